Background: an optimization exercise with open tools, aiming at small area, a short achievable clock period and few clock cycles. Do not read the settings as production practice. Function was checked by simulation only, so behaviour that the tests miss may differ from the original. The runs stand in the order in which they began. Some may have run side by side, so a run need not build on the results above it, and the first need not be the original design. Some runs may be left out. An edit can pass the tests and still lose a function that they never use. No activity file was given, so power comes from the tool's default toggle rates.

===== design/flow/run.sh =====
#!/bin/bash
# synth_recipe.tcl (not shown) runs the flow's synth.tcl, then flattens the netlist and writes it again
# the make line also repeats each setting of config.mk as NAME=value (left out here)
make -C /OpenROAD-flow-scripts/flow DESIGN_CONFIG=/design/flow/config.mk WORK_HOME=/design/flow/orfs CLKGATE_MAP_FILE= SYNTH_SCRIPT=/design/flow/synth_recipe.tcl finish

===== design/flow/design.v =====
package dotcq_pkg;
    localparam int ENTRIES = 16;
    localparam int IDX_W   = $clog2(ENTRIES);
    localparam int TIME_W  = 48;
    localparam int PER_W   = 32;
    localparam int ID_W    = 4;
    localparam int STEP_W  = 16;
    localparam logic [1:0] MODE_TICK   = 2'd0;
    localparam logic [1:0] MODE_AT     = 2'd1;
    localparam logic [1:0] MODE_AFTER  = 2'd2;
    localparam logic [1:0] MODE_CANCEL = 2'd3;
endpackage
module dotcq_cell (
    input  logic                          i_clk,
    input  logic                          i_wr_dl,
    input  logic                          i_wr_per,
    input  logic [dotcq_pkg::TIME_W-1:0]  i_x,
    input  logic [dotcq_pkg::PER_W-1:0]   i_per,
    output logic [dotcq_pkg::TIME_W-1:0]  o_dl,
    output logic [dotcq_pkg::PER_W-1:0]   o_per,
    output logic                          o_ge
);
    localparam int TIME_W = dotcq_pkg::TIME_W;
    logic [TIME_W-1:0] r_dl;
    logic [dotcq_pkg::PER_W-1:0] r_per;
    logic [TIME_W-1:0] diff;
    assign diff  = i_x - r_dl;
    assign o_ge  = ~diff[TIME_W-1];
    assign o_dl  = r_dl;
    assign o_per = r_per;
    always_ff @(posedge i_clk) begin
        if (i_wr_dl) begin
            r_dl <= i_x;
        end
        if (i_wr_per) begin
            r_per <= i_per;
        end
    end
endmodule
module deadline_ordered_timer_callout_queue (
    input  logic                          i_clk,
    input  logic                          i_rst_n,
    input  logic                          i_valid,
    output logic                          o_ready,
    input  logic [1:0]                    i_mode,
    input  logic [dotcq_pkg::ID_W-1:0]    i_entry_id,
    input  logic [dotcq_pkg::TIME_W-1:0]  i_when_time,
    input  logic [dotcq_pkg::PER_W-1:0]   i_repeat_period,
    output logic                          o_valid,
    input  logic                          i_ready,
    output logic [dotcq_pkg::ID_W-1:0]    o_fired_entry,
    output logic [dotcq_pkg::TIME_W-1:0]  o_fired_deadline,
    output logic [dotcq_pkg::TIME_W-1:0]  o_current_time,
    output logic                          o_last_of_tick,
    input  logic                          i_cfg_valid,
    output logic                          o_cfg_ready,
    input  logic [dotcq_pkg::STEP_W-1:0]  i_cfg_time_step
);
    localparam int ENTRIES = dotcq_pkg::ENTRIES;
    localparam int IDX_W   = dotcq_pkg::IDX_W;
    localparam int TIME_W  = dotcq_pkg::TIME_W;
    localparam int PER_W   = dotcq_pkg::PER_W;
    localparam int STEP_W  = dotcq_pkg::STEP_W;
    localparam logic [1:0] MODE_TICK   = dotcq_pkg::MODE_TICK;
    localparam logic [1:0] MODE_AT     = dotcq_pkg::MODE_AT;
    localparam logic [1:0] MODE_CANCEL = dotcq_pkg::MODE_CANCEL;
    logic [STEP_W-1:0]   r_step;
    logic [TIME_W-1:0]   r_time;
    logic [ENTRIES-1:0]  r_armed;
    logic [ENTRIES-1:0]  r_pend;
    logic                r_bef [ENTRIES][ENTRIES];
    logic                r_rq_v;
    logic [1:0]          r_rq_mode;
    logic [IDX_W-1:0]    r_rq_id;
    logic [TIME_W-1:0]   r_rq_when;
    logic [PER_W-1:0]    r_rq_per;
    logic                r_ra_v;
    logic [IDX_W-1:0]    r_ra_id;
    logic [PER_W-1:0]    r_ra_per;
    logic [TIME_W-1:0]   c_dl  [ENTRIES];
    logic [PER_W-1:0]    c_per [ENTRIES];
    logic [ENTRIES-1:0]  ge;
    logic [ENTRIES-1:0]  wr_dl;
    logic [ENTRIES-1:0]  wr_per;
    logic                firing;
    logic                fire_go;
    logic                consume;
    logic                do_tick;
    logic                do_arm;
    logic                do_cancel;
    logic [ENTRIES-1:0]  rq_oh;
    logic [ENTRIES-1:0]  ra_oh;
    logic [ENTRIES-1:0]  upd;
    logic [TIME_W-1:0]   add_a;
    logic [TIME_W-1:0]   add_b;
    logic [TIME_W-1:0]   x;
    logic [ENTRIES-1:0]  sel;
    logic [ENTRIES-1:0]  rest;
    logic [TIME_W-1:0]   sel_dl;
    logic [PER_W-1:0]    sel_per;
    logic [IDX_W-1:0]    sel_id;
    assign o_cfg_ready = 1'b1;
    assign firing  = |r_pend;
    assign fire_go = firing && (!o_valid || i_ready);
    assign consume = r_rq_v && !firing && (!r_ra_v || r_rq_mode == MODE_CANCEL);
    assign o_ready = !r_rq_v || consume;
    assign do_tick   = consume && r_rq_mode == MODE_TICK;
    assign do_cancel = consume && r_rq_mode == MODE_CANCEL;
    assign do_arm    = consume && r_rq_mode != MODE_TICK && r_rq_mode != MODE_CANCEL;
    always_comb begin
        for (int i = 0; i < ENTRIES; i++) begin
            rq_oh[i] = (r_rq_id == IDX_W'(i));
            ra_oh[i] = (r_ra_id == IDX_W'(i));
        end
    end
    always_comb begin
        if (r_ra_v) begin
            add_a = o_fired_deadline;
            add_b = TIME_W'(r_ra_per);
        end else begin
            add_a = (r_rq_mode == MODE_AT) ? '0 : r_time;
            add_b = r_rq_when;
        end
    end
    assign x = add_a + add_b;
    assign upd    = r_ra_v ? ra_oh : (do_arm ? rq_oh : '0);
    assign wr_dl  = upd;
    assign wr_per = do_arm ? rq_oh : '0;
    genvar g;
    generate
        for (g = 0; g < ENTRIES; g++) begin : g_cell
            dotcq_cell u_cell (
                .i_clk   (i_clk),
                .i_wr_dl (wr_dl[g]),
                .i_wr_per(wr_per[g]),
                .i_x     (x),
                .i_per   (r_rq_per),
                .o_dl    (c_dl[g]),
                .o_per   (c_per[g]),
                .o_ge    (ge[g])
            );
        end
    endgenerate
    always_comb begin
        for (int a = 0; a < ENTRIES; a++) begin
            sel[a] = r_pend[a];
            for (int b = 0; b < ENTRIES; b++) begin
                if (a < b) begin
                    sel[a] = sel[a] & (~r_pend[b] | r_bef[a][b]);
                end else if (a > b) begin
                    sel[a] = sel[a] & (~r_pend[b] | ~r_bef[b][a]);
                end
            end
        end
    end
    always_comb begin
        sel_dl  = '0;
        sel_per = '0;
        sel_id  = '0;
        for (int a = 0; a < ENTRIES; a++) begin
            sel_dl  = sel_dl  | (sel[a] ? c_dl[a]  : '0);
            sel_per = sel_per | (sel[a] ? c_per[a] : '0);
            sel_id  = sel_id  | (sel[a] ? IDX_W'(a) : '0);
        end
    end
    assign rest = r_pend & ~sel;
    always_ff @(posedge i_clk) begin
        for (int a = 0; a < ENTRIES; a++) begin
            for (int b = a + 1; b < ENTRIES; b++) begin
                if (upd[b]) begin
                    r_bef[a][b] <= ge[a];
                end else if (upd[a]) begin
                    r_bef[a][b] <= ~ge[b];
                end
            end
        end
    end
    always_ff @(posedge i_clk) begin
        if (!i_rst_n) begin
            r_step  <= STEP_W'(1);
            r_time  <= '0;
            r_armed <= '0;
            r_pend  <= '0;
            r_rq_v  <= 1'b0;
            r_ra_v  <= 1'b0;
            o_valid <= 1'b0;
        end else begin
            if (i_cfg_valid) begin
                r_step <= i_cfg_time_step;
            end
            if (o_ready) begin
                r_rq_v <= i_valid;
            end
            if (o_valid && i_ready) begin
                o_valid <= 1'b0;
            end
            r_ra_v <= 1'b0;
            if (do_tick) begin
                r_time <= x;
                r_pend <= r_armed & ge;
            end
            if (do_arm) begin
                r_armed <= r_armed | rq_oh;
            end
            if (do_cancel) begin
                r_armed <= r_armed & ~rq_oh;
            end
            if (fire_go) begin
                o_valid <= 1'b1;
                r_pend  <= rest;
                if (sel_per == '0) begin
                    r_armed <= r_armed & ~sel;
                end else begin
                    r_ra_v <= 1'b1;
                end
            end
        end
    end
    always_ff @(posedge i_clk) begin
        if (o_ready) begin
            r_rq_mode <= i_mode;
            r_rq_id   <= i_entry_id;
            r_rq_when <= (i_mode == MODE_TICK) ? TIME_W'(r_step) : i_when_time;
            r_rq_per  <= i_repeat_period;
        end
        if (fire_go) begin
            r_ra_id          <= sel_id;
            r_ra_per         <= sel_per;
            o_fired_entry    <= sel_id;
            o_fired_deadline <= sel_dl;
            o_current_time   <= r_time;
            o_last_of_tick   <= (rest == '0);
        end
    end
endmodule

===== design/flow/constraint.sdc =====
create_clock -name core_clock -period 11.0 [get_ports {i_clk}]
set_input_delay 2.2000 -clock core_clock [delete_from_list [all_inputs] [get_ports {i_clk}]]
set_output_delay 2.2000 -clock core_clock [all_outputs]
set_load 0.01 [all_outputs]

===== design/flow/config.mk =====
export PLATFORM = sky130hd
export DESIGN_NAME = deadline_ordered_timer_callout_queue
export DESIGN_NICKNAME = deadline_ordered_timer_callout_queue
export VERILOG_FILES = /design/flow/design.v
export SDC_FILE = /design/flow/constraint.sdc
export NUM_CORES = 4
export LEC_CHECK = 0
export CAP_MARGIN = 20
export CORE_MARGIN = 2
export CORE_UTILIZATION = 25
export PLACE_DENSITY = 0.32
export SLEW_MARGIN = 20

==> results of run 1 <==
[final timing paths]
kind,endpoint,startpoint,depth (start not counted)
max,r_bef[55]$_DFFE_PP_,r_rq_mode[1]$_DFFE_PP_,27
min,o_current_time[45]$_DFFE_PP_,r_time[45]$_SDFFE_PN0P_,0
max reg2reg,r_bef[55]$_DFFE_PP_,r_rq_mode[1]$_DFFE_PP_,27
min reg2reg,o_current_time[45]$_DFFE_PP_,r_time[45]$_SDFFE_PN0P_,0
[area by class of cell]
cell class                 count  share of cell area [%]
inverter                     838                   3.069
multi-input combinational   4133                   31.87
tap                         4578                   5.537
clock inverter                99                  0.8963
sequential                  1718                   48.92
antenna                       11                 0.02661
clock buffer                 299                   5.837
timing repair buffer         447                   3.849
[logic make-up after synthesis]
group | share of synthesized area [%]
xor+xnor | 2.613
simple gates | 6.944
fa+ha+maj | 11.25
flops | 58.00
buf+inv | 5.124
compound gates | 15.01
other cells | 0.004298
mux | 1.054
[critical path, stage by stage (launching register included)]
cell       delay [ns]
edfxtp_1         0.44
inv_1            0.11
a21oi_4          0.18
buf_4            0.36
a22o_1           0.22
ha_1             0.29
nor2b_1          0.15
o21ai_0          0.22
a21boi_0         0.21
o21a_1           0.25
o2111ai_1        0.32
a21oi_1          0.15
o21ai_0          0.63
a21oi_1          0.53
o41ai_1          1.04
o21ai_0          0.33
xnor2_2          0.63
buf_4            0.43
ha_1             0.20
nand4_1          0.30
nor2_1           0.25
nand2_1          0.22
a2111oi_1        0.87
a21oi_1          0.38
xnor2_2          0.58
nand2b_1         0.35
o21ai_0          0.20
xnor2_2          0.18
[power breakdown]
part | leakage [nW] | switching [mW] | internal [mW]
Combinational | 22.7 | 1.77 | 0.963
Clock | 3.40 | 3.08 | 4.19
Sequential | 15.6 | 0.114 | 7.44
[cell usage after synthesis, types with 54 or more instances]
cell	count	area, um^2
edfxtp_1	1619	48620
inv_1	827	3104
ha_1	783	9797
nand2_1	461	1730
a21o_1	306	2297
a21oi_1	304	1521
o22ai_1	241	1508
o21ai_0	234	1171
a221oi_1	194	1699
nand4_1	165	1032
a22oi_1	158	1186
clkbuf_1	157	589.3
nor2_1	143	536.8
a22o_1	139	1217
dfxtp_1	99	1982
nor2b_1	98	613.1
xnor2_2	90	1464
nand3_1	62	310.3
xnor2_1	61	534.3
buf_2	57	285.3
mux2_2	54	608.1
[registers in the layout (all words and copies together) (netlist names), 16 cells and up]
signal,cells
r_bef,120
r_ra_per,32
r_pend,16
o_current_time,48
r_armed,16
r_rq_when,48
r_step,16
r_time,48
o_fired_deadline,48
g_cell.u_cell.r_dl,768
r_rq_per,32
g_cell.u_cell.r_per,512
[metal layers]
layer,track usage (%),wire (um)
met1,34.89,207900
met2,38.02,195600
met3,2.535,20300
met4,6.246,12210
met5,0,12
[metrics by stage]
| stage | instance area (um^2) | setup WS (ns) |
|---|---|---|
| 5_1_grt | 103400 | 0.1189 |
| 3_3_place_gp | 96400 | 0.2153 |
| 6_report | 103400 | 0.5647 |
| 3_5_place_dp | 96440 | 0.4504 |
| 2_1_floorplan | 87250 | 0.8095 |
| 4_1_cts | 103400 | 0.3113 |
[repair_timing]
action	CTS	global route
gates resized for setup	0	1
hold buffers	0	0
setup endpoints to repair	0	12
==> impl_metrics.csv, run 1 <==
group,metric,value,unit
outcome,status,"timing/DRC/antenna clean",
global_routing,grt_pass1_wl,582.4,mm
run,drv_cap,0,
synthesis,netlist_area,0.08725,mm^2
cells_and_area,layout-drive-gt1-share,11.39,%
cells_and_area,utilization,29.83,%
timing,final_max_slew_viol_count,0,
clock_tree,cts_buffers,219,
power,p_total,17.56,mW
global_routing,grt_start_max_net_pins,88,
timing,setup_viol,0,
timing,setup_tns,0,ns
placement,numPortBuffers,209,
cells_and_area,nNetsFinal,8248,
route,remaining_drc_errors,0,
die,num_rows,216,
critical_path,cp-start-kind,"flop",
worst_hold_path,hold_class,"reg2reg",
route,vias_per_cell,5.166,
die,coreArea,0.3467,mm^2
timing,fin_skew,0.08431,ns
timing,hold_violations,0,
synthesis,syn-num-nets,7864,
global_routing,grt_overflow,0,
synthesis,seq_area_frac_synth,58.00,%
clock_tree,clkLatencyLatePin,0.95,ns
power,p_leak,41.64,nW
placement,dp_hpwl,298.6,mm
clock_tree,cts_setup_buffers,0,
cells_and_area,areaGrowthSynthToFinish,18.56,%
critical_path,worstSetupPathType,"reg2reg",
route,firstDrtPassIters,8,
critical_path,crit_arrival,11.04,ns
die,die_h,594.8,um
clock_tree,cts_tree,"built",
cells_and_area,finalNonFillerCells,12120,
synthesis,yosysWarnings,6,
synthesis,synth_flop_cell,"edfxtp_1",
clock_tree,clk_pin_slew_worst_paths,0.06,ns
synthesis,syn_area_per_cell,12.51,um^2
synthesis,synth-edff-count,1619,
clock_tree,clockBufferDepth,4,
synthesis,synth.distinct_cells,91,
timing,fmax,95.83,MHz
route,wl_per_cell,35.97,um
timing,relSlewSlack,26.41,%
critical_path,crit_path_end_kind,"flop",
synthesis,syn_inst,6973,
critical_path,crit_required,11.61,ns
clock_tree,ctsHtreeMaxLevel,4,
global_routing,antenna_found_initial,28,
global_routing,grtUsageTotal,24.07,%
clock_tree,clock_sinks,1718,
placement,placed_cells,11710,
timing,worstMarginPinSlew,1.102,ns
critical_path,cp_max_fo,27,
cells_and_area,fill_cells,35060,
global_routing,first_global_vias,62090,
cells_and_area,final-seq-area,0.05060,mm^2
die,dieArea,0.3537,mm^2
timing,min_period_over_period,94.87,%
power,irDropWorstVdd,0.1284,mV
cells_and_area,layout_commonest_cell,"edfxtp_1",
cells_and_area,final_cell_mix,"edfxtp_1, inv_1, ha_1, nand2_1, a21o_1",
route,drt_iter0_markers,5932,
critical_path,r2r_slack,0.56,ns
route,antenna_left,0,
timing,period_needed,10.44,ns
timing,whs,0.4559,ns
placement,gp_congestion,0.8526,
cells_and_area,multi_input_area,0.03296,mm^2
route,num_vias,62630,
power,p_per_area,169.7,mW/mm^2
die,pin_count,211,
clock_tree,cts_root_buffer,"clkbuf_16",
timing,grt_setup_unrepaired,"false",
synthesis,ys_async_sr_fraction,0,%
synthesis,ys_ff_latch,1718,
die,fp.dieW,594.8,um
route,drt_wl_total,436.1,mm
die,start_util,25.16,%
Testbench counts, summed over its fixed seeds: cycles 17,462.
==> run 2, diff against run 1 <==
==> design/flow/design.v (replaced) <==
package dotcq_pkg;
    localparam int ENTRIES = 16;
    localparam int IDX_W   = $clog2(ENTRIES);
    localparam int TIME_W  = 48;
    localparam int PER_W   = 32;
    localparam int ID_W    = 4;
    localparam int STEP_W  = 16;
    localparam logic [1:0] MODE_TICK   = 2'd0;
    localparam logic [1:0] MODE_AT     = 2'd1;
    localparam logic [1:0] MODE_AFTER  = 2'd2;
    localparam logic [1:0] MODE_CANCEL = 2'd3;
endpackage
module dotcq_ge (
    input  logic [dotcq_pkg::TIME_W-1:0]  i_x,
    input  logic [dotcq_pkg::TIME_W-1:0]  i_d,
    output logic                          o_ge,
    output logic                          o_eq
);
    localparam int TIME_W = dotcq_pkg::TIME_W;
    logic [63:0] lt0, gt0;
    logic [31:0] lt1, gt1;
    logic [15:0] lt2, gt2;
    logic [7:0]  lt3, gt3;
    logic [3:0]  lt4, gt4;
    logic [1:0]  lt5, gt5;
    logic        lt6, gt6;
    always_comb begin
        lt0 = '0;
        gt0 = '0;
        for (int i = 0; i < TIME_W-1; i++) begin
            lt0[i] = ~i_x[i] & i_d[i];
            gt0[i] = i_x[i] & ~i_d[i];
        end
        for (int i = 0; i < 32; i++) begin
            lt1[i] = lt0[2*i+1] | (~gt0[2*i+1] & lt0[2*i]);
            gt1[i] = gt0[2*i+1] | (~lt0[2*i+1] & gt0[2*i]);
        end
        for (int i = 0; i < 16; i++) begin
            lt2[i] = lt1[2*i+1] | (~gt1[2*i+1] & lt1[2*i]);
            gt2[i] = gt1[2*i+1] | (~lt1[2*i+1] & gt1[2*i]);
        end
        for (int i = 0; i < 8; i++) begin
            lt3[i] = lt2[2*i+1] | (~gt2[2*i+1] & lt2[2*i]);
            gt3[i] = gt2[2*i+1] | (~lt2[2*i+1] & gt2[2*i]);
        end
        for (int i = 0; i < 4; i++) begin
            lt4[i] = lt3[2*i+1] | (~gt3[2*i+1] & lt3[2*i]);
            gt4[i] = gt3[2*i+1] | (~lt3[2*i+1] & gt3[2*i]);
        end
        for (int i = 0; i < 2; i++) begin
            lt5[i] = lt4[2*i+1] | (~gt4[2*i+1] & lt4[2*i]);
            gt5[i] = gt4[2*i+1] | (~lt4[2*i+1] & gt4[2*i]);
        end
        lt6 = lt5[1] | (~gt5[1] & lt5[0]);
        gt6 = gt5[1] | (~lt5[1] & gt5[0]);
    end
    assign o_ge = ~(i_x[TIME_W-1] ^ i_d[TIME_W-1] ^ lt6);
    assign o_eq = ~lt6 & ~gt6 & ~(i_x[TIME_W-1] ^ i_d[TIME_W-1]);
endmodule
module dotcq_cell (
    input  logic                          i_clk,
    input  logic                          i_wr_dl,
    input  logic                          i_wr_per,
    input  logic [dotcq_pkg::TIME_W-1:0]  i_x,
    input  logic [dotcq_pkg::PER_W-1:0]   i_per,
    output logic [dotcq_pkg::TIME_W-1:0]  o_dl,
    output logic [dotcq_pkg::PER_W-1:0]   o_per,
    output logic                          o_ge,
    output logic                          o_eq
);
    logic [dotcq_pkg::TIME_W-1:0] r_dl;
    logic [dotcq_pkg::PER_W-1:0]  r_per;
    dotcq_ge u_ge (
        .i_x (i_x),
        .i_d (r_dl),
        .o_ge(o_ge),
        .o_eq(o_eq)
    );
    assign o_dl  = r_dl;
    assign o_per = r_per;
    always_ff @(posedge i_clk) begin
        if (i_wr_dl) begin
            r_dl <= i_x;
        end
        if (i_wr_per) begin
            r_per <= i_per;
        end
    end
endmodule
module dotcq_add (
    input  logic [dotcq_pkg::TIME_W-1:0]  i_a,
    input  logic [dotcq_pkg::TIME_W-1:0]  i_b,
    output logic [dotcq_pkg::TIME_W-1:0]  o_s
);
    localparam int TIME_W = dotcq_pkg::TIME_W;
    logic [TIME_W-1:0] p0;
    logic [TIME_W-1:0] g [7];
    logic [TIME_W-1:0] p [7];
    always_comb begin
        p0   = i_a ^ i_b;
        g[0] = i_a & i_b;
        p[0] = p0;
        for (int l = 0; l < 6; l++) begin
            for (int i = 0; i < TIME_W; i++) begin
                if (((i >> l) & 1) == 1) begin
                    g[l+1][i] = g[l][i] | (p[l][i] & g[l][((i >> l) << l) - 1]);
                    p[l+1][i] = p[l][i] & p[l][((i >> l) << l) - 1];
                end else begin
                    g[l+1][i] = g[l][i];
                    p[l+1][i] = p[l][i];
                end
            end
        end
        o_s = p0 ^ {g[6][TIME_W-2:0], 1'b0};
    end
endmodule
module deadline_ordered_timer_callout_queue (
    input  logic                          i_clk,
    input  logic                          i_rst_n,
    input  logic                          i_valid,
    output logic                          o_ready,
    input  logic [1:0]                    i_mode,
    input  logic [dotcq_pkg::ID_W-1:0]    i_entry_id,
    input  logic [dotcq_pkg::TIME_W-1:0]  i_when_time,
    input  logic [dotcq_pkg::PER_W-1:0]   i_repeat_period,
    output logic                          o_valid,
    input  logic                          i_ready,
    output logic [dotcq_pkg::ID_W-1:0]    o_fired_entry,
    output logic [dotcq_pkg::TIME_W-1:0]  o_fired_deadline,
    output logic [dotcq_pkg::TIME_W-1:0]  o_current_time,
    output logic                          o_last_of_tick,
    input  logic                          i_cfg_valid,
    output logic                          o_cfg_ready,
    input  logic [dotcq_pkg::STEP_W-1:0]  i_cfg_time_step
);
    localparam int ENTRIES = dotcq_pkg::ENTRIES;
    localparam int IDX_W   = dotcq_pkg::IDX_W;
    localparam int TIME_W  = dotcq_pkg::TIME_W;
    localparam int PER_W   = dotcq_pkg::PER_W;
    localparam int STEP_W  = dotcq_pkg::STEP_W;
    localparam logic [1:0] MODE_TICK   = dotcq_pkg::MODE_TICK;
    localparam logic [1:0] MODE_AT     = dotcq_pkg::MODE_AT;
    localparam logic [1:0] MODE_AFTER  = dotcq_pkg::MODE_AFTER;
    localparam logic [1:0] MODE_CANCEL = dotcq_pkg::MODE_CANCEL;
    logic [STEP_W-1:0]   r_step;
    logic [TIME_W-1:0]   r_ta;
    logic [TIME_W-1:0]   r_ftime;
    logic [ENTRIES-1:0]  r_armed;
    logic [ENTRIES-1:0]  r_pend;
    logic                r_firing;
    logic                r_bef [ENTRIES][ENTRIES];
    logic                r_a_v;
    logic [1:0]          r_a_mode;
    logic [IDX_W-1:0]    r_a_id;
    logic [TIME_W-1:0]   r_a_when;
    logic [PER_W-1:0]    r_a_per;
    logic                r_x_v;
    logic [1:0]          r_x_mode;
    logic [IDX_W-1:0]    r_x_id;
    logic [TIME_W-1:0]   r_x_x;
    logic [PER_W-1:0]    r_x_per;
    logic                r_ra_v;
    logic [PER_W-1:0]    r_ra_per;
    logic                r_j0_v;
    logic [IDX_W-1:0]    r_j0_id;
    logic [TIME_W-1:0]   r_j0_x;
    logic [ENTRIES-1:0]  r_j0_newer;
    logic                r_j1_v;
    logic [IDX_W-1:0]    r_j1_id;
    logic [TIME_W-1:0]   r_j1_x;
    logic [ENTRIES-1:0]  r_j1_newer;
    logic [TIME_W-1:0]   c_dl  [ENTRIES];
    logic [PER_W-1:0]    c_per [ENTRIES];
    logic [ENTRIES-1:0]  ge;
    logic [ENTRIES-1:0]  eq;
    logic [ENTRIES-1:0]  wr_dl;
    logic [ENTRIES-1:0]  wr_per;
    logic                a_move;
    logic                x_take;
    logic [TIME_W-1:0]   add_a;
    logic [TIME_W-1:0]   x_sum;
    logic                fire_go;
    logic                bank_rq;
    logic                do_arm;
    logic                do_tick;
    logic                do_cancel;
    logic                consume;
    logic                serve;
    logic [ENTRIES-1:0]  rq_oh;
    logic [ENTRIES-1:0]  j0_oh;
    logic [ENTRIES-1:0]  j1_oh;
    logic [TIME_W-1:0]   x;
    logic [TIME_W-1:0]   ra_x;
    logic                j0_due;
    logic                j1_due;
    logic                j0_eq_unused;
    logic                j1_eq_unused;
    logic [ENTRIES-1:0]  due;
    logic [ENTRIES-1:0]  row;
    logic [ENTRIES-1:0]  pend_nx;
    logic                new_job;
    logic                rm0;
    logic                rm1;
    logic                keep0;
    logic                keep1;
    logic [ENTRIES-1:0]  newer_add;
    logic [ENTRIES-1:0]  sel;
    logic [ENTRIES-1:0]  rest;
    logic [TIME_W-1:0]   sel_dl;
    logic [PER_W-1:0]    sel_per;
    logic [IDX_W-1:0]    sel_id;
    assign o_cfg_ready = 1'b1;
    assign o_ready = !r_a_v || a_move;
    assign a_move  = !r_x_v || x_take;
    always_ff @(posedge i_clk) begin
        if (o_ready) begin
            r_a_mode <= i_mode;
            r_a_id   <= i_entry_id;
            r_a_per  <= i_repeat_period;
            r_a_when <= (i_mode == MODE_TICK) ? TIME_W'(r_step) : i_when_time;
        end
    end
    assign add_a = (r_a_mode == MODE_AT) ? '0 : r_ta;
    dotcq_add u_add_x (
        .i_a(add_a),
        .i_b(r_a_when),
        .o_s(x_sum)
    );
    always_ff @(posedge i_clk) begin
        if (a_move) begin
            r_x_mode <= r_a_mode;
            r_x_id   <= r_a_id;
            r_x_per  <= r_a_per;
            r_x_x    <= x_sum;
        end
    end
    assign bank_rq = r_x_v && !r_firing && r_x_mode != MODE_CANCEL &&
                     !(r_j1_v && r_ra_v) && !(r_ra_v && r_x_mode == MODE_TICK);
    assign do_arm    = bank_rq && r_x_mode != MODE_TICK;
    assign do_tick   = bank_rq && r_x_mode == MODE_TICK;
    assign do_cancel = r_x_v && !r_firing && r_x_mode == MODE_CANCEL;
    assign consume   = bank_rq || do_cancel;
    assign x_take    = consume;
    assign serve     = r_j0_v && !bank_rq;
    always_comb begin
        for (int i = 0; i < ENTRIES; i++) begin
            rq_oh[i] = (r_x_id == IDX_W'(i));
            j0_oh[i] = (r_j0_id == IDX_W'(i));
            j1_oh[i] = (r_j1_id == IDX_W'(i));
        end
    end
    assign x      = bank_rq ? r_x_x : r_j0_x;
    assign wr_dl  = (do_arm ? rq_oh : '0) | (serve ? j0_oh : '0);
    assign wr_per = do_arm ? rq_oh : '0;
    genvar g;
    generate
        for (g = 0; g < ENTRIES; g++) begin : g_cell
            dotcq_cell u_cell (
                .i_clk   (i_clk),
                .i_wr_dl (wr_dl[g]),
                .i_wr_per(wr_per[g]),
                .i_x     (x),
                .i_per   (r_x_per),
                .o_dl    (c_dl[g]),
                .o_per   (c_per[g]),
                .o_ge    (ge[g]),
                .o_eq    (eq[g])
            );
        end
    endgenerate
    dotcq_ge u_ge_j0 (
        .i_x (r_x_x),
        .i_d (r_j0_x),
        .o_ge(j0_due),
        .o_eq(j0_eq_unused)
    );
    dotcq_ge u_ge_j1 (
        .i_x (r_x_x),
        .i_d (r_j1_x),
        .o_ge(j1_due),
        .o_eq(j1_eq_unused)
    );
    always_comb begin
        due = ge;
        if (r_j0_v) begin
            due = (due & ~j0_oh) | (j0_due ? j0_oh : '0);
        end
        if (r_j1_v) begin
            due = (due & ~j1_oh) | (j1_due ? j1_oh : '0);
        end
    end
    assign row = do_arm ? ge : (ge & ~(r_j0_newer & eq));
    always_ff @(posedge i_clk) begin
        for (int a = 0; a < ENTRIES; a++) begin
            for (int b = a + 1; b < ENTRIES; b++) begin
                if (wr_dl[b]) begin
                    r_bef[a][b] <= row[a];
                end else if (wr_dl[a]) begin
                    r_bef[a][b] <= ~row[b];
                end
            end
        end
    end
    always_comb begin
        for (int a = 0; a < ENTRIES; a++) begin
            sel[a] = r_pend[a];
            for (int b = 0; b < ENTRIES; b++) begin
                if (a < b) begin
                    sel[a] = sel[a] & (~r_pend[b] | r_bef[a][b]);
                end else if (a > b) begin
                    sel[a] = sel[a] & (~r_pend[b] | ~r_bef[b][a]);
                end
            end
        end
    end
    always_comb begin
        sel_dl  = '0;
        sel_per = '0;
        sel_id  = '0;
        for (int a = 0; a < ENTRIES; a++) begin
            sel_dl  = sel_dl  | (sel[a] ? c_dl[a]  : '0);
            sel_per = sel_per | (sel[a] ? c_per[a] : '0);
            sel_id  = sel_id  | (sel[a] ? IDX_W'(a) : '0);
        end
    end
    assign rest    = r_pend & ~sel;
    assign fire_go = r_firing && !(r_j0_v && |(r_pend & j0_oh)) &&
                     !(r_j1_v && |(r_pend & j1_oh)) && (!o_valid || i_ready);
    always_comb begin
        pend_nx = r_pend;
        if (do_tick) begin
            pend_nx = r_armed & due;
        end
        if (fire_go) begin
            pend_nx = rest;
        end
    end
    dotcq_add u_add_ra (
        .i_a(o_fired_deadline),
        .i_b(TIME_W'(r_ra_per)),
        .o_s(ra_x)
    );
    assign new_job   = r_ra_v && !((do_arm || do_cancel) && r_x_id == o_fired_entry);
    assign rm0       = serve || ((do_arm || do_cancel) && r_x_id == r_j0_id);
    assign rm1       = (do_arm || do_cancel) && r_x_id == r_j1_id;
    assign keep0     = r_j0_v && !rm0;
    assign keep1     = r_j1_v && !rm1;
    assign newer_add = do_arm ? rq_oh : '0;
    always_ff @(posedge i_clk) begin
        if (!i_rst_n) begin
            r_step   <= STEP_W'(1);
            r_ta     <= '0;
            r_armed  <= '0;
            r_pend   <= '0;
            r_firing <= 1'b0;
            r_a_v    <= 1'b0;
            r_x_v    <= 1'b0;
            r_ra_v   <= 1'b0;
            r_j0_v   <= 1'b0;
            r_j1_v   <= 1'b0;
            o_valid  <= 1'b0;
        end else begin
            if (i_cfg_valid) begin
                r_step <= i_cfg_time_step;
            end
            if (o_ready) begin
                r_a_v <= i_valid;
            end
            if (a_move) begin
                r_x_v <= r_a_v;
                if (r_a_v && r_a_mode == MODE_TICK) begin
                    r_ta <= x_sum;
                end
            end
            if (o_valid && i_ready) begin
                o_valid <= 1'b0;
            end
            r_pend   <= pend_nx;
            r_firing <= |pend_nx;
            if (do_arm) begin
                r_armed <= r_armed | rq_oh;
            end
            if (do_cancel) begin
                r_armed <= r_armed & ~rq_oh;
            end
            r_ra_v <= 1'b0;
            if (fire_go) begin
                o_valid <= 1'b1;
                if (sel_per == '0) begin
                    r_armed <= r_armed & ~sel;
                end else begin
                    r_ra_v <= 1'b1;
                end
            end
            r_j0_v <= keep0 || keep1 || new_job;
            r_j1_v <= (keep0 && keep1) || ((keep0 || keep1) && new_job);
        end
    end
    always_ff @(posedge i_clk) begin
        if (do_tick) begin
            r_ftime <= r_x_x;
        end
        if (keep0) begin
            r_j0_newer <= r_j0_newer | newer_add;
        end else if (keep1) begin
            r_j0_id    <= r_j1_id;
            r_j0_x     <= r_j1_x;
            r_j0_newer <= r_j1_newer | newer_add;
        end else begin
            r_j0_id    <= o_fired_entry;
            r_j0_x     <= ra_x;
            r_j0_newer <= newer_add;
        end
        if (keep0 && keep1) begin
            r_j1_newer <= r_j1_newer | newer_add;
        end else begin
            r_j1_id    <= o_fired_entry;
            r_j1_x     <= ra_x;
            r_j1_newer <= newer_add;
        end
        if (fire_go) begin
            r_ra_per         <= sel_per;
            o_fired_entry    <= sel_id;
            o_fired_deadline <= sel_dl;
            o_current_time   <= r_ftime;
            o_last_of_tick   <= (rest == '0);
        end
    end
endmodule
--- a/design/flow/config.mk
+++ b/design/flow/config.mk
@@ -7,6 +7,7 @@
 export LEC_CHECK = 0
 export CAP_MARGIN = 20
 export CORE_MARGIN = 2
-export CORE_UTILIZATION = 25
-export PLACE_DENSITY = 0.32
+export CORE_UTILIZATION = 50
+export PLACE_DENSITY = 0.6
+export SETUP_SLACK_MARGIN = 5
 export SLEW_MARGIN = 20
==> run 2 against run 1 <==
Still clean. Sequential share of layout area rose by 2.7 points. Total power rose by 3.0%. Critical path depth fell by 11. Synthesized area rose by 14%. Register-to-register slack improved by 4.4 ns. Setup slack improved by 4.4 ns. Combinational power fell by 34%. Via count rose by 31%. Non-clock buffer count rose by 52. Largest cell class unchanged.
==> impl_metrics.csv, run 2 <==
group,metric,value,unit
synthesis,ys_top_cells_by_area,"edfxtp_1, maj3_1, nand2_1",
synthesis,yosys.area.top_type_share,56.22,%
die,start_util,50.30,%
timing,final_max_slew_viol_count,0,
global_routing,grt_pass1_wl,593.0,mm
cells_and_area,regMostFlops,"g_cell.u_cell.r_dl",
cells_and_area,nNetsFinal,8886,
critical_path,crit_path_end_kind,"flop",
synthesis,syn-num-nets,8701,
synthesis,ys_top_cells_by_count,"edfxtp_1, nand2_1, o21ai_0",
global_routing,grt_overflow,0,
synthesis,synth-edff-count,1857,
clock_tree,cts_buffers,209,
synthesis,synth_flop_cell,"edfxtp_1",
synthesis,netlist_area,0.09920,mm^2
route,firstDrtPassIters,9,
cells_and_area,multi_input_area,0.03824,mm^2
die,die_h,449.4,um
cells_and_area,largestRegisters,"g_cell.u_cell.r_dl x768, g_cell.u_cell.r_per x512, r_bef x120",
cells_and_area,layout-drive-gt1-share,10.89,%
critical_path,worstSetupPathType,"reg2reg",
run,drv_cap,0,
clock_tree,cts_root_buffer,"clkbuf_16",
cells_and_area,utilization,57.46,%
clock_tree,clock_sinks,1992,
route,vias_per_cell,7.110,
route,drt_wl_total,434.7,mm
timing,hold_violations,0,
synthesis,syn_inst,8505,
cells_and_area,finalNonFillerCells,11530,
synthesis,syn_area_per_cell,11.66,um^2
placement,placed_cells,11070,
power,irDropWorstVdd,0.1508,mV
worst_hold_path,hold_class,"reg2reg",
timing,setup_tns,0,ns
timing,period_needed,6.010,ns
cells_and_area,layout_commonest_cell,"edfxtp_1",
die,fp.dieW,449.4,um
global_routing,grtUsageTotal,41.68,%
critical_path,cp_max_fo,35,
synthesis,ys_ff_latch,1992,
timing,relSlewSlack,14.82,%
cells_and_area,final-seq-area,0.05847,mm^2
critical_path,max_stage_delay,0.91,ns
route,antenna_left,0,
die,num_rows,163,
synthesis,yosysWarnings,10,
global_routing,antenna_found_initial,21,
power,p_per_area,159.6,mW/mm^2
timing,fin_skew,0.05275,ns
clock_tree,clockBufferDepth,3,
synthesis,synth.distinct_cells,105,
timing,min_period_over_period,54.63,%
synthesis,seq_area_frac_synth,58.94,%
cells_and_area,fill_cells,16380,
clock_tree,clkLatencyLatePin,0.92,ns
critical_path,crit_required,11.80,ns
cells_and_area,final_cell_mix,"edfxtp_1, nand2_1, o21ai_0, a21oi_1, maj3_1",
route,remaining_drc_errors,0,
global_routing,first_global_vias,74930,
timing,grt_setup_unrepaired,"false",
global_routing,grt_start_max_net_pins,75,
clock_tree,ctsHtreeMaxLevel,4,
placement,gp_congestion,1.061,
clock_tree,clk_pin_slew_worst_paths,0.06,ns
cells_and_area,largest_reg_flops,768,
cells_and_area,areaGrowthSynthToFinish,14.24,%
route,drt_iter0_markers,13270,
timing,worstMarginPinSlew,1.269,ns
synthesis,yosysTopAreaCell,"edfxtp_1",
placement,numPortBuffers,209,
timing,setup_viol,0,
placement,dp_hpwl,295.3,mm
power,p_total,18.09,mW
route,wl_per_cell,37.70,um
critical_path,cp-start-kind,"flop",
critical_path,crit_arrival,6.81,ns
outcome,status,"timing/DRC/antenna clean",
die,coreArea,0.1972,mm^2
critical_path,slowest_stage,"dfxtp_1",
die,dieArea,0.2020,mm^2
critical_path,crit_path_cell_trace,"inv_1, o22ai_1, or3_1, nor4_2, buf_4, buf_4, a221o_1, nor3_1, nand4_1, nor4_1, and3_1, nand4_1, inv_1, nand2_2, o21a_1, o221a_2",
power,p_leak,38.92,nW
synthesis,ys_async_sr_fraction,0,%
die,pin_count,211,
route,num_vias,81990,
timing,fmax,166.4,MHz
clock_tree,cts_tree,"built",
synthesis,synth.most_common_cell,"edfxtp_1",
[run 2: final cells by class]
class                   instances  share of cell area (%)
well taps                    2640                   2.915
multi-input cells            5639                   33.75
diodes                         18                 0.03975
flip-flops and latches       1992                   51.60
clock buffers                 250                   4.824
inverters                     342                   1.250
repair inverters                7                 0.03092
repair buffers                499                   3.986
clock inverters               145                   1.609
[run 2: logic make-up (layout without fill, tap and decap cells)]
group	Yosys count	count (layout)	share of synthesized area, %
DFF	1992	1992	58.94
muxes	107	107	1.138
xor gates and xnor gates	114	114	1.007
and+or+nand+nor	1959	1959	9.287
other	1	19	0.003780
adders and majority gates	545	545	5.815
buffers and inverters	874	1243	3.544
AOI/OAI and AO/OA	2913	2913	20.27
[run 2: per-stage QoR]
| stage | hold WS (ns) | instance area [um^2] | setup WS [ns] |
|---|---|---|---|
| 2_1_floorplan | 0.4003 | 99200 | 5.230 |
| 3_3_place_gp | 0.4004 | 104800 | 3.816 |
| 3_5_place_dp | 0.4045 | 104800 | 3.778 |
| 4_1_cts | 0.4125 | 112600 | 5.008 |
| 5_1_grt | 0.4197 | 113300 | 4.975 |
| 6_report | 0.4120 | 113300 | 4.990 |
[run 2: per-layer routing]
metal,global-route usage (%),part of all wire [%],up-vias
met5,0,0.017,-
met4,25.13,7.4,12
met3,12.07,13,1321
met2,61.04,43,6175
met1,54.84,37,40710
li1,-,-,33770
[run 2: worst max-delay path, delay by kind of cell, from the launching register on]
family          cells  cell delay (ns)
compound gates      4             1.19
buf+inv             4             1.57
flops               1             0.91
simple gates        8             2.13
[run 2: path summary, 6_finish.rpt]
kind                                                endpoint  slack, ns                  start  cells past startpoint
worst max-delay path                   r_armed[3]$_SDFF_PN0_       4.99   r_pend[6]$_SDFF_PN0_                     16
worst min-delay path            o_current_time[35]$_DFFE_PP_       0.41  r_ftime[35]$_DFFE_PP_                      0
worst max register to register         r_armed[3]$_SDFF_PN0_       4.99   r_pend[6]$_SDFF_PN0_                     16
worst min register to register  o_current_time[35]$_DFFE_PP_       0.41  r_ftime[35]$_DFFE_PP_                      0
[run 2: timing repair]
action                                  4_1_cts  5_1_grt
hold buffers                                  0        0
pin swaps                                     4       11
endpoints found under the setup margin      144      169
setup buffers                                13       24
cloned                                        5        3
resized for setup                            94       96
[run 2: power by group]
| part | switching, mW | internal (mW) | leakage (nW) |
|---|---|---|---|
| combinational | 1.24 | 0.557 | 17.1 |
| clock | 3.21 | 4.37 | 3.51 |
| sequential | 0.219 | 8.49 | 18.3 |
Testbench counts for the RTL of run 2, summed over its fixed seeds: cycles 17,633.
==> run 3, diff against run 2 <==
--- a/design/flow/design.v
+++ b/design/flow/design.v
@@ -147,13 +147,9 @@
     logic [TIME_W-1:0]   r_ftime;
     logic [ENTRIES-1:0]  r_armed;
     logic [ENTRIES-1:0]  r_pend;
+    logic [ENTRIES-1:0]  r_periodic;
     logic                r_firing;
     logic                r_bef [ENTRIES][ENTRIES];
-    logic                r_a_v;
-    logic [1:0]          r_a_mode;
-    logic [IDX_W-1:0]    r_a_id;
-    logic [TIME_W-1:0]   r_a_when;
-    logic [PER_W-1:0]    r_a_per;
     logic                r_x_v;
     logic [1:0]          r_x_mode;
     logic [IDX_W-1:0]    r_x_id;
@@ -175,10 +171,10 @@
     logic [ENTRIES-1:0]  eq;
     logic [ENTRIES-1:0]  wr_dl;
     logic [ENTRIES-1:0]  wr_per;
-    logic                a_move;
+    logic                acc;
     logic                x_take;
-    logic [TIME_W-1:0]   add_a;
-    logic [TIME_W-1:0]   x_sum;
+    logic [TIME_W-1:0]   ta_step;
+    logic [TIME_W-1:0]   ta_when;
     logic                fire_go;
     logic                bank_rq;
     logic                do_arm;
@@ -210,28 +206,24 @@
     logic [PER_W-1:0]    sel_per;
     logic [IDX_W-1:0]    sel_id;
     assign o_cfg_ready = 1'b1;
-    assign o_ready = !r_a_v || a_move;
-    assign a_move  = !r_x_v || x_take;
-    always_ff @(posedge i_clk) begin
-        if (o_ready) begin
-            r_a_mode <= i_mode;
-            r_a_id   <= i_entry_id;
-            r_a_per  <= i_repeat_period;
-            r_a_when <= (i_mode == MODE_TICK) ? TIME_W'(r_step) : i_when_time;
-        end
-    end
-    assign add_a = (r_a_mode == MODE_AT) ? '0 : r_ta;
+    assign o_ready  = !r_x_v || x_take;
+    assign acc      = i_valid && o_ready;
+    assign ta_step  = r_ta + TIME_W'(r_step);
     dotcq_add u_add_x (
-        .i_a(add_a),
-        .i_b(r_a_when),
-        .o_s(x_sum)
+        .i_a(r_ta),
+        .i_b(i_when_time),
+        .o_s(ta_when)
     );
     always_ff @(posedge i_clk) begin
-        if (a_move) begin
-            r_x_mode <= r_a_mode;
-            r_x_id   <= r_a_id;
-            r_x_per  <= r_a_per;
-            r_x_x    <= x_sum;
+        if (o_ready) begin
+            r_x_mode <= i_mode;
+            r_x_id   <= i_entry_id;
+            r_x_per  <= i_repeat_period;
+            case (i_mode)
+                MODE_TICK: r_x_x <= ta_step;
+                MODE_AT:   r_x_x <= i_when_time;
+                default:   r_x_x <= ta_when;
+            endcase
         end
     end
     assign bank_rq = r_x_v && !r_firing && r_x_mode != MODE_CANCEL &&
@@ -353,7 +345,6 @@
             r_armed  <= '0;
             r_pend   <= '0;
             r_firing <= 1'b0;
-            r_a_v    <= 1'b0;
             r_x_v    <= 1'b0;
             r_ra_v   <= 1'b0;
             r_j0_v   <= 1'b0;
@@ -364,13 +355,10 @@
                 r_step <= i_cfg_time_step;
             end
             if (o_ready) begin
-                r_a_v <= i_valid;
+                r_x_v <= i_valid;
             end
-            if (a_move) begin
-                r_x_v <= r_a_v;
-                if (r_a_v && r_a_mode == MODE_TICK) begin
-                    r_ta <= x_sum;
-                end
+            if (acc && i_mode == MODE_TICK) begin
+                r_ta <= ta_step;
             end
             if (o_valid && i_ready) begin
                 o_valid <= 1'b0;
@@ -386,11 +374,8 @@
             r_ra_v <= 1'b0;
             if (fire_go) begin
                 o_valid <= 1'b1;
-                if (sel_per == '0) begin
-                    r_armed <= r_armed & ~sel;
-                end else begin
-                    r_ra_v <= 1'b1;
-                end
+                r_armed <= r_armed & ~(sel & ~r_periodic);
+                r_ra_v  <= |(sel & r_periodic);
             end
             r_j0_v <= keep0 || keep1 || new_job;
             r_j1_v <= (keep0 && keep1) || ((keep0 || keep1) && new_job);
@@ -400,6 +385,13 @@
         if (do_tick) begin
             r_ftime <= r_x_x;
         end
+        if (do_arm) begin
+            for (int i = 0; i < ENTRIES; i++) begin
+                if (rq_oh[i]) begin
+                    r_periodic[i] <= (r_x_per != '0);
+                end
+            end
+        end
         if (keep0) begin
             r_j0_newer <= r_j0_newer | newer_add;
         end else if (keep1) begin
--- a/design/flow/config.mk
+++ b/design/flow/config.mk
@@ -8,6 +8,8 @@
 export CAP_MARGIN = 20
 export CORE_MARGIN = 2
 export CORE_UTILIZATION = 50
+export CTS_CLUSTER_DIAMETER = 80
+export CTS_CLUSTER_SIZE = 20
 export PLACE_DENSITY = 0.6
 export SETUP_SLACK_MARGIN = 5
 export SLEW_MARGIN = 20
==> run 3 against run 2 <==
Routed wire length grew 1.7%. Clock power shrank about 30%. Synthesized area grew 0.27%. Total power shrank 17%. Cell count grew 0.38%. Critical path type unchanged. Largest cell class unchanged. Largest power group unchanged. Highest routed layer unchanged.
==> impl_metrics.csv, run 3 <==
group,metric,value,unit
outcome,status,"timing/DRC/antenna clean",
cells_and_area,multi_input_area,0.04012,mm^2
clock_tree,cts_buffers,139,
clock_tree,clock_sinks,1921,
cells_and_area,layout_commonest_cell,"edfxtp_1",
timing,hold_violations,0,
synthesis,yosysWarnings,10,
global_routing,grt_start_max_net_pins,66,
worst_hold_path,hold_class,"reg2reg",
clock_tree,cts_root_buffer,"clkbuf_16",
global_routing,first_global_vias,76670,
clock_tree,clockBufferDepth,3,
synthesis,netlist_area,0.09947,mm^2
route,drt_wl_total,442.1,mm
route,drt_iter0_markers,15200,
die,fp.dieW,450.0,um
timing,grt_setup_unrepaired,"true",
synthesis,ys_top_cells_by_count,"edfxtp_1, nand2_1, a21oi_1",
route,antenna_left,0,
timing,period_needed,6.177,ns
timing,relSlewSlack,21.35,%
cells_and_area,largestRegisters,"g_cell.u_cell.r_dl x768, g_cell.u_cell.r_per x512, r_bef x120",
placement,dp_hpwl,297.9,mm
cells_and_area,finalNonFillerCells,11580,
run,drv_cap,0,
timing,setup_tns,0,ns
synthesis,synth-edff-count,1787,
die,dieArea,0.2025,mm^2
synthesis,seq_area_frac_synth,56.64,%
synthesis,ys_async_sr_fraction,0,%
timing,worstMarginPinSlew,1.180,ns
route,vias_per_cell,7.342,
global_routing,antenna_found_initial,32,
cells_and_area,areaGrowthSynthToFinish,10.78,%
power,p_comb_share,9.6,%
critical_path,crit_path_end_kind,"flop",
synthesis,yosys.area.top_type_share,53.95,%
cells_and_area,largest_reg_flops,768,
critical_path,worstSetupPathType,"reg2reg",
placement,placed_cells,11290,
synthesis,ys_top_cells_by_area,"edfxtp_1, a221oi_1, a21oi_1",
clock_tree,ctsHtreeMaxLevel,4,
timing,setup_viol,0,
route,remaining_drc_errors,0,
synthesis,syn_area_per_cell,11.36,um^2
die,pin_count,211,
power,p_leak,37.48,nW
critical_path,r2r_start,"r_x_mode[1]$_DFFE_PN_",
placement,dpl_worst_slack,3.453,ns
cells_and_area,final-seq-area,0.05635,mm^2
global_routing,grt_overflow,0,
route,num_vias,84990,
critical_path,regToRegEndpoint,"r_firing$_SDFF_PN0_",
critical_path,cp-start-kind,"flop",
timing,fin_skew,0.03967,ns
power,p_total,14.95,mW
route,wl_per_cell,38.19,um
timing,fmax,161.9,MHz
synthesis,syn_inst,8757,
power,p_per_area,135.7,mW/mm^2
synthesis,synth.most_common_cell,"edfxtp_1",
clock_tree,hold_buffers,0,
synthesis,synth_flop_cell,"edfxtp_1",
synthesis,synth.distinct_cells,118,
critical_path,critPathCapture,"r_firing$_SDFF_PN0_",
critical_path,setup.worst_path.start,"r_x_mode[1]$_DFFE_PN_",
clock_tree,cts_tree,"built",
power,switchingPower,3.963,mW
global_routing,grt_pass1_wl,604.1,mm
critical_path,ff2ff_path_depth,17,
cells_and_area,final_cell_mix,"edfxtp_1, nand2_1, a21oi_1, o21ai_0, nor2_1",
die,num_rows,163,
placement,numPortBuffers,209,
die,start_util,50.38,%
power,intPower,10.99,mW
timing,final_max_slew_viol_count,0,
synthesis,syn-num-nets,8970,
placement,gp_congestion,1.069,
synthesis,ys_ff_latch,1921,
critical_path,r2r_slack,4.82,ns
power,clkPwrFrac,35.7,%
route,firstDrtPassIters,9,
clock_tree,clk_pin_slew_worst_paths,0.08,ns
die,coreArea,0.1974,mm^2
timing,min_period_over_period,56.16,%
synthesis,yosysTopAreaCell,"edfxtp_1",
cells_and_area,nNetsFinal,9044,
cells_and_area,fill_cells,16760,
power,switching_share,26.51,%
global_routing,grtUsageTotal,42.19,%
power,irDropWorstVdd,0.1654,mV
critical_path,cp_max_fo,38,
cells_and_area,layout-drive-gt1-share,9.971,%
critical_path,crit_required,11.68,ns
cells_and_area,regMostFlops,"g_cell.u_cell.r_dl",
die,die_h,450.0,um
power,sequentialPowerShare,54.8,%
timing,setup_ws,4.823,ns
clock_tree,clkLatencyLatePin,0.84,ns
critical_path,crit_arrival,6.86,ns
==> run 3: changes by cell type in the layout (fill, tap and decap cells not counted), moves of 70 or more <==
cell and change:
a21oi_1 +101, a221oi_1 +116, a22o_1 +82, a22oi_1 -117, clkbuf_16 -70, edfxtp_1 -70, maj3_1 -194
==> run 3: worst min-delay path by stage <==
| stage | end | from | cells after the start |
|---|---|---|---|
| after floorplan | o_current_time[0]$_DFFE_PP_ | r_ftime[0]$_DFFE_PP_ | 0 |
| after global placement | o_current_time[19]$_DFFE_PP_ | r_ftime[19]$_DFFE_PP_ | 0 |
| after detailed placement | o_current_time[1]$_DFFE_PP_ | r_ftime[1]$_DFFE_PP_ | 0 |
| after CTS | o_current_time[20]$_DFFE_PP_ | r_ftime[20]$_DFFE_PP_ | 0 |
| after global routing | o_current_time[23]$_DFFE_PP_ | r_ftime[23]$_DFFE_PP_ | 0 |
| final | o_current_time[21]$_DFFE_PP_ | r_ftime[21]$_DFFE_PP_ | 0 |
==> run 3: routing by layer <==
| layer | track usage [%] | part of all wire [%] | vias up |
|---|---|---|---|
| li1 | - | - | 34830 |
| met1 | 57.98 | 38 | 41990 |
| met2 | 59.31 | 41 | 6788 |
| met3 | 12.31 | 14 | 1357 |
| met4 | 24.49 | 7.1 | 18 |
| met5 | 0 | 0.050 | - |
==> run 3: worst max-delay path, cell delays in order, from the launching register on <==
cell,delay [ns]
edfxtp_1,0.53
o21ba_1,0.23
buf_4,0.21
o211ai_4,0.39
buf_6,0.49
a21oi_2,0.13
buf_4,0.30
a221oi_1,0.51
o221ai_1,0.51
nand3_1,0.20
nand4_1,0.35
a31oi_1,0.69
o211ai_1,0.18
a21oi_1,0.27
xnor2_1,0.24
a22oi_1,0.22
nor4_2,0.37
a41oi_2,0.19
==> run 3: cell families (layout without fill, tap and decap cells) <==
logic type | Yosys count | in the layout | share of synthesized area (%)
compound gates | 3272 | 3272 | 23.28
xor+xnor | 183 | 183 | 1.619
fa+ha+maj | 379 | 379 | 4.193
buf+inv | 946 | 1103 | 3.876
flops | 1921 | 1921 | 56.64
mux | 106 | 107 | 1.148
other cells | 1 | 21 | 0.003770
simple gates | 1949 | 1950 | 9.235
==> run 3: power by group through the flow <==
stage,Sequential [mW],Combinational (mW),Clock [mW]
floorplan,8.27,0.767,0
global placement,8.34,1.30,0
detailed placement,8.34,1.31,0
CTS,8.18,1.33,5.36
global route,8.19,1.48,5.60
finish,8.19,1.43,5.33
==> run 3: timing repair <==
item / in CTS / in global routing
endpoints found under the setup margin: 157 / 159
gates cloned: 4 / 7
pin swaps: 3 / 10
resized for setup: 62 / 69
hold endpoints to repair: 0 / 0
setup buffers: 6 / 26
==> run 3: area by class of cell <==
type | count | area share [%]
clock buffers | 152 | 3.239
repair buffers | 497 | 4.063
flip-flops and latches | 1921 | 51.14
diodes | 20 | 0.04542
clock inverters | 74 | 0.7346
well taps | 2640 | 2.998
inverters | 373 | 1.343
repair inverters | 7 | 0.03179
multi-input cells | 5892 | 36.41
==> run 3: metrics by stage <==
| stage | area [um^2] | util, % | hold slack (ns) |
|---|---|---|---|
| 3_5_place_dp | 104900 | 53.13 | 0.4045 |
| 4_1_cts | 109600 | 55.51 | 0.4190 |
| 5_1_grt | 110100 | 55.79 | 0.4268 |
| 3_3_place_gp | 104900 | 53.12 | 0.4011 |
| 6_report | 110200 | 55.82 | 0.4227 |
| 2_1_floorplan | 99470 | - | 0.4003 |
Testbench counts for the RTL of run 3, summed over its fixed seeds: cycles 17,625.
==> run 4, diff against run 3 <==
==> design/flow/flow/run.sh (new file) <==
#!/bin/bash
set -euo pipefail
export SETUP_SLACK_MARGIN=6
bash standard.sh > layout.log 2>&1
==> design/flow/standard.sh (new file) <==
#!/bin/bash
# synth_recipe.tcl (not shown) runs the flow's synth.tcl, then flattens the netlist and writes it again
# the make line also repeats each setting of config.mk as NAME=value (left out here)
make -C /OpenROAD-flow-scripts/flow DESIGN_CONFIG=/design/flow/config.mk WORK_HOME=/design/flow/orfs CLKGATE_MAP_FILE= SYNTH_SCRIPT=/design/flow/synth_recipe.tcl "${@:-finish}"
--- a/design/flow/config.mk
+++ b/design/flow/config.mk
@@ -11,5 +11,4 @@
 export CTS_CLUSTER_DIAMETER = 80
 export CTS_CLUSTER_SIZE = 20
 export PLACE_DENSITY = 0.6
-export SETUP_SLACK_MARGIN = 5
 export SLEW_MARGIN = 20
removed: design/flow/run.sh
==> run 4 against run 3 <==
Still clean. Maximum frequency rose by 19%. First-iteration DRC count decreased by 2.2%. Clock power is 2% higher. Synthesized area is the same. Critical path type unchanged. Critical endpoint unchanged. Largest power group unchanged. Highest routed layer unchanged.
==> impl_metrics.csv, run 4 <==
group,metric,value,unit
cells_and_area,nNetsFinal,9281,
cells_and_area,areaGrowthSynthToFinish,16.64,%
power,p_comb_share,11.3,%
clock_tree,clkLatencyLatePin,0.87,ns
synthesis,synth.distinct_cells,118,
placement,dpl_worst_slack,3.618,ns
critical_path,slowest_stage,"edfxtp_1",
clock_tree,clockBufferDepth,3,
clock_tree,cts_buffers,137,
clock_tree,cts_tree,"built",
timing,final_max_slew_viol_count,0,
global_routing,met1_usage,58.82,%
global_routing,grtUsageTotal,43.56,%
power,switchingPower,4.160,mW
critical_path,crit_required,11.76,ns
timing,hold_violations,0,
synthesis,seq_area_frac_synth,56.64,%
global_routing,antenna_found_initial,26,
synthesis,synth-edff-count,1787,
global_routing,grt_pass1_wl,622.6,mm
die,fp.dieW,450.0,um
synthesis,syn_area_per_cell,11.36,um^2
synthesis,ys_ff_latch,1921,
clock_tree,ctsHtreeMaxLevel,4,
timing,setup_ws,5.807,ns
power,p_leak,39.77,nW
synthesis,syn_inst,8757,
global_routing,busiest_layer,"met2",
synthesis,syn-num-nets,8970,
timing,period_needed,5.193,ns
power,irDropWorstVdd,0.1597,mV
worst_hold_path,hold_class,"reg2reg",
die,die_h,450.0,um
cells_and_area,largest_reg_flops,768,
timing,grt_setup_unrepaired,"true",
cells_and_area,fill_cells,16420,
route,vias_per_cell,7.384,
timing,setup_tns,0,ns
cells_and_area,utilization,58.77,%
cells_and_area,finalNonFillerCells,11800,
outcome,status,"timing/DRC/antenna clean",
synthesis,yosys.area.top_type_share,53.95,%
synthesis,netlist_area,0.09947,mm^2
synthesis,ys_top_cells_by_count,"edfxtp_1, nand2_1, a21oi_1",
critical_path,crit_arrival,5.96,ns
cells_and_area,largestRegisters,"g_cell.u_cell.r_dl x768, g_cell.u_cell.r_per x512, r_bef x120",
critical_path,crit_path_cell_trace,"nor2b_1, maj3_1, a21oi_2, o2111ai_1, or4_1, a2111o_1, nand3_2, xnor2_2, buf_4, nand3_1, a31oi_1, or4b_1, o31a_1, and4b_1, a41oi_2",
die,pin_count,211,
critical_path,worst-path-buf-inv,1,
synthesis,yosysTopAreaCell,"edfxtp_1",
die,coreArea,0.1974,mm^2
cells_and_area,layout_commonest_cell,"edfxtp_1",
die,start_util,50.38,%
synthesis,synth.most_common_cell,"edfxtp_1",
cells_and_area,layout-drive-gt1-share,15.16,%
power,intPower,11.24,mW
power,p_per_area,132.7,mW/mm^2
timing,min_period_over_period,47.20,%
global_routing,grt_start_max_net_pins,85,
placement,dp_hpwl,301.6,mm
timing,fmax,192.6,MHz
placement,gp_congestion,1.026,
global_routing,first_global_vias,78170,
synthesis,yosysWarnings,10,
critical_path,worstSetupPathType,"reg2reg",
global_routing,grt_overflow,0,
route,remaining_drc_errors,0,
synthesis,ys_top_cells_by_area,"edfxtp_1, a221oi_1, a21oi_1",
critical_path,cp_top_family,"simple AND/OR/NAND/NOR gates",
cells_and_area,multi_input_area,0.04220,mm^2
clock_tree,cts_root_buffer,"clkbuf_16",
timing,setup_viol,0,
global_routing,grt_use_met3,14.29,%
route,num_vias,87150,
critical_path,crit_path_end_kind,"flop",
power,switching_share,27.02,%
route,drt_wl_total,463.3,mm
route,firstDrtPassIters,9,
cells_and_area,regMostFlops,"g_cell.u_cell.r_dl",
critical_path,max_stage_delay,0.78,ns
die,num_rows,163,
run,drv_cap,0,
route,antenna_left,0,
timing,relSlewSlack,8.928,%
synthesis,synth_flop_cell,"edfxtp_1",
placement,numPortBuffers,209,
clock_tree,clk_pin_slew_worst_paths,0.09,ns
clock_tree,clock_sinks,1921,
global_routing,globalRouteMet2Util,61.22,%
timing,worstMarginPinSlew,1.354,ns
critical_path,cp-start-kind,"flop",
cells_and_area,final_cell_mix,"edfxtp_1, nand2_1, a21oi_1, o21ai_0, nor2_1",
route,drt_iter0_markers,14860,
timing,fin_skew,0.03384,ns
clock_tree,hold_buffers,0,
power,sequentialPowerShare,53.2,%
die,dieArea,0.2025,mm^2
power,clkPwrFrac,35.5,%
cells_and_area,final-seq-area,0.05635,mm^2
synthesis,ys_async_sr_fraction,0,%
placement,placed_cells,11280,
critical_path,cp_max_fo,16,
route,wl_per_cell,39.25,um
[run 4: cell types whose count changed in the layout (fill, tap and decap cells not counted), sizes merged, moves of 3 or more]
cell           previous run  this run
buf                     287       485
clkbuf                  154       192
inv                     374       358
clkdlybuf4s50           207       193
diode                    20         8
dlygate4sd2               0         8
bufbuf                    1         7
clkinvlp                 25        29
bufinv                    3         6
dlymetal6s2s              0         3
[run 4: timing repair]
item / in CTS / in global routing
setup endpoints to repair: 786 / 384
gates resized for setup: 436 / 346
pin swaps: 65 / 105
gates cloned: 21 / 33
setup buffers: 87 / 143
[run 4: power groups by stage]
| stage | registers, mW | clock network, mW | logic, mW |
|---|---|---|---|
| global placement | 8.35 | 0 | 1.30 |
| finish | 8.19 | 5.46 | 1.75 |
| floorplan | 8.27 | 0 | 0.768 |
| global route | 8.20 | 5.72 | 1.79 |
| detailed placement | 8.35 | 0 | 1.31 |
| CTS | 8.18 | 5.48 | 1.49 |
[run 4: path summary, 6_finish.rpt]
path | startpoint | end | slack, ns | cells after the start
max | r_x_x[44]$_DFFE_PN_ | r_firing$_SDFF_PN0_ | 5.81 | 15
min | r_ftime[6]$_DFFE_PP_ | o_current_time[6]$_DFFE_PP_ | 0.42 | 0
max reg2reg | r_x_x[44]$_DFFE_PN_ | r_firing$_SDFF_PN0_ | 5.81 | 15
min reg2reg | r_ftime[6]$_DFFE_PP_ | o_current_time[6]$_DFFE_PP_ | 0.42 | 0
[run 4: final cells by class]
type	count	share of cell area [%]
diodes	8	0.01725
clock buffers	158	3.050
clock inverters	67	0.8703
inverters	373	1.353
multi-input cells	5897	36.37
flip-flops and latches	1921	48.57
well taps	2640	2.847
repair buffers	732	6.897
repair inverters	6	0.02588
[run 4: metrics by stage]
| stage | cell area (um^2) | hold WS, ns | power (mW) |
|---|---|---|---|
| after global placement | 104900 | 0.4010 | 9.650 |
| after detailed placement | 104900 | 0.4045 | 9.664 |
| after floorplan | 99530 | 0.4003 | 9.042 |
| after global routing | 116000 | 0.4280 | 15.71 |
| after CTS | 112500 | 0.4149 | 15.14 |
| final | 116000 | 0.4197 | 15.40 |
[run 4: kinds of logic (layout without fill, tap and decap cells)]
| family | after synthesis | in the layout | synth area share, % |
|---|---|---|---|
| flip-flops | 1921 | 1921 | 56.64 |
| AND/OR/NAND/NOR | 1949 | 1954 | 9.235 |
| multiplexers | 106 | 107 | 1.148 |
| other | 1 | 9 | 0.003770 |
| AO/OA/AOI/OAI | 3272 | 3273 | 23.28 |
| buffers and inverters | 946 | 1336 | 3.876 |
| adder cells (fa/ha/maj) | 379 | 379 | 4.193 |
| XOR/XNOR | 183 | 183 | 1.619 |
[run 4: per-layer routing]
layer	vias up	routed length, um
met5	-	167
met4	24	34570
met3	1493	68110
met2	7183	189600
met1	43140	170900
li1	35310	-
==> run 5, diff against run 4 <==
--- a/design/flow/design.v
+++ b/design/flow/design.v
@@ -149,6 +149,7 @@
     logic [ENTRIES-1:0]  r_pend;
     logic [ENTRIES-1:0]  r_periodic;
     logic                r_firing;
+    logic                r_bank;
     logic                r_bef [ENTRIES][ENTRIES];
     logic                r_x_v;
     logic [1:0]          r_x_mode;
@@ -177,6 +178,12 @@
     logic [TIME_W-1:0]   ta_when;
     logic                fire_go;
     logic                bank_rq;
+    logic                bank_nx;
+    logic                x_v_nx;
+    logic [1:0]          x_mode_nx;
+    logic                firing_nx;
+    logic                ra_v_nx;
+    logic                j1_v_nx;
     logic                do_arm;
     logic                do_tick;
     logic                do_cancel;
@@ -226,8 +233,7 @@
             endcase
         end
     end
-    assign bank_rq = r_x_v && !r_firing && r_x_mode != MODE_CANCEL &&
-                     !(r_j1_v && r_ra_v) && !(r_ra_v && r_x_mode == MODE_TICK);
+    assign bank_rq = r_bank;
     assign do_arm    = bank_rq && r_x_mode != MODE_TICK;
     assign do_tick   = bank_rq && r_x_mode == MODE_TICK;
     assign do_cancel = r_x_v && !r_firing && r_x_mode == MODE_CANCEL;
@@ -338,6 +344,13 @@
     assign keep0     = r_j0_v && !rm0;
     assign keep1     = r_j1_v && !rm1;
     assign newer_add = do_arm ? rq_oh : '0;
+    assign x_v_nx    = o_ready ? i_valid : r_x_v;
+    assign x_mode_nx = o_ready ? i_mode : r_x_mode;
+    assign firing_nx = |pend_nx;
+    assign ra_v_nx   = fire_go && |(sel & r_periodic);
+    assign j1_v_nx   = (keep0 && keep1) || ((keep0 || keep1) && new_job);
+    assign bank_nx   = x_v_nx && !firing_nx && x_mode_nx != MODE_CANCEL &&
+                       !(j1_v_nx && ra_v_nx) && !(ra_v_nx && x_mode_nx == MODE_TICK);
     always_ff @(posedge i_clk) begin
         if (!i_rst_n) begin
             r_step   <= STEP_W'(1);
@@ -345,6 +358,7 @@
             r_armed  <= '0;
             r_pend   <= '0;
             r_firing <= 1'b0;
+            r_bank   <= 1'b0;
             r_x_v    <= 1'b0;
             r_ra_v   <= 1'b0;
             r_j0_v   <= 1'b0;
@@ -364,21 +378,21 @@
                 o_valid <= 1'b0;
             end
             r_pend   <= pend_nx;
-            r_firing <= |pend_nx;
+            r_firing <= firing_nx;
+            r_bank   <= bank_nx;
             if (do_arm) begin
                 r_armed <= r_armed | rq_oh;
             end
             if (do_cancel) begin
                 r_armed <= r_armed & ~rq_oh;
             end
-            r_ra_v <= 1'b0;
+            r_ra_v <= ra_v_nx;
             if (fire_go) begin
                 o_valid <= 1'b1;
                 r_armed <= r_armed & ~(sel & ~r_periodic);
-                r_ra_v  <= |(sel & r_periodic);
             end
             r_j0_v <= keep0 || keep1 || new_job;
-            r_j1_v <= (keep0 && keep1) || ((keep0 || keep1) && new_job);
+            r_j1_v <= j1_v_nx;
         end
     end
     always_ff @(posedge i_clk) begin
==> run 5 against run 4 <==
Still clean on timing, DRC and antenna. Sequential power rose by 2%. Flip-flop and latch count rose by 1. Critical path type unchanged. Die area increased by 5.1%. Clock power up 2%. Total power grew 5.7%. Largest power group unchanged. Critical endpoint is now r_bef[122]$_DFFE_PP_. Hold slack got worse by 0.0022 ns. Maximum frequency rose by 1.3%.
==> impl_metrics.csv, run 5 <==
group,metric,value,unit
placement,gp_congestion,1.048,
die,die_h,461.3,um
route,drt_iter0_markers,16270,
power,switching_share,29.77,%
timing,period_needed,5.128,ns
synthesis,netlist_area,0.1046,mm^2
timing,worstMarginPinSlew,1.284,ns
die,start_util,50.40,%
cells_and_area,largest_reg_flops,768,
route,drt_wl_total,482.9,mm
synthesis,yosys.area.top_type_share,51.26,%
die,coreArea,0.2075,mm^2
critical_path,slowest_stage,"o21bai_1",
placement,numPortBuffers,209,
cells_and_area,fill_cells,17610,
critical_path,cp_max_fo,37,
critical_path,crit_top_cell,"buf_16",
route,vias_per_cell,7.363,
cells_and_area,final_cell_mix,"edfxtp_1, nand2_1, o21ai_0, a21oi_1, nor2_1",
placement,dp_hpwl,326.5,mm
route,num_vias,93490,
synthesis,ys_top_cells_by_count,"edfxtp_1, nand2_1, o21ai_0",
clock_tree,cts_root_buffer,"clkbuf_16",
die,fp.dieW,461.3,um
critical_path,cp-start-kind,"flop",
timing,hold_violations,0,
cells_and_area,nNetsFinal,9998,
die,pin_count,211,
power,p_comb_share,14.4,%
global_routing,globalRouteMet2Util,61.01,%
power,p_leak,39.74,nW
critical_path,crit_arrival,5.75,ns
synthesis,synth.most_common_cell,"edfxtp_1",
power,sequentialPowerShare,51.3,%
global_routing,grt_pass1_wl,659.6,mm
critical_path,crit_required,11.62,ns
clock_tree,clkLatencyLatePin,0.87,ns
critical_path,worstSetupPathType,"reg2reg",
outcome,status,"timing/DRC/antenna clean",
synthesis,yosysWarnings,10,
route,wl_per_cell,38.04,um
power,p_per_area,139.2,mW/mm^2
synthesis,ys_top_cells_by_area,"edfxtp_1, o21ai_0, a221oi_1",
placement,dpl_worst_slack,3.649,ns
cells_and_area,regMostFlops,"g_cell.u_cell.r_dl",
clock_tree,clockBufferDepth,3,
run,drv_cap,0,
timing,whs,0.4175,ns
global_routing,antenna_found_initial,34,
die,num_rows,167,
global_routing,grtUsageTotal,44.01,%
power,irDropWorstVdd,0.1745,mV
synthesis,yosysTopAreaCell,"edfxtp_1",
synthesis,synth.distinct_cells,117,
synthesis,seq_area_frac_synth,53.88,%
synthesis,ys_ff_latch,1922,
timing,fmax,195.0,MHz
route,firstDrtPassIters,7,
clock_tree,cts_tree,"built",
global_routing,grt_start_max_net_pins,86,
synthesis,syn_inst,9724,
timing,grt_setup_unrepaired,"true",
synthesis,syn-num-nets,9937,
cells_and_area,layout_commonest_cell,"edfxtp_1",
timing,relSlewSlack,14.39,%
synthesis,synth-edff-count,1785,
clock_tree,cts_buffers,142,
timing,setup_viol,0,
synthesis,syn_area_per_cell,10.75,um^2
global_routing,met1_usage,59.36,%
critical_path,crit_path_cell_trace,"buf_16, buf_16, mux2i_2, buf_6, nand2b_2, o21ai_0, a21oi_1, a221oi_1, o21bai_1, and2_1, nand3_1, o311ai_0, o21ai_1, buf_4, mux2_2",
global_routing,first_global_vias,84020,
worst_hold_path,hold_class,"reg2reg",
route,antenna_left,0,
clock_tree,hold_buffers,0,
timing,fin_skew,0.04932,ns
critical_path,crit_path_end_kind,"flop",
timing,setup_tns,0,ns
clock_tree,clk_pin_slew_worst_paths,0.09,ns
power,switchingPower,4.844,mW
timing,setup_ws,5.872,ns
placement,post_dp_cell_area,0.1098,mm^2
cells_and_area,areaGrowthSynthToFinish,11.84,%
power,clkPwrFrac,34.4,%
synthesis,synth_flop_cell,"edfxtp_1",
clock_tree,clock_sinks,1922,
global_routing,busiest_layer,"met2",
cells_and_area,largestRegisters,"g_cell.u_cell.r_dl x768, g_cell.u_cell.r_per x512, r_bef x120",
global_routing,grt_overflow,0,
global_routing,grt_use_met3,14.15,%
route,remaining_drc_errors,0,
timing,final_max_slew_viol_count,0,
power,intPower,11.43,mW
synthesis,ys_async_sr_fraction,0,%
timing,min_period_over_period,46.61,%
die,dieArea,0.2128,mm^2
clock_tree,ctsHtreeMaxLevel,4,
cells_and_area,layout-drive-gt1-share,10.16,%
critical_path,max_stage_delay,0.84,ns
cells_and_area,final_area,0.1169,mm^2
[run 5: cell count changes after synthesis, moves of 74 or more]
cell      before  now
a211oi_1      92  182
maj3_1       256  165
nand2_1      702  776
nand2b_1      70  201
nor2b_1       57  160
o211ai_1      97  174
o21ai_0      540  726
[run 5: path summary, 6_finish.rpt]
path                    startpoint                      endpoint  slack, ns  cells after the start
max reg2reg      r_bank$_SDFF_PN0_          r_bef[122]$_DFFE_PP_       5.87                     15
max              r_bank$_SDFF_PN0_          r_bef[122]$_DFFE_PP_       5.87                     15
min          r_ftime[15]$_DFFE_PP_  o_current_time[15]$_DFFE_PP_       0.42                      0
min reg2reg  r_ftime[15]$_DFFE_PP_  o_current_time[15]$_DFFE_PP_       0.42                      0
[run 5: cells by family (layout without fill, tap and decap cells)]
kind of cell | count (synthesis) | count (layout) | share of synthesized area [%]
XOR/XNOR | 172 | 172 | 1.441
buffers and inverters | 1058 | 1226 | 4.180
adder cells (fa/ha/maj) | 279 | 279 | 3.020
multiplexers | 126 | 129 | 1.327
AO/OA/AOI/OAI | 3758 | 3758 | 25.02
other | 1 | 15 | 0.003586
flip-flops | 1922 | 1922 | 53.88
AND/OR/NAND/NOR | 2408 | 2408 | 11.13
[run 5: what timing repair did]
action,CTS,global route
endpoints found under the hold margin,0,0
endpoints found under the setup margin,174,133
setup buffers,42,30
resized for setup,202,116
gates cloned,11,4
pin swaps,22,23
[run 5: worst max-delay path: cells and delay by family, from the launching register on]
family                 cells  cell delay [ns]
AO/OA/AOI/OAI              6             1.98
flip-flops                 1             0.47
AND/OR/NAND/NOR            3             0.69
buffers and inverters      4             1.09
multiplexers               2             0.54
[run 5: power by group through the flow]
| stage | Clock, mW | Combinational [mW] | Sequential (mW) |
|---|---|---|---|
| after global routing | 5.85 | 2.40 | 8.36 |
| final | 5.59 | 2.34 | 8.35 |
| after floorplan | 0 | 1.23 | 8.42 |
| after CTS | 5.60 | 2.18 | 8.34 |
| after detailed placement | 0 | 2.05 | 8.52 |
| after global placement | 0 | 2.02 | 8.51 |
[run 5: cell type report]
| cell class | count | area [um^2] | share of cell area [%] |
|---|---|---|---|
| tap | 2788 | 3488 | 2.983 |
| multi-input combinational | 6747 | 45360 | 38.79 |
| inverter | 418 | 1690 | 1.445 |
| clock buffer | 175 | 3690 | 3.155 |
| antenna | 14 | 35.03 | 0.02996 |
| sequential | 1922 | 56350 | 48.18 |
| timing repair buffer | 549 | 5224 | 4.467 |
| clock inverter | 79 | 1084 | 0.9265 |
| timing repair inverter | 5 | 25.02 | 0.02140 |
[run 5: routing by layer]
layer	vias to the layer above	part of all wire, %
li1	38390	-
met1	46010	38
met2	7536	40
met3	1526	14
met4	30	7.8
met5	-	0.040
[run 5: metrics by stage]
stage / utilization, % / total power [mW] / cells
finish: 56.36 / 16.28 / 12700
global route: 56.35 / 16.61 / 12690
CTS: 55.95 / 16.12 / 12650
detailed placement: 52.94 / 10.56 / 12340
global placement: 52.94 / 10.53 / 12340
floorplan: - / 9.651 / 9724
Testbench counts for the RTL of run 5, summed over its fixed seeds: cycles 17,625.
==> run 6, diff against run 5 <==
--- a/design/flow/design.v
+++ b/design/flow/design.v
@@ -151,6 +151,11 @@
     logic                r_firing;
     logic                r_bank;
     logic                r_bef [ENTRIES][ENTRIES];
+    logic                r_a_v;
+    logic [1:0]          r_a_mode;
+    logic [IDX_W-1:0]    r_a_id;
+    logic [TIME_W-1:0]   r_a_when;
+    logic [PER_W-1:0]    r_a_per;
     logic                r_x_v;
     logic [1:0]          r_x_mode;
     logic [IDX_W-1:0]    r_x_id;
@@ -172,10 +177,10 @@
     logic [ENTRIES-1:0]  eq;
     logic [ENTRIES-1:0]  wr_dl;
     logic [ENTRIES-1:0]  wr_per;
-    logic                acc;
+    logic                a_move;
     logic                x_take;
-    logic [TIME_W-1:0]   ta_step;
-    logic [TIME_W-1:0]   ta_when;
+    logic [TIME_W-1:0]   add_a;
+    logic [TIME_W-1:0]   x_sum;
     logic                fire_go;
     logic                bank_rq;
     logic                bank_nx;
@@ -213,24 +218,28 @@
     logic [PER_W-1:0]    sel_per;
     logic [IDX_W-1:0]    sel_id;
     assign o_cfg_ready = 1'b1;
-    assign o_ready  = !r_x_v || x_take;
-    assign acc      = i_valid && o_ready;
-    assign ta_step  = r_ta + TIME_W'(r_step);
+    assign o_ready = !r_a_v || a_move;
+    assign a_move  = !r_x_v || x_take;
+    always_ff @(posedge i_clk) begin
+        if (o_ready) begin
+            r_a_mode <= i_mode;
+            r_a_id   <= i_entry_id;
+            r_a_per  <= i_repeat_period;
+            r_a_when <= (i_mode == MODE_TICK) ? TIME_W'(r_step) : i_when_time;
+        end
+    end
+    assign add_a = (r_a_mode == MODE_AT) ? '0 : r_ta;
     dotcq_add u_add_x (
-        .i_a(r_ta),
-        .i_b(i_when_time),
-        .o_s(ta_when)
+        .i_a(add_a),
+        .i_b(r_a_when),
+        .o_s(x_sum)
     );
     always_ff @(posedge i_clk) begin
-        if (o_ready) begin
-            r_x_mode <= i_mode;
-            r_x_id   <= i_entry_id;
-            r_x_per  <= i_repeat_period;
-            case (i_mode)
-                MODE_TICK: r_x_x <= ta_step;
-                MODE_AT:   r_x_x <= i_when_time;
-                default:   r_x_x <= ta_when;
-            endcase
+        if (a_move) begin
+            r_x_mode <= r_a_mode;
+            r_x_id   <= r_a_id;
+            r_x_per  <= r_a_per;
+            r_x_x    <= x_sum;
         end
     end
     assign bank_rq = r_bank;
@@ -344,8 +353,8 @@
     assign keep0     = r_j0_v && !rm0;
     assign keep1     = r_j1_v && !rm1;
     assign newer_add = do_arm ? rq_oh : '0;
-    assign x_v_nx    = o_ready ? i_valid : r_x_v;
-    assign x_mode_nx = o_ready ? i_mode : r_x_mode;
+    assign x_v_nx    = a_move ? r_a_v : r_x_v;
+    assign x_mode_nx = a_move ? r_a_mode : r_x_mode;
     assign firing_nx = |pend_nx;
     assign ra_v_nx   = fire_go && |(sel & r_periodic);
     assign j1_v_nx   = (keep0 && keep1) || ((keep0 || keep1) && new_job);
@@ -359,6 +368,7 @@
             r_pend   <= '0;
             r_firing <= 1'b0;
             r_bank   <= 1'b0;
+            r_a_v    <= 1'b0;
             r_x_v    <= 1'b0;
             r_ra_v   <= 1'b0;
             r_j0_v   <= 1'b0;
@@ -369,10 +379,13 @@
                 r_step <= i_cfg_time_step;
             end
             if (o_ready) begin
-                r_x_v <= i_valid;
+                r_a_v <= i_valid;
             end
-            if (acc && i_mode == MODE_TICK) begin
-                r_ta <= ta_step;
+            if (a_move) begin
+                r_x_v <= r_a_v;
+                if (r_a_v && r_a_mode == MODE_TICK) begin
+                    r_ta <= x_sum;
+                end
             end
             if (o_valid && i_ready) begin
                 o_valid <= 1'b0;
==> design/flow/flow/run.sh (replaced) <==
#!/bin/bash
set -euo pipefail
export SETUP_SLACK_MARGIN=7
bash standard.sh > layout.log 2>&1
==> run 6 against run 5 <==
Sequential share of layout area fell by 2.6 points. Sequential power rose by 4.3%. Hold slack got worse by 0.014 ns. Clock power rose by 3.8%. Register-to-register slack improved by 0.35 ns. Design area rose by 11%. Synthesized area rose by 1.5%. Maximum frequency rose by 7.4%. Clock skew rose by 0.0067 ns. Combinational power rose by 33%. Critical path type unchanged. Critical endpoint is now r_bank$_SDFF_PN0_.
==> impl_metrics.csv, run 6 <==
group,metric,value,unit
outcome,status,"timing/DRC/antenna clean",
critical_path,max_stage_delay,0.62,ns
timing,fin_skew,0.05600,ns
cells_and_area,layout_commonest_cell,"edfxtp_1",
timing,period_needed,4.773,ns
synthesis,syn_area_per_cell,10.96,um^2
critical_path,ff2ff_path_depth,18,
clock_tree,ctsHtreeMaxLevel,4,
route,remaining_drc_errors,0,
cells_and_area,areaGrowthSynthToFinish,21.90,%
route,wl_per_cell,40.45,um
global_routing,grt_overflow,0,
synthesis,netlist_area,0.1061,mm^2
synthesis,synth.most_common_cell,"edfxtp_1",
synthesis,synth_fa_ha_area_share,2.776,%
critical_path,crit_arrival,5.57,ns
timing,whs,0.4037,ns
global_routing,first_global_vias,89980,
critical_path,path_depth,18,
cells_and_area,regMostFlops,"g_cell.u_cell.r_dl",
clock_tree,clkLatencyLatePin,0.88,ns
placement,dp_hpwl,338.2,mm
synthesis,synth_comb_area_leader,"compound AO/OA/AOI/OAI gates",
power,p_per_area,136.2,mW/mm^2
timing,relSlewSlack,16.08,%
synthesis,yosysWarnings,10,
synthesis,ys_top_cells_by_count,"edfxtp_1, a21oi_1, o21ai_0",
timing,setup_tns,0,ns
synthesis,synth.distinct_cells,120,
clock_tree,cts_buffers,146,
synthesis,synthXorXnorAreaFrac,0.9313,%
worst_hold_path,hold_depth,0,
synthesis,ys_async_sr_fraction,0,%
clock_tree,cts_tree,"built",
clock_tree,clockBufferDepth,3,
synthesis,synth_mux_area_share,1.781,%
cells_and_area,nNetsFinal,10480,
global_routing,antenna_found_initial,31,
critical_path,cp-start-kind,"flop",
route,drt_wl_total,534.4,mm
critical_path,crit_path_cell_trace,"buf_12, buf_16, buf_12, buf_16, and3b_2, nor2_4, o221a_4, o22ai_2, o211ai_1, a211oi_2, o311ai_4, and2_4, nand2_4, a221oi_4, o21ai_2, a211oi_1, nand4_1, and4b_1",
cells_and_area,largestRegisters,"g_cell.u_cell.r_dl x768, g_cell.u_cell.r_per x512, r_bef x120",
die,num_rows,169,
power,p_leak,44.27,nW
timing,min_period_over_period,43.39,%
timing,setup_viol,0,
synthesis,seq_area_frac_synth,55.54,%
global_routing,grt_start_max_net_pins,84,
route,firstDrtPassIters,10,
critical_path,crit_required,11.79,ns
critical_path,setup.worst_path.start,"r_bank$_SDFF_PN0_",
critical_path,regToRegEndpoint,"r_bank$_SDFF_PN0_",
synthesis,yosys.area.top_type_share,52.93,%
synthesis,syn_inst,9682,
die,coreArea,0.2115,mm^2
global_routing,grtUsageTotal,47.30,%
critical_path,cp_top_family,"compound AO/OA/AOI/OAI gates",
synthesis,synth_flop_cell,"edfxtp_1",
run,drv_cap,0,
critical_path,crit_path_end_kind,"flop",
route,num_vias,99210,
timing,grt_setup_unrepaired,"true",
critical_path,cp_max_fo,8,
synthesis,synth-edff-count,1871,
clock_tree,clock_sinks,2009,
die,pin_count,211,
cells_and_area,largest_reg_flops,768,
timing,hold_violations,0,
synthesis,synth_compound_area_share,23.93,%
critical_path,slowest_stage,"o211ai_1",
placement,gp_congestion,1.076,
placement,numPortBuffers,209,
power,irDropWorstVdd,0.1774,mV
synthesis,yosysTopAreaCell,"edfxtp_1",
route,antenna_left,0,
synthesis,yosys.area_share.simple,10.82,%
die,start_util,50.20,%
die,die_h,464.7,um
critical_path,worst-path-buf-inv,4,
timing,worstMarginPinSlew,1.252,ns
global_routing,grt_pass1_wl,716.4,mm
synthesis,syn-num-nets,9878,
cells_and_area,layout-drive-gt1-share,21.24,%
route,drt_iter0_markers,19380,
clock_tree,clk_pin_slew_worst_paths,0.08,ns
timing,fmax,209.5,MHz
synthesis,ys_top_cells_by_area,"edfxtp_1, a21oi_1, o21ai_0",
die,dieArea,0.2160,mm^2
critical_path,critPathCapture,"r_bank$_SDFF_PN0_",
route,vias_per_cell,7.509,
cells_and_area,final_cell_mix,"edfxtp_1, nand2_1, a21oi_1, o21ai_0, buf_4",
critical_path,r2r_start,"r_bank$_SDFF_PN0_",
clock_tree,cts_root_buffer,"clkbuf_16",
critical_path,r2r_slack,6.23,ns
synthesis,ys_ff_latch,2009,
critical_path,worstSetupPathType,"reg2reg",
worst_hold_path,hold_class,"reg2reg",
die,fp.dieW,464.7,um
timing,final_max_slew_viol_count,0,
## run 6: cell types whose count changed in the layout (fill, tap and decap cells not counted), moves of 74 or more
cell	delta
a22oi_1	+114
buf_4	+293
buf_6	+82
buf_12	+74
edfxtp_1	+86
a22o_1	-197
a221oi_1	-153
nor2_1	-105
a222oi_1	+80
## run 6: area by class of cell
cell class / count / area, um^2
Fill cell: 17070 / 82070
Inverter: 438 / 1907
Multi-Input combinational cell: 6612 / 48590
Tap cell: 2821 / 3530
Clock inverter: 73 / 1094
Timing Repair inverter: 9 / 63.81
Timing Repair Buffer: 1064 / 11440
Clock buffer: 168 / 3756
Antenna cell: 17 / 42.54
Sequential cell: 2009 / 58960
## run 6: cell families (layout without fill, tap and decap cells)
kind of cell             count (synthesis)  count (layout)
AND/OR/NAND/NOR                       2337            2344
multiplexers                           167             168
adder cells (fa/ha/maj)                262             262
flip-flops                            2009            2009
other                                    1              18
buffers and inverters                 1069            1752
AO/OA/AOI/OAI                         3725            3725
XOR/XNOR                               112             112
## run 6: worst min-delay path by stage
| stage | startpoint | endpoint | slack [ns] |
|---|---|---|---|
| after floorplan | r_ftime[0]$_DFFE_PP_ | o_current_time[0]$_DFFE_PP_ | 0.40 |
| after global placement | r_a_per[27]$_DFFE_PP_ | r_x_per[27]$_DFFE_PP_ | 0.40 |
| after detailed placement | r_a_per[6]$_DFFE_PP_ | r_x_per[6]$_DFFE_PP_ | 0.40 |
| after CTS | r_a_per[23]$_DFFE_PP_ | r_x_per[23]$_DFFE_PP_ | 0.41 |
| after global routing | r_a_per[23]$_DFFE_PP_ | r_x_per[23]$_DFFE_PP_ | 0.41 |
| final | r_a_per[23]$_DFFE_PP_ | r_x_per[23]$_DFFE_PP_ | 0.40 |
## run 6: worst reg2reg max path, delay by kind of cell (launching register included)
family                 cells  cell delay [ns]
AOI/OAI and AO/OA          8             2.34
buffers and inverters      4             0.69
DFF                        1             0.38
and+or+nand+nor            6             1.29
## run 6: where the power goes
group	internal, mW	switching [mW]	leakage [nW]
Clock	2.67	3.13	2.33
Combinational	1.09	2.03	23.6
Sequential	8.54	0.169	18.4
Total	12.3	5.33	44.3
## run 6: what timing repair did
item / CTS / global route
gates cloned: 57 / 18
pin swaps: 203 / 226
gates resized for setup: 1116 / 489
setup endpoints to repair: 669 / 592
setup buffers: 357 / 162
hold buffers: 0 / 0
## run 6: per-layer routing
layer  routed length (um)  up-vias  GRT usage, %  share of wire, %
met5                  478        -        0.1560             0.089
met4                44320       30         29.88               8.3
met3                90280     2217         18.42                17
met2               209400     9327         64.21                39
met1               190000    48360         62.86                36
li1                     -    39270             -                 -
## run 6: through the flow
step | util [%] | cell area [um^2] | power, mW | worst slack, ns | instances
6_report | 61.19 | 129400 | 17.62 | 6.227 | 13210
5_1_grt | 61.17 | 129300 | 17.91 | 6.327 | 13200
4_1_cts | 59.29 | 125400 | 17.17 | 6.503 | 13010
3_5_place_dp | 52.87 | 111800 | 10.95 | 4.583 | 12360
3_3_place_gp | 52.83 | 111700 | 10.92 | 4.304 | 12350
2_1_floorplan | - | 106600 | 10.01 | 6.454 | 9682
Testbench counts for the RTL of run 6, summed over its fixed seeds: cycles 17,633.

static timing again, ports no longer ideal:
In the flow no input, the clock included, has a driving cell. The finished layouts below were timed again as built, in two steps.
Step 1 assumes that a clkbuf_16 drives the clock port and a buf_2 every other input.
Step 2 also shifts input and output timing later by t, the mid clock arrival at the registers, as if the neighbouring blocks saw the same clock.
Slacks: ideal / step 1 / step 2; pairs: ideal / step 1.
run | t (ns) | slack for setup (ns) | hold WS [ns] | worst setup path after step 2 | latest minus earliest clock arrival (ns)
run 1 | 1.015 | 0.565 / 0.565 / 0.565 | 0.456 / 0.456 / 0.456 | register to register | 0.084 / 0.084
run 2 | 0.982 | 4.990 / 4.946 / 4.990 | 0.412 / 0.412 / 0.412 | register to register | 0.053 / 0.054
run 3 | 0.909 | 4.823 / 4.823 / 4.437 | 0.423 / 0.423 / 0.423 | input to register | 0.041 / 0.042
run 4 | 0.953 | 5.807 / 5.807 / 5.253 | 0.420 / 0.420 / 0.420 | input to register | 0.039 / 0.039
run 5 | 0.934 | 5.872 / 5.872 / 5.197 | 0.417 / 0.417 / 0.417 | input to register | 0.052 / 0.052
run 6 | 0.966 | 6.227 / 6.227 / 5.779 | 0.404 / 0.404 / 0.404 | input to register | 0.057 / 0.057
After both steps every run listed still meets setup and hold. For run 5, which loses most, drivers alone change the setup slack by 0.000 ns; drivers and shift together by -0.675 ns.
